Background: an optimization exercise with open tools, aiming at small area and a short achievable clock period. Do not read the settings as production practice.
Function was checked by simulation only, so behaviour that the tests miss may differ from the original.
Runs are listed by start time; runs that overlapped did not see each other's results, and the first one shown may already differ from the original design.
Some runs may be left out. An edit can pass the tests and still lose a function that they never use.

--- design/flow/run.sh ---
#!/bin/bash
# synth_recipe.tcl (not shown) runs the flow's synth.tcl, then flattens the netlist and writes it again
# the make line also repeats each setting of config.mk as NAME=value (left out here)
make -C /OpenROAD-flow-scripts/flow DESIGN_CONFIG=/design/flow/config.mk WORK_HOME=/design/flow/orfs CLKGATE_MAP_FILE= SYNTH_SCRIPT=/design/flow/synth_recipe.tcl finish
--- design/flow/config.mk ---
export PLATFORM = sky130hd
export DESIGN_NAME = px_deser_top
export DESIGN_NICKNAME = px_deser_top
export VERILOG_FILES = /design/flow/design.v
export SDC_FILE = /design/flow/constraint.sdc
export NUM_CORES = 4
export LEC_CHECK = 0
export CAP_MARGIN = 20
export CORE_MARGIN = 2
export CORE_UTILIZATION = 40
export SLEW_MARGIN = 20
--- design/flow/constraint.sdc ---
create_clock -name core_clock -period 4.0 [get_ports {px_clk}]
set_input_delay 0.8000 -clock core_clock [delete_from_list [all_inputs] [get_ports {px_clk}]]
set_output_delay 0.8000 -clock core_clock [all_outputs]
set_load 0.01 [all_outputs]
--- design/flow/design.v ---
package px_deser_pkg;
   localparam int LANE_BITS      = 8;     
   localparam int PX_BITS        = 7;     
   localparam int FIFO_AW        = 5;     
   localparam int SEQ_BITS       = 3;     
   localparam int NUM_DATA_LANES = 4;     
   typedef logic [LANE_BITS-1:0] lane_word_t;
   typedef logic [PX_BITS-1:0]   pixel_t;
   typedef logic [FIFO_AW-1:0]   fifo_addr_t;
   typedef logic [SEQ_BITS-1:0]  gear_seq_t;
   typedef struct packed {
      logic                                 word_valid;    
      lane_word_t                           clk_word;      
      lane_word_t [NUM_DATA_LANES-1:0]      data_words;    
   } rx_words_s;
   typedef struct packed {
      pixel_t                               clk_px;        
      pixel_t [NUM_DATA_LANES-1:0]          data_px;       
   } px_out_s;
endpackage
module lane_fifo (
   input  logic                   px_clk,
   input  logic                   px_rst_n,
   input  logic                   wr_en,       
   input  px_deser_pkg::lane_word_t wr_word,
   input  px_deser_pkg::fifo_addr_t wr_addr,
   input  px_deser_pkg::fifo_addr_t rd_addr,
   output px_deser_pkg::lane_word_t rd_word
);
   localparam int DEPTH = 2 ** px_deser_pkg::FIFO_AW;
   px_deser_pkg::lane_word_t wr_word_q;                
   px_deser_pkg::lane_word_t mem [DEPTH];              
   always_ff @(posedge px_clk or negedge px_rst_n) begin
      if (!px_rst_n) begin
         wr_word_q <= '0;
      end else begin
         wr_word_q <= wr_word;
      end
   end
   always_ff @(posedge px_clk) begin
      if (wr_en) begin
         mem[wr_addr] <= wr_word_q;                    
      end
   end
   assign rd_word = mem[rd_addr];
endmodule
module gearbox_sequencer #(
   parameter int WR_START = 16              
) (
   input  logic                     px_clk,
   input  logic                     px_rst_n,
   input  logic                     word_valid,
   input  logic                     rd_enable,
   output logic                     wr_en,
   output px_deser_pkg::fifo_addr_t wr_addr,
   output px_deser_pkg::fifo_addr_t rd_addr,
   output px_deser_pkg::gear_seq_t  rd_seq
);
   localparam px_deser_pkg::gear_seq_t SEQ_HOLD = 3'd6;    
   always_ff @(posedge px_clk or negedge px_rst_n) begin
      if (!px_rst_n) begin
         wr_en   <= 1'b0;
         wr_addr <= px_deser_pkg::fifo_addr_t'(WR_START);    
      end else begin
         wr_en <= word_valid;
         if (wr_en) begin
            wr_addr <= wr_addr + px_deser_pkg::fifo_addr_t'(1);
         end
      end
   end
   always_ff @(posedge px_clk or negedge px_rst_n) begin
      if (!px_rst_n) begin
         rd_addr <= '0;
      end else if (rd_seq != SEQ_HOLD) begin
         rd_addr <= rd_addr + px_deser_pkg::fifo_addr_t'(1);
      end
   end
   always_ff @(posedge px_clk or negedge px_rst_n) begin
      if (!px_rst_n) begin
         rd_seq <= '0;
      end else begin
         rd_seq <= rd_seq + px_deser_pkg::gear_seq_t'(rd_enable);    
      end
   end
endmodule
module gearbox_8to7 (
   input  logic                     px_clk,
   input  logic                     px_rst_n,
   input  px_deser_pkg::lane_word_t rd_word,    
   input  px_deser_pkg::gear_seq_t  rd_seq,
   output px_deser_pkg::pixel_t     px
);
   logic [px_deser_pkg::LANE_BITS-1:1] rd_last;   
   always_ff @(posedge px_clk) begin
      rd_last <= rd_word[px_deser_pkg::LANE_BITS-1:1];
   end
   always_ff @(posedge px_clk or negedge px_rst_n) begin
      if (!px_rst_n) begin
         px <= '0;
      end else begin
         case (rd_seq)
            3'd0: begin
               px <= rd_word[6:0];                        
            end
            3'd1: begin
               px <= {rd_word[5:0], rd_last[7]};
            end
            3'd2: begin
               px <= {rd_word[4:0], rd_last[7:6]};
            end
            3'd3: begin
               px <= {rd_word[3:0], rd_last[7:5]};
            end
            3'd4: begin
               px <= {rd_word[2:0], rd_last[7:4]};
            end
            3'd5: begin
               px <= {rd_word[1:0], rd_last[7:3]};
            end
            3'd6: begin
               px <= {rd_word[0], rd_last[7:2]};          
            end
            default: begin
               px <= rd_last[7:1];                       
            end
         endcase
      end
   end
endmodule
module px_align_ctrl #(
   parameter px_deser_pkg::pixel_t CLK_PATTERN = 7'b1100011,   
   parameter int                   GOOD_COUNT  = 8             
) (
   input  logic                 px_clk,
   input  logic                 locked_and_idlyrdy,    
   input  logic                 rx_ready,              
   input  px_deser_pkg::pixel_t clk_px,
   output logic                 px_rst_n,
   output logic                 rd_enable,
   output logic                 px_ready
);
   localparam int GOOD_W = $clog2(GOOD_COUNT + 1);
   localparam int SYNC_STAGES = 4;
   localparam logic [2:0] WAIT_LAST = 3'd5;             
   typedef enum logic [1:0] {
      ST_CHECK,
      ST_SLIP_WAIT,
      ST_DONE
   } align_state_e;
   logic [SYNC_STAGES-1:0] rst_sync;
   logic [SYNC_STAGES-1:0] rdy_sync;
   logic                   rx_ready_px;                
   align_state_e           state;
   logic [2:0]             wait_cnt;
   logic [GOOD_W-1:0]      good_cnt;
   always_ff @(posedge px_clk or negedge locked_and_idlyrdy) begin
      if (!locked_and_idlyrdy) begin
         rst_sync <= '0;
      end else begin
         rst_sync <= {rst_sync[SYNC_STAGES-2:0], 1'b1};
      end
   end
   assign px_rst_n = rst_sync[SYNC_STAGES-1];
   always_ff @(posedge px_clk or negedge rx_ready) begin
      if (!rx_ready) begin
         rdy_sync <= '0;
      end else begin
         rdy_sync <= {rdy_sync[SYNC_STAGES-2:0], 1'b1};
      end
   end
   assign rx_ready_px = rdy_sync[SYNC_STAGES-1];
   always_ff @(posedge px_clk or negedge px_rst_n) begin
      if (!px_rst_n) begin
         state     <= ST_SLIP_WAIT;
         wait_cnt  <= '0;
         good_cnt  <= '0;
         rd_enable <= 1'b0;
      end else if (rx_ready_px) begin                
         case (state)
            ST_CHECK: begin
               if (clk_px == CLK_PATTERN) begin
                  rd_enable <= 1'b1;
                  if (good_cnt == GOOD_W'(GOOD_COUNT - 1)) begin
                     state <= ST_DONE;                  
                  end else begin
                     good_cnt <= good_cnt + GOOD_W'(1);
                  end
               end else begin
                  rd_enable <= 1'b0;                   
                  good_cnt  <= '0;
                  wait_cnt  <= '0;
                  state     <= ST_SLIP_WAIT;
               end
            end
            ST_SLIP_WAIT: begin
               rd_enable <= 1'b1;
               if (wait_cnt == WAIT_LAST) begin
                  state <= ST_CHECK;
               end else begin
                  wait_cnt <= wait_cnt + 3'd1;
               end
            end
            default: begin
               rd_enable <= 1'b1;                      
            end
         endcase
      end
   end
   always_ff @(posedge px_clk or negedge px_rst_n) begin
      if (!px_rst_n) begin
         px_ready <= 1'b0;
      end else begin
         px_ready <= (state == ST_DONE);
      end
   end
endmodule
module px_deser_top #(
   parameter px_deser_pkg::pixel_t CLK_PATTERN = 7'b1100011,
   parameter int                   WR_START    = 16,
   parameter int                   GOOD_COUNT  = 8
) (
   input  logic                    px_clk,
   input  logic                    locked_and_idlyrdy,    
   input  logic                    rx_ready,              
   input  logic [40:0]             rx_words,              
   output logic [34:0]             px_out,                
   output logic [2:0]              px_rd_seq,
   output logic                    px_ready
);
   localparam int NUM_LANES = px_deser_pkg::NUM_DATA_LANES + 1;
   logic                                     px_rst_n;      
   logic                                     rd_enable;
   logic                                     wr_en;
   px_deser_pkg::fifo_addr_t                 wr_addr;
   px_deser_pkg::fifo_addr_t                 rd_addr;
   px_deser_pkg::lane_word_t [NUM_LANES-1:0] lane_in;       
   px_deser_pkg::lane_word_t [NUM_LANES-1:0] lane_rd;
   px_deser_pkg::pixel_t     [NUM_LANES-1:0] lane_px;
   px_deser_pkg::rx_words_s                  rx_words_s;
   assign rx_words_s = px_deser_pkg::rx_words_s'(rx_words);
   assign lane_in = {rx_words_s.data_words, rx_words_s.clk_word};
   assign px_out  = {lane_px[0], lane_px[NUM_LANES-1:1]};   
   px_align_ctrl #(
      .CLK_PATTERN        (CLK_PATTERN),
      .GOOD_COUNT         (GOOD_COUNT)
   ) i_align_ctrl (
      .px_clk             (px_clk),
      .locked_and_idlyrdy (locked_and_idlyrdy),
      .rx_ready           (rx_ready),
      .clk_px             (lane_px[0]),                    
      .px_rst_n           (px_rst_n),
      .rd_enable          (rd_enable),
      .px_ready           (px_ready)
   );
   gearbox_sequencer #(
      .WR_START           (WR_START)
   ) i_sequencer (
      .px_clk             (px_clk),
      .px_rst_n           (px_rst_n),
      .word_valid         (rx_words_s.word_valid),
      .rd_enable          (rd_enable),
      .wr_en              (wr_en),
      .wr_addr            (wr_addr),
      .rd_addr            (rd_addr),
      .rd_seq             (px_rd_seq)
   );
   for (genvar g = 0; g < NUM_LANES; g++) begin : g_lane
      lane_fifo i_fifo (
         .px_clk   (px_clk),
         .px_rst_n (px_rst_n),
         .wr_en    (wr_en),
         .wr_word  (lane_in[g]),
         .wr_addr  (wr_addr),
         .rd_addr  (rd_addr),
         .rd_word  (lane_rd[g])
      );
      gearbox_8to7 i_gearbox (
         .px_clk   (px_clk),
         .px_rst_n (px_rst_n),
         .rd_word  (lane_rd[g]),
         .rd_seq   (px_rd_seq),
         .px       (lane_px[g])                          
      );
   end
endmodule
==> flow_summary.toml, run 1 <==
[timing]
slew_viol_final = 0
rsz0062_at_grt = "false"
tightest_slew_ps = 1131
finClkSkew_ps = 26.35
min_period_over_period_pct = 91.95
clock.fmax_ghz = 0.2719
fin_crit_ps = 3678
hold_violations = 0
setup_violations = 0
setup_ws_ps = 322.1
max-slew-margin-rel_pct = 24.59

[detailed_routing]
viasPerCell = 5.985
wl_per_cell_um = 30.57
drt-total-wl_mm = 152.0
drtAntennaViolNets = 0
vias = 29760
drt_first_pass_iters = 8
drt-initial-drc-count = 4063
post-route-drc-count = 0

[logic_synthesis]
synthArstFlopShare_pct = 7.590
synthAdderAreaFrac_pct = 0.2260
synth_edf_count = 1280
synth_cell_types = 95
synth_area_um2 = 55370
synth_xor_area_share_pct = 0.1740
avgSynthCellArea_um2 = 19.64
synth_seq_cells = 1423
synth-main-ff-cell = "edfxtp_1"
synth_top_area_share_pct = 69.42
synth.largest_area_cell = "edfxtp_1"
synthCells = 2819
synth_mux_area_share_pct = 14.19
ys_seq_area_share_pct = 75.57
synth_compound_area_share_pct = 4.931
synth_top_cells_by_area = "edfxtp_1 69%, mux4_2 8.5%, dfrtp_1 4.8%, mux2i_1 3.9%, mux4_1 1.3%"
synth_comb_area_leader = "multiplexers"
yosys.area_share.simple_pct = 2.874
yosysWarningCount = 4

[worst_setup_path]
required_ps = 4710
r2r_cells = 10
critPathSlowestCell = "dfrtp_4"
crit_arrival_ps = 4390
slowest_delay_ps = 880
timing.rr.start = "i_sequencer.rd_addr[1]"
worstPathCellList = "buf_12 > buf_4 > nor2b_1 > buf_4 > a21oi_1 > a22oi_1 > buf_4 > mux2i_1 > a211oi_1 > buf_4"
critPathCaptureType = "flip-flop"
path_depth = 10
r2r-end = "g_lane[4].i_gearbox.px[6]"
worst-path-max-fanout = 41
cp-start-kind = "flip-flop"
path_common_cell = "buf_4"
worst-path-buf-inv = 5
path_class = "flip-flop to flip-flop"
regToRegSetupSlack_ps = 320
crit_family = "buffers and inverters"

[clock_network]
post_cts_resized = 0
root_buffer = "clkbuf_16"
clock_latency_ps = 770
clkTransAtPathRegs_ps = 60
clock_sinks = 1423
cts_tree = "done"
post_cts_buffers = 0
ctsHtreeMaxLevel = 4
numCtsBuffers = 145
cts-root-to-sink-buffers = 3
holdBufCountCts = 0

[die]
fp.dieW_um = 376.1
die_area_um2 = 141400
pin_count = 83
die_height_um = 376.1
core-area_um2 = 137500
core.rowCount = 136
start_util_pct = 40.27

[finish]
mostFrequentLayoutCells = "1280 x edfxtp_1, 217 x mux2i_1, 208 x mux4_2"
multi_input_area_um2 = 12650
fin_cells = 4973
layout_commonest_cell = "edfxtp_1"
drive_gt1_share_pct = 21.54
nFillCells = 11330
fin_util_pct = 46.45
syn_to_final_growth_pct = 15.34
regArea_um2 = 41870
final_nets = 3108

[global_routing]
grt_overflow = 0
grt_pass1_wl_mm = 215.6
grt_max_degree = 67
use_met3_pct = 3.377
use_met2_pct = 33.93
grt.met1_usage_pct = 30.97
grt.total_usage_pct = 21.43
grt_pass1_vias = 29360
antenna_found_initial = 6
grt.busiest_layer = "met2"

[placement]
portBuffers = 82
dp_slack_ps = 265.6
place.gp.congestion = 0.8755
dp.cells = 4701
dpl.hpwl_mm = 87.84

[status]
outcome = "timing/DRC/antenna clean"

[worst_hold_path]
hold_path_class = "input pin to async pin"

[run]
cap_violations = 0
per-layer routing:
layer | routed length, um | share of wire (%)
met1 | 64630 | 43
met2 | 71550 | 47
met3 | 12400 | 8.2
met4 | 3461 | 2.3
met5 | 7 | 0.0046
flip-flops by register name, summed over array words and instances, names as in the netlist:
name                      count
g_lane.i_fifo.mem          1280
g_lane.i_fifo.wr_word_q      40
g_lane.i_gearbox.px          35
g_lane.i_gearbox.rd_last     35
i_sequencer.rd_addr           5
i_sequencer.wr_addr           5
i_align_ctrl.good_cnt         4
i_align_ctrl.rdy_sync         4
i_align_ctrl.rst_sync         4
i_align_ctrl.wait_cnt         3
i_sequencer.rd_seq            3
i_align_ctrl.state            2
i_align_ctrl.px_ready         1
i_align_ctrl.rd_enable        1
i_sequencer.wr_en             1
cells in the mapped netlist (all sizes together) (4+ instances only):
cell type,n
a31oi,10
nand4,12
o221ai,31
dfrtp,106
and2,6
nand2b,8
nand3,27
o2111ai,5
mux2,23
nand3b,5
ha,10
a22o,7
a211o,5
nor3,16
nor2,105
and2b,4
a22oi,65
xor2,4
and3,9
o21ai,48
edfxtp,1280
a221oi,26
buf,104
nand2,121
dfxtp,35
mux2i,217
a211oi,23
a21oi,68
a32oi,4
mux4,236
o22ai,27
o211ai,10
a222oi,4
inv,19
nor2b,15
clkbuf,54
xnor2,7
through the flow:
stage	TNS [ps]	cell area, um2	hold WS (ps)
6_report	0	63870	228.0
5_1_grt	0	63860	211.9
3_5_place_dp	0	59160	336.4
3_3_place_gp	0	59160	336.7
2_1_floorplan	-40200	55390	331.2
4_1_cts	0	63850	183.5
kinds of logic after synthesis:
logic type	count (synthesis)
other cells	1
compound gates	377
flops	1423
simple gates	343
xor+xnor	11
mux	476
fa+ha+maj	10
buf+inv	178
cell type report:
class | instances | share of cell area (%)
Clock buffer | 186 | 6.165
Tap cell | 1794 | 3.515
Timing Repair Buffer | 245 | 3.632
Clock inverter | 82 | 1.191
Sequential cell | 1423 | 65.56
Multi-Input combinational cell | 1219 | 19.81
Inverter | 20 | 0.1175
Antenna cell | 4 | 0.01567
worst max-delay path by stage:
stage                            from                           to  slack (ps)
2_1_floorplan  i_sequencer.wr_addr[4]  g_lane[0].i_fifo.mem[24][0]        -170
3_3_place_gp   i_sequencer.rd_addr[1]    g_lane[4].i_gearbox.px[6]         330
3_5_place_dp   i_sequencer.rd_addr[1]    g_lane[4].i_gearbox.px[6]         270
4_1_cts        i_sequencer.rd_addr[1]    g_lane[4].i_gearbox.px[6]         270
5_1_grt        i_sequencer.rd_addr[0]    g_lane[0].i_gearbox.px[6]         190
6_report       i_sequencer.rd_addr[1]    g_lane[4].i_gearbox.px[6]         320
Power of run 1 is not shown: the default activity estimate is doubtful for this run.
==> inputs of run 2 (changes only) <==
==> design/flow/design.v (replaced) <==
package px_deser_pkg;
   localparam int LANE_BITS      = 8;     
   localparam int PX_BITS        = 7;     
   localparam int FIFO_AW        = 5;     
   localparam int SEQ_BITS       = 3;     
   localparam int NUM_DATA_LANES = 4;     
   typedef logic [LANE_BITS-1:0] lane_word_t;
   typedef logic [PX_BITS-1:0]   pixel_t;
   typedef logic [FIFO_AW-1:0]   fifo_addr_t;
   typedef logic [SEQ_BITS-1:0]  gear_seq_t;
   typedef struct packed {
      logic                                 word_valid;    
      lane_word_t                           clk_word;      
      lane_word_t [NUM_DATA_LANES-1:0]      data_words;    
   } rx_words_s;
   typedef struct packed {
      pixel_t                               clk_px;        
      pixel_t [NUM_DATA_LANES-1:0]          data_px;       
   } px_out_s;
endpackage
module lane_fifo (
   input  logic        px_clk,
   input  logic        wr_en,       
   input  logic [39:0] wr_word,
   input  logic [4:0]  wr_addr,
   input  logic [31:0] rd_sel,      
   output logic [39:0] rd_word
);
   logic [39:0] wr_word_q;          
   logic [39:0] mem [32];           
   always_ff @(posedge px_clk) begin
      wr_word_q <= wr_word;
   end
   for (genvar e = 0; e < 32; e++) begin : g_ent
      always_ff @(posedge px_clk) begin
         if (wr_en && wr_addr == 5'(e)) begin
            mem[e] <= wr_word_q;
         end
      end
   end
   always_comb begin
      rd_word = '0;
      for (int e = 0; e < 32; e++) begin
         rd_word = rd_word | (mem[e] & {40{rd_sel[e]}});
      end
   end
endmodule
module gearbox_sequencer #(
   parameter int WR_START = 16              
) (
   input  logic        px_clk,
   input  logic        px_rst_n,
   input  logic        word_valid,
   input  logic        rd_enable,
   output logic        wr_en,
   output logic [4:0]  wr_addr,
   output logic [31:0] rd_sel,              
   output logic [7:0]  seq_oh,              
   output logic [2:0]  rd_seq
);
   always_ff @(posedge px_clk or negedge px_rst_n) begin
      if (!px_rst_n) begin
         wr_en   <= 1'b0;
         wr_addr <= 5'(WR_START);
      end else begin
         wr_en <= word_valid;
         if (wr_en) wr_addr <= wr_addr + 5'd1;
      end
   end
   always_ff @(posedge px_clk or negedge px_rst_n) begin
      if (!px_rst_n) begin
         rd_sel <= 32'd1;
      end else if (!seq_oh[6]) begin
         rd_sel <= {rd_sel[30:0], rd_sel[31]};
      end
   end
   always_ff @(posedge px_clk or negedge px_rst_n) begin
      if (!px_rst_n) begin
         rd_seq <= '0;
         seq_oh <= 8'd1;
      end else if (rd_enable) begin
         rd_seq <= rd_seq + 3'd1;
         seq_oh <= {seq_oh[6:0], seq_oh[7]};
      end
   end
endmodule
module gearbox_8to7 (
   input  logic        px_clk,
   input  logic        px_rst_n,
   input  logic [7:0]  rd_word,     
   input  logic [7:0]  seq_oh,      
   output logic [6:0]  px
);
   logic [7:1] rd_last;             
   logic [6:0] px_d;
   always_ff @(posedge px_clk) begin
      rd_last <= rd_word[7:1];
   end
   always_comb begin
      px_d = '0;
      for (int n = 0; n < 8; n++) begin
         for (int i = 0; i < 7; i++) begin
            if (i < n) px_d[i] = px_d[i] | (seq_oh[n] & rd_last[8-n+i]);
            else       px_d[i] = px_d[i] | (seq_oh[n] & rd_word[i-n]);
         end
      end
   end
   always_ff @(posedge px_clk or negedge px_rst_n) begin
      if (!px_rst_n) px <= '0;
      else           px <= px_d;
   end
endmodule
module px_align_ctrl #(
   parameter px_deser_pkg::pixel_t CLK_PATTERN = 7'b1100011,   
   parameter int                   GOOD_COUNT  = 8             
) (
   input  logic                 px_clk,
   input  logic                 locked_and_idlyrdy,    
   input  logic                 rx_ready,              
   input  px_deser_pkg::pixel_t clk_px,
   output logic                 px_rst_n,
   output logic                 rd_enable,
   output logic                 px_ready
);
   localparam int GOOD_W = $clog2(GOOD_COUNT + 1);
   localparam int SYNC_STAGES = 4;
   localparam logic [2:0] WAIT_LAST = 3'd5;             
   typedef enum logic [1:0] {
      ST_CHECK,
      ST_SLIP_WAIT,
      ST_DONE
   } align_state_e;
   logic [SYNC_STAGES-1:0] rst_sync;
   logic [SYNC_STAGES-1:0] rdy_sync;
   logic                   rx_ready_px;                
   align_state_e           state;
   logic [2:0]             wait_cnt;
   logic [GOOD_W-1:0]      good_cnt;
   always_ff @(posedge px_clk or negedge locked_and_idlyrdy) begin
      if (!locked_and_idlyrdy) begin
         rst_sync <= '0;
      end else begin
         rst_sync <= {rst_sync[SYNC_STAGES-2:0], 1'b1};
      end
   end
   assign px_rst_n = rst_sync[SYNC_STAGES-1];
   always_ff @(posedge px_clk or negedge rx_ready) begin
      if (!rx_ready) begin
         rdy_sync <= '0;
      end else begin
         rdy_sync <= {rdy_sync[SYNC_STAGES-2:0], 1'b1};
      end
   end
   assign rx_ready_px = rdy_sync[SYNC_STAGES-1];
   always_ff @(posedge px_clk or negedge px_rst_n) begin
      if (!px_rst_n) begin
         state     <= ST_SLIP_WAIT;
         wait_cnt  <= '0;
         good_cnt  <= '0;
         rd_enable <= 1'b0;
      end else if (rx_ready_px) begin                
         case (state)
            ST_CHECK: begin
               if (clk_px == CLK_PATTERN) begin
                  rd_enable <= 1'b1;
                  if (good_cnt == GOOD_W'(GOOD_COUNT - 1)) begin
                     state <= ST_DONE;                  
                  end else begin
                     good_cnt <= good_cnt + GOOD_W'(1);
                  end
               end else begin
                  rd_enable <= 1'b0;                   
                  good_cnt  <= '0;
                  wait_cnt  <= '0;
                  state     <= ST_SLIP_WAIT;
               end
            end
            ST_SLIP_WAIT: begin
               rd_enable <= 1'b1;
               if (wait_cnt == WAIT_LAST) begin
                  state <= ST_CHECK;
               end else begin
                  wait_cnt <= wait_cnt + 3'd1;
               end
            end
            default: begin
               rd_enable <= 1'b1;                      
            end
         endcase
      end
   end
   always_ff @(posedge px_clk or negedge px_rst_n) begin
      if (!px_rst_n) begin
         px_ready <= 1'b0;
      end else begin
         px_ready <= (state == ST_DONE);
      end
   end
endmodule
module px_deser_top #(
   parameter px_deser_pkg::pixel_t CLK_PATTERN = 7'b1100011,
   parameter int                   WR_START    = 16,
   parameter int                   GOOD_COUNT  = 8
) (
   input  logic                    px_clk,
   input  logic                    locked_and_idlyrdy,    
   input  logic                    rx_ready,              
   input  logic [40:0]             rx_words,              
   output logic [34:0]             px_out,                
   output logic [2:0]              px_rd_seq,
   output logic                    px_ready
);
   localparam int NUM_LANES = px_deser_pkg::NUM_DATA_LANES + 1;
   localparam int DEPTH     = 2 ** px_deser_pkg::FIFO_AW;
   localparam int LW        = px_deser_pkg::LANE_BITS;
   localparam int WW        = NUM_LANES * LW;                 
   logic                px_rst_n;
   logic                rd_enable;
   logic                wr_en;
   logic [4:0]          wr_addr;
   logic [DEPTH-1:0]    rd_sel;         
   logic [7:0]          seq_oh;         
   logic [WW-1:0]       wr_word_q;
   logic [WW-1:0]       mem [DEPTH];
   logic [WW-1:0]       rd_word;
   logic [NUM_LANES*7-1:0] rd_last;     
   logic [6:0]          lane_px [NUM_LANES];
   logic [6:0]          clk_px;
   px_align_ctrl #(
      .CLK_PATTERN        (CLK_PATTERN),
      .GOOD_COUNT         (GOOD_COUNT)
   ) i_align_ctrl (
      .px_clk             (px_clk),
      .locked_and_idlyrdy (locked_and_idlyrdy),
      .rx_ready           (rx_ready),
      .clk_px             (clk_px),
      .px_rst_n           (px_rst_n),
      .rd_enable          (rd_enable),
      .px_ready           (px_ready)
   );
   gearbox_sequencer #(
      .WR_START           (WR_START)
   ) i_sequencer (
      .px_clk             (px_clk),
      .px_rst_n           (px_rst_n),
      .word_valid         (rx_words[40]),
      .rd_enable          (rd_enable),
      .wr_en              (wr_en),
      .wr_addr            (wr_addr),
      .rd_sel             (rd_sel),
      .seq_oh             (seq_oh),
      .rd_seq             (px_rd_seq)
   );
   lane_fifo i_fifo (
      .px_clk   (px_clk),
      .wr_en    (wr_en),
      .wr_word  ({rx_words[39:32], rx_words[31:0]}),
      .wr_addr  (wr_addr),
      .rd_sel   (rd_sel),
      .rd_word  (rd_word)
   );
   for (genvar g = 0; g < NUM_LANES; g++) begin : g_lane
      localparam int WB = (g == 0) ? 32 : 8 * (g - 1);
      gearbox_8to7 i_gearbox (
         .px_clk   (px_clk),
         .px_rst_n (px_rst_n),
         .rd_word  (rd_word[WB +: 8]),
         .seq_oh   (seq_oh),
         .px       (lane_px[g])
      );
   end
   assign clk_px = lane_px[0];
   assign px_out = {lane_px[0], lane_px[4], lane_px[3], lane_px[2], lane_px[1]};
endmodule
==> run 2 against run 1 <==
  * Still clean on timing, DRC and antenna
  * Global-route usage rose by 4.0 points
  * Synthesized area down 6.0%
  * Design area decreased by 5.1%
  * Via count up 4.0%
  * Critical endpoint is now g_lane[3].i_gearbox.px[6]
==> flow_summary.toml, run 2 <==
[die]
die_area_um2 = 133000
core-area_um2 = 129300
core.rowCount = 132
start_util_pct = 40.25
die_height_um = 364.7
pin_count = 83
fp.dieW_um = 364.7

[logic_synthesis]
synth_top_area_share_pct = 73.85
avgSynthCellArea_um2 = 18.31
synth_cell_types = 50
synth_edf_count = 1280
synth-main-ff-cell = "edfxtp_1"
synthMostInstantiatedCell = "edfxtp_1"
synthCells = 2843
synth.largest_area_cell = "edfxtp_1"
ys_seq_area_share_pct = 81.69
yosysWarningCount = 7
synth_area_um2 = 52050
synth_seq_cells = 1458
synth_top_cells_by_area = "edfxtp_1 74%, a22oi_1 8.1%, dfrtp_1 4.8%, dfxtp_1 2.9%, nand4_1 1.4%"
synthArstFlopShare_pct = 7.064
synth_commonest_cells = "1280 x edfxtp_1, 565 x a22oi_1, 118 x nand4_1"

[status]
outcome = "timing/DRC/antenna clean"

[worst_setup_path]
timing.rr.start = "i_sequencer.rd_sel[7]"
cp-start-kind = "flip-flop"
crit_arrival_ps = 4130
worst-path-max-fanout = 20
path_class = "flip-flop to flip-flop"
required_ps = 4610
critPathLaunch = "i_sequencer.rd_sel[7]"
critPathCaptureType = "flip-flop"

[clock_network]
root_buffer = "clkbuf_16"
numCtsBuffers = 150
ctsHtreeMaxLevel = 4
holdBufCountCts = 0
clock_sinks = 1458
cts-root-to-sink-buffers = 3
clock_latency_ps = 780
post_cts_resized = 0
cts_tree = "done"
post_cts_buffers = 0
clkTransAtPathRegs_ps = 60

[finish]
regArea_um2 = 42600
multi_input_area_um2 = 8895
mostFrequentLayoutCells = "1280 x edfxtp_1, 565 x a22oi_1, 152 x clkbuf_16"
top_register = "i_fifo.mem"
top_regs = "i_fifo.mem (1280), i_fifo.wr_word_q (40)"
nFillCells = 10800
drive_gt1_share_pct = 15.33
largest_reg_flops = 1280
final_nets = 3068
syn_to_final_growth_pct = 16.38
layout_commonest_cell = "edfxtp_1"

[global_routing]
grt_max_degree = 59
grt_overflow = 0
grt_pass1_wl_mm = 235.3
grt_pass1_vias = 29930
grt.total_usage_pct = 25.39
antenna_found_initial = 3

[detailed_routing]
post-route-drc-count = 0
vias = 30960
drt-total-wl_mm = 169.0
drtAntennaViolNets = 0
drt-initial-drc-count = 5129
wl_per_cell_um = 34.63
viasPerCell = 6.344
drt_first_pass_iters = 8

[timing]
max-slew-margin-rel_pct = 18.92
slew_viol_final = 0
min_period_over_period_pct = 88.05
tns_ps = 0
fin_crit_ps = 3522
hold_violations = 0
finClkSkew_ps = 33.07
clock.fmax_ghz = 0.2839
rsz0062_at_grt = "false"
tightest_slew_ps = 1216
setup_violations = 0

[run]
cap_violations = 0

[placement]
portBuffers = 82
dpl.hpwl_mm = 95.10
place.gp.congestion = 0.8476

[worst_hold_path]
hold_path_class = "input pin to async pin"
[run 2: changes by cell type in the layout (fill, tap and decap cells not counted), moves of 59 or more]
cell	change
nand2_1	-65
mux4_2	-208
a22oi_1	+504
a21oi_1	-59
nand4_1	+108
mux2i_1	-217
a22o_1	+68
nor2_1	-71
[run 2: final cells by class]
type	count	share of cell area (%)
Timing Repair Buffer	204	3.259
Sequential cell	1458	70.32
Clock inverter	67	1.200
Multi-Input combinational cell	1187	14.68
Antenna cell	1	0.004131
Tap cell	1742	3.598
Inverter	13	0.08055
Clock buffer	208	6.857
[run 2: metrics by stage]
stage	cells	hold WS [ps]	setup slack [ps]	cell area, um2	utilization [%]
after floorplan	2844	331.2	879.4	52050	-
after global placement	4604	334.2	459.7	55660	43.04
after detailed placement	4604	335.5	584.2	55660	43.04
after CTS	4879	185.0	559.6	60550	46.82
after global routing	4879	210.3	455.4	60580	46.84
final	4880	226.5	478.1	60580	46.84
[run 2: path summary, 6_finish.rpt]
check                                             to  slack (ps)  cells after the start
max                        g_lane[3].i_gearbox.px[6]         480                      6
min                         i_align_ctrl.rst_sync[3]         230                      1
max reg2reg                g_lane[3].i_gearbox.px[6]         480                      6
min reg2reg                 i_align_ctrl.rst_sync[2]         350                      0
max in group asynchronous      i_sequencer.seq_oh[0]        2660                      1
min in group core_clock     i_align_ctrl.rst_sync[2]         350                      0
[run 2: logic make-up after synthesis]
kind of cell	after synthesis	share of synthesized area, %
flops	1458	81.69
compound gates	781	11.79
simple gates	347	3.637
buf+inv	199	1.642
mux	41	0.8870
fa+ha+maj	10	0.2404
xor+xnor	6	0.1010
other cells	1	0.007205
[run 2: routing by layer]
metal  up-vias  part of all wire [%]  global-route usage [%]
li1      12300                     -                       -
met1     16100                    38                   34.99
met2      2185                    46                   40.06
met3       374                    11                   4.851
met4         2                   4.1                   9.537
met5         -                0.0065                       0
[run 2: worst max-delay path, cell delays in order, from the launching register on]
cell and delay, ps:
dfrtp_2 680, buf_4 360, a221oi_1 320, nand3_1 230, or4_1 680, a2111oi_0 910, nand3_1 160
Power of run 2 is not shown: the default activity estimate is doubtful for this run.
==> inputs of run 3 (changes only) <==
--- a/design/flow/config.mk
+++ b/design/flow/config.mk
@@ -5,7 +5,9 @@
 export SDC_FILE = /design/flow/constraint.sdc
 export NUM_CORES = 4
 export LEC_CHECK = 0
+export ABC_CLOCK_PERIOD_IN_PS = 2000
 export CAP_MARGIN = 20
 export CORE_MARGIN = 2
-export CORE_UTILIZATION = 40
+export CORE_UTILIZATION = 60
+export SETUP_SLACK_MARGIN = 1.8
 export SLEW_MARGIN = 20
==> run 3 against run 2 <==
  * Still clean on timing, DRC and antenna
  * Design area increased by 5.5%
  * Sequential share of layout area decreased by 3.5 points
  * Clock-buffer cell count increased by 7
  * Register-to-register slack improved by 870 ps
  * Clock skew decreased by 3.2 ps
  * Global-route usage increased by 16 points
  * Final cell count decreased by 6.9%
  * Critical path type unchanged
==> flow_summary.toml, run 3 <==
[timing]
finClkSkew_ps = 29.87
setup_ws_ps = 1350
setup_violations = 0
max-slew-margin-rel_pct = 26.05
tns_ps = 0
slew_viol_final = 0
min_period_over_period_pct = 66.25
tightest_slew_ps = 1108
clock.fmax_ghz = 0.3774
rsz0062_at_grt = "true"
fin_crit_ps = 2650
hold_violations = 0

[die]
fp.dieW_um = 298.5
core-area_um2 = 86350
start_util_pct = 60.28
die_area_um2 = 89120
pin_count = 83
core.rowCount = 108
die_height_um = 298.5

[detailed_routing]
vias = 33650
post-route-drc-count = 0
viasPerCell = 7.411
wl_per_cell_um = 41.36
drtAntennaViolNets = 0
drt-initial-drc-count = 6060
drt_first_pass_iters = 9
drt-total-wl_mm = 187.8

[clock_network]
cts_tree = "done"
numCtsBuffers = 146
clkTransAtPathRegs_ps = 60
holdBufCountCts = 0
clock_latency_ps = 770
cts-root-to-sink-buffers = 3
root_buffer = "clkbuf_16"
clock_sinks = 1458
ctsHtreeMaxLevel = 4

[global_routing]
antenna_found_initial = 5
grt_pass1_vias = 31960
grt_overflow = 0
grt_pass1_wl_mm = 253.2
grt.total_usage_pct = 41.81
grt_max_degree = 58

[logic_synthesis]
synthArstFlopShare_pct = 7.064
avgSynthCellArea_um2 = 18.31
synthCells = 2843
synth.largest_area_cell = "edfxtp_1"
synth_seq_cells = 1458
yosysWarningCount = 7
synth_comb_area_leader = "compound AO/OA/AOI/OAI gates"
synth_mux_area_share_pct = 0.8870
synth_top_cells_by_area = "edfxtp_1 74%, a22oi_1 8.1%, dfrtp_1 4.8%, dfxtp_1 2.9%, nand4_1 1.4%"
synth_top_area_share_pct = 73.85
synth_edf_count = 1280
synthMostInstantiatedCell = "edfxtp_1"
ys_seq_area_share_pct = 81.69
synth_area_um2 = 52050
synth_cell_types = 50
synth_commonest_cells = "1280 x edfxtp_1, 565 x a22oi_1, 118 x nand4_1"
synth_compound_area_share_pct = 11.79
synthAdderAreaFrac_pct = 0.2404
synth_xor_area_share_pct = 0.1010
synth-main-ff-cell = "edfxtp_1"
yosys.area_share.simple_pct = 3.637

[placement]
portBuffers = 82
dpl.hpwl_mm = 92.37
dp_slack_ps = 898.6
place.gp.congestion = 0.8829
dp.cells = 4023

[worst_setup_path]
crit_family = "compound AO/OA/AOI/OAI gates"
crit_arrival_ps = 3270
worst-path-max-fanout = 7
path_class = "flip-flop to flip-flop"
critPathLaunch = "i_sequencer.rd_sel[11]"
critPathCaptureType = "flip-flop"
worst-path-buf-inv = 2
critPathSlowestCell = "dfrtp_4"
worstPathCellList = "buf_12 > buf_4 > a22o_1 > a221oi_2 > nand3_1 > or4_4 > a222oi_1 > nand3_1"
required_ps = 4620
path_common_cell = "nand3_1"
slowest_delay_ps = 570
timing.rr.start = "i_sequencer.rd_sel[11]"
cp-start-kind = "flip-flop"

[run]
cap_violations = 0

[finish]
layout_commonest_cell = "edfxtp_1"
mostFrequentLayoutCells = "1280 x edfxtp_1, 487 x a22oi_1, 173 x buf_4"
largest_reg_flops = 1280
syn_to_final_growth_pct = 22.73
drive_gt1_share_pct = 27.49
top_regs = "i_fifo.mem (1280), i_fifo.wr_word_q (40)"
final_nets = 3312
top_register = "i_fifo.mem"
fin_cells = 4541

[status]
outcome = "timing/DRC/antenna clean"

[worst_hold_path]
hold_path_class = "input pin to async pin"
[run 3: cell types whose count changed in the layout (fill, tap and decap cells not counted), moves of 30 or more]
cell / previous run / this run
a22oi_1: 565 / 487
a22oi_2: 0 / 78
clkdlybuf4s50_1: 82 / 43
buf_6: 0 / 76
a221oi_2: 6 / 53
a221oi_1: 69 / 20
dfrtp_4: 1 / 31
buf_12: 19 / 80
buf_4: 103 / 173
[run 3: cell type report]
cell class              instances  area (um2)
flip-flops and latches       1458       42680
fillers                      5087       22470
multi-input cells            1204       10150
repair buffers                435        4974
clock buffers                 215        4046
well taps                    1155        1445
clock inverters                58       536.8
inverters                      13       48.80
diodes                          3       7.507
[run 3: timing repair]
item                                     CTS  global route
setup buffers                            165            51
gates resized for setup                  438           109
gates cloned                              16             9
endpoints found under the setup margin  1046           801
pin swaps                                147            97
[run 3: metal layers]
layer	vias to the layer above	wire length (um)	GRT usage [%]
met1	17120	63650	57.25
met3	651	28430	11.09
met5	-	32	0
met2	3067	83380	61.72
li1	12810	-	-
met4	6	12310	23.61
[run 3: cell families after synthesis]
family,after synthesis
flops,1458
fa+ha+maj,10
mux,41
buf+inv,199
xor+xnor,6
other cells,1
simple gates,347
compound gates,781
[run 3: path summary, 6_finish.rpt]
kind | slack [ps] | cells after the start | endpoint
min in group core_clock | 350 | 0 | i_align_ctrl.rst_sync[1]
min | 240 | 1 | i_align_ctrl.rst_sync[3]
max reg2reg | 1350 | 8 | g_lane[2].i_gearbox.px[5]
min reg2reg | 350 | 0 | i_align_ctrl.rst_sync[1]
max | 1350 | 8 | g_lane[2].i_gearbox.px[5]
max in group asynchronous | 2630 | 1 | i_sequencer.seq_oh[0]
[run 3: metrics by stage]
| stage | util, % | cell area, um2 | hold slack (ps) |
|---|---|---|---|
| after global routing | 73.97 | 63880 | 230.7 |
| after detailed placement | 63.63 | 54940 | 337.8 |
| after global placement | 63.63 | 54940 | 335.6 |
| final | 73.98 | 63880 | 244.7 |
| after floorplan | - | 52200 | 331.1 |
| after CTS | 72.63 | 62720 | 219.5 |
[run 3: worst register-to-register path, delay by kind of cell, from the launching register on]
| kind | cells | cell delay [ps] |
|---|---|---|
| and+or+nand+nor | 3 | 790 |
| DFF | 1 | 570 |
| AOI/OAI and AO/OA | 3 | 810 |
| buffers and inverters | 2 | 340 |
Power of run 3 is not shown: the default activity estimate is doubtful for this run.
==> inputs of run 4 (changes only) <==
==> design/flow/flow/run.sh (new file) <==
#!/bin/bash
# Standard layout, logged
bash standard.sh > standard.log 2>&1
==> design/flow/standard.sh (new file) <==
#!/bin/bash
# synth_recipe.tcl (not shown) runs the flow's synth.tcl, then flattens the netlist and writes it again
# the make line also repeats each setting of config.mk as NAME=value (left out here)
make -C /OpenROAD-flow-scripts/flow DESIGN_CONFIG=/design/flow/config.mk WORK_HOME=/design/flow/orfs CLKGATE_MAP_FILE= SYNTH_SCRIPT=/design/flow/synth_recipe.tcl "${@:-finish}"
==> design/flow/config.mk (replaced) <==
export PLATFORM = sky130hd
export DESIGN_NAME = px_deser_top
export DESIGN_NICKNAME = px_deser_top
export VERILOG_FILES = /design/flow/design.v
export SDC_FILE = /design/flow/constraint.sdc
export NUM_CORES = 4
export LEC_CHECK = 0
export CAP_MARGIN = 20
export CORE_MARGIN = 2
export CORE_UTILIZATION = 40
export SLEW_MARGIN = 20
removed: design/flow/run.sh
==> run 4 against run 3 <==
  * Still clean on timing, DRC and antenna
  * Synthesized cell count unchanged
  * Routed wire length down 10%
  * Design area down 5.2%
  * Final cell count up 7.5%
  * Global-route usage down 16 points
  * Clock skew up 3.2 ps
  * Setup slack worse by 870 ps
  * Critical endpoint is now g_lane[3].i_gearbox.px[6]
  * Largest cell class unchanged
  * Highest routed layer unchanged
==> flow_summary.toml, run 4 <==
[status]
outcome = "timing/DRC/antenna clean"

[clock_network]
clkTransAtPathRegs_ps = 60
cts_tree = "done"
clock_latency_ps = 780
numCtsBuffers = 150
post_cts_resized = 0
ctsHtreeMaxLevel = 4
post_cts_buffers = 0
clock_sinks = 1458
holdBufCountCts = 0
root_buffer = "clkbuf_16"
cts-root-to-sink-buffers = 3

[finish]
final_nets = 3068
fin_util_pct = 46.84
top_regs = "i_fifo.mem (1280), i_fifo.wr_word_q (40)"
mostFrequentLayoutCells = "1280 x edfxtp_1, 565 x a22oi_1, 152 x clkbuf_16"
top_register = "i_fifo.mem"
nFillCells = 10800
drive_gt1_share_pct = 15.33
largest_reg_flops = 1280
layout_commonest_cell = "edfxtp_1"
syn_to_final_growth_pct = 16.38

[logic_synthesis]
avgSynthCellArea_um2 = 18.31
synthMostInstantiatedCell = "edfxtp_1"
synthArstFlopShare_pct = 7.064
synthAdderAreaFrac_pct = 0.2404
synth_area_um2 = 52050
ys_seq_area_share_pct = 81.69
synth_compound_area_share_pct = 11.79
synth.largest_area_cell = "edfxtp_1"
synth_xor_area_share_pct = 0.1010
yosysWarningCount = 7
synth_top_area_share_pct = 73.85
synth_commonest_cells = "1280 x edfxtp_1, 565 x a22oi_1, 118 x nand4_1"
synth_cell_types = 50
synth-main-ff-cell = "edfxtp_1"
synth_comb_area_leader = "compound AO/OA/AOI/OAI gates"
synth_mux_area_share_pct = 0.8870
synthCells = 2843
synth_seq_cells = 1458
yosys.area_share.simple_pct = 3.637
synth_edf_count = 1280
synth_top_cells_by_area = "edfxtp_1 74%, a22oi_1 8.1%, dfrtp_1 4.8%, dfxtp_1 2.9%, nand4_1 1.4%"

[worst_setup_path]
cp-start-kind = "flip-flop"
path_class = "flip-flop to flip-flop"
crit_arrival_ps = 4130
required_ps = 4610
worst-path-max-fanout = 20
critPathCaptureType = "flip-flop"

[detailed_routing]
drt-total-wl_mm = 169.0
drtAntennaViolNets = 0
drt-initial-drc-count = 5129
viasPerCell = 6.344
drt_first_pass_iters = 8
vias = 30960
wl_per_cell_um = 34.63
post-route-drc-count = 0

[die]
core-area_um2 = 129300
pin_count = 83
die_height_um = 364.7
start_util_pct = 40.25
core.rowCount = 132
fp.dieW_um = 364.7
die_area_um2 = 133000

[global_routing]
grt.total_usage_pct = 25.39
antenna_found_initial = 3
grt_pass1_wl_mm = 235.3
grt_max_degree = 59
grt_overflow = 0
grt_pass1_vias = 29930

[timing]
tightest_slew_ps = 1216
finClkSkew_ps = 33.07
tns_ps = 0
setup_violations = 0
rsz0062_at_grt = "false"
max-slew-margin-rel_pct = 18.92
hold_violations = 0
min_period_over_period_pct = 88.05
fin_crit_ps = 3522
slew_viol_final = 0
clock.fmax_ghz = 0.2839

[placement]
dpl.hpwl_mm = 95.10
place.gp.congestion = 0.8476
portBuffers = 82

[run]
cap_violations = 0

[worst_hold_path]
hold_path_class = "input pin to async pin"
run 4: final timing paths:
kind / from / to / slack [ps] / depth (start not counted)
worst max-delay path: i_sequencer.rd_sel[7] / g_lane[3].i_gearbox.px[6] / 480 / 6
worst min-delay path: locked_and_idlyrdy / i_align_ctrl.rst_sync[3] / 230 / 1
worst max register to register: i_sequencer.rd_sel[7] / g_lane[3].i_gearbox.px[6] / 480 / 6
worst min register to register: i_align_ctrl.rst_sync[1] / i_align_ctrl.rst_sync[2] / 350 / 0
max in group asynchronous: i_align_ctrl.rst_sync[3] / i_sequencer.seq_oh[0] / 2660 / 1
min in group core_clock: i_align_ctrl.rst_sync[1] / i_align_ctrl.rst_sync[2] / 350 / 0
run 4: logic make-up (layout without fill, tap and decap cells):
family	count (synthesis)	count (layout)
compound gates	781	781
xor+xnor	6	6
fa+ha+maj	10	10
buf+inv	199	492
flops	1458	1458
mux	41	41
other cells	1	3
simple gates	347	347
run 4: area by class of cell:
| class | instances | area, um2 | share of cell area, % |
|---|---|---|---|
| Sequential cell | 1458 | 42600 | 70.32 |
| Tap cell | 1742 | 2180 | 3.598 |
| Antenna cell | 1 | 2.502 | 0.004131 |
| Multi-Input combinational cell | 1187 | 8895 | 14.68 |
| Clock inverter | 67 | 726.9 | 1.200 |
| Timing Repair Buffer | 204 | 1974 | 3.259 |
| Clock buffer | 208 | 4154 | 6.857 |
| Inverter | 13 | 48.80 | 0.08055 |
run 4: routing by layer:
metal  share of wire [%]  track usage, %  vias to the layer above
met5              0.0065               0                        -
met2                  46           40.06                     2185
met4                 4.1           9.537                        2
li1                    -               -                    12300
met3                  11           4.851                      374
met1                  38           34.99                    16100
run 4: worst max-delay path: stages (launching register included):
cell and delay [ps]:
dfrtp_2 680, buf_4 360, a221oi_1 320, nand3_1 230
or4_1 680, a2111oi_0 910, nand3_1 160
run 4: stage by stage:
step | instances | setup slack (ps) | hold slack (ps) | cell area, um2
2_1_floorplan | 2844 | 879.4 | 331.2 | 52050
3_3_place_gp | 4604 | 459.7 | 334.2 | 55660
3_5_place_dp | 4604 | 584.2 | 335.5 | 55660
4_1_cts | 4879 | 559.6 | 185.0 | 60550
5_1_grt | 4879 | 455.4 | 210.3 | 60580
6_report | 4880 | 478.1 | 226.5 | 60580
Power of run 4 is not shown: the default activity estimate is doubtful for this run.
==> inputs of run 5 (changes only) <==
--- a/design/flow/design.v
+++ b/design/flow/design.v
@@ -23,11 +23,13 @@
    input  logic        wr_en,       
    input  logic [39:0] wr_word,
    input  logic [4:0]  wr_addr,
-   input  logic [31:0] rd_sel,      
-   output logic [39:0] rd_word
+   input  logic [31:0] rd_next,     
+   input  logic        rd_coll,     
+   output logic [39:0] rd_word      
 );
    logic [39:0] wr_word_q;          
    logic [39:0] mem [32];           
+   logic [39:0] rd_mux;
    always_ff @(posedge px_clk) begin
       wr_word_q <= wr_word;
    end
@@ -39,10 +41,13 @@
       end
    end
    always_comb begin
-      rd_word = '0;
+      rd_mux = '0;
       for (int e = 0; e < 32; e++) begin
-         rd_word = rd_word | (mem[e] & {40{rd_sel[e]}});
-      end
+         rd_mux = rd_mux | (mem[e] & {40{rd_next[e]}});
+      end
+   end
+   always_ff @(posedge px_clk) begin
+      rd_word <= rd_coll ? wr_word_q : rd_mux;
    end
 endmodule
 module gearbox_sequencer #(
@@ -50,28 +55,29 @@
 ) (
    input  logic        px_clk,
    input  logic        px_rst_n,
+   input  logic        rst_next_n,          
    input  logic        word_valid,
    input  logic        rd_enable,
    output logic        wr_en,
    output logic [4:0]  wr_addr,
-   output logic [31:0] rd_sel,              
+   output logic [31:0] rd_next,             
+   output logic        rd_coll,             
    output logic [7:0]  seq_oh,              
    output logic [2:0]  rd_seq
 );
+   logic       seq6_next;                   
+   logic       rd_step;                     
+   logic [4:0] rd_next_bin;                 
+   logic [4:0] rd_next_bin_d;
+   logic [4:0] wr_addr_d;
+   assign wr_addr_d = wr_addr + 5'(wr_en);
    always_ff @(posedge px_clk or negedge px_rst_n) begin
       if (!px_rst_n) begin
          wr_en   <= 1'b0;
          wr_addr <= 5'(WR_START);
       end else begin
-         wr_en <= word_valid;
-         if (wr_en) wr_addr <= wr_addr + 5'd1;
-      end
-   end
-   always_ff @(posedge px_clk or negedge px_rst_n) begin
-      if (!px_rst_n) begin
-         rd_sel <= 32'd1;
-      end else if (!seq_oh[6]) begin
-         rd_sel <= {rd_sel[30:0], rd_sel[31]};
+         wr_en   <= word_valid;
+         wr_addr <= wr_addr_d;
       end
    end
    always_ff @(posedge px_clk or negedge px_rst_n) begin
@@ -81,6 +87,28 @@
       end else if (rd_enable) begin
          rd_seq <= rd_seq + 3'd1;
          seq_oh <= {seq_oh[6:0], seq_oh[7]};
+      end
+   end
+   assign seq6_next = rd_enable ? seq_oh[5] : seq_oh[6];
+   assign rd_step   = !seq6_next;
+   assign rd_next_bin_d = !rst_next_n ? 5'd0 :
+                          !px_rst_n   ? 5'd1 :
+                                        rd_next_bin + 5'(rd_step);
+   always_ff @(posedge px_clk) begin
+      if (!rst_next_n) begin
+         rd_next <= 32'd1;
+      end else if (!px_rst_n) begin
+         rd_next <= 32'd2;
+      end else if (rd_step) begin
+         rd_next <= {rd_next[30:0], rd_next[31]};
+      end
+      rd_next_bin <= rd_next_bin_d;
+   end
+   always_ff @(posedge px_clk or negedge px_rst_n) begin
+      if (!px_rst_n) begin
+         rd_coll <= 1'b0;
+      end else begin
+         rd_coll <= word_valid && (wr_addr_d == rd_next_bin_d);
       end
    end
 endmodule
@@ -119,6 +147,7 @@
    input  logic                 rx_ready,              
    input  px_deser_pkg::pixel_t clk_px,
    output logic                 px_rst_n,
+   output logic                 rst_next_n,            
    output logic                 rd_enable,
    output logic                 px_ready
 );
@@ -143,7 +172,8 @@
          rst_sync <= {rst_sync[SYNC_STAGES-2:0], 1'b1};
       end
    end
-   assign px_rst_n = rst_sync[SYNC_STAGES-1];
+   assign px_rst_n   = rst_sync[SYNC_STAGES-1];
+   assign rst_next_n = rst_sync[SYNC_STAGES-2];
    always_ff @(posedge px_clk or negedge rx_ready) begin
       if (!rx_ready) begin
          rdy_sync <= '0;
@@ -218,7 +248,9 @@
    logic                rd_enable;
    logic                wr_en;
    logic [4:0]          wr_addr;
-   logic [DEPTH-1:0]    rd_sel;         
+   logic [DEPTH-1:0]    rd_next;        
+   logic                rd_coll;
+   logic                rst_next_n;
    logic [7:0]          seq_oh;         
    logic [WW-1:0]       wr_word_q;
    logic [WW-1:0]       mem [DEPTH];
@@ -235,6 +267,7 @@
       .rx_ready           (rx_ready),
       .clk_px             (clk_px),
       .px_rst_n           (px_rst_n),
+      .rst_next_n         (rst_next_n),
       .rd_enable          (rd_enable),
       .px_ready           (px_ready)
    );
@@ -243,11 +276,13 @@
    ) i_sequencer (
       .px_clk             (px_clk),
       .px_rst_n           (px_rst_n),
+      .rst_next_n         (rst_next_n),
       .word_valid         (rx_words[40]),
       .rd_enable          (rd_enable),
       .wr_en              (wr_en),
       .wr_addr            (wr_addr),
-      .rd_sel             (rd_sel),
+      .rd_next            (rd_next),
+      .rd_coll            (rd_coll),
       .seq_oh             (seq_oh),
       .rd_seq             (px_rd_seq)
    );
@@ -256,7 +291,8 @@
       .wr_en    (wr_en),
       .wr_word  ({rx_words[39:32], rx_words[31:0]}),
       .wr_addr  (wr_addr),
-      .rd_sel   (rd_sel),
+      .rd_next  (rd_next),
+      .rd_coll  (rd_coll),
       .rd_word  (rd_word)
    );
    for (genvar g = 0; g < NUM_LANES; g++) begin : g_lane
==> design/flow/run.sh (new file) <==
#!/bin/bash
# synth_recipe.tcl (not shown) runs the flow's synth.tcl, then flattens the netlist and writes it again
# the make line also repeats each setting of config.mk as NAME=value (left out here)
make -C /OpenROAD-flow-scripts/flow DESIGN_CONFIG=/design/flow/config.mk WORK_HOME=/design/flow/orfs CLKGATE_MAP_FILE= SYNTH_SCRIPT=/design/flow/synth_recipe.tcl finish
--- a/design/flow/config.mk
+++ b/design/flow/config.mk
@@ -5,7 +5,9 @@
 export SDC_FILE = /design/flow/constraint.sdc
 export NUM_CORES = 4
 export LEC_CHECK = 0
+export ABC_CLOCK_PERIOD_IN_PS = 1500
 export CAP_MARGIN = 20
 export CORE_MARGIN = 2
-export CORE_UTILIZATION = 40
+export CORE_UTILIZATION = 60
+export SETUP_SLACK_MARGIN = 1.8
 export SLEW_MARGIN = 20
removed: design/flow/flow/run.sh
removed: design/flow/standard.sh
==> run 5 against run 4 <==
  * Still clean on timing, DRC and antenna
  * Die area fell by 31%
  * Non-clock buffer count grew 76
  * Core utilization up 24 points
==> flow_summary.toml, run 5 <==
[worst_setup_path]
worst-path-max-fanout = 17
critPathCaptureType = "flip-flop"
crit_arrival_ps = 2790
required_ps = 4600
cp-start-kind = "flip-flop"
worstPathCellList = "buf_4 > a22oi_1 > nand3_1 > nor4_1 > a21oi_1"
critPathSlowestCell = "dfxtp_2"
path_class = "flip-flop to flip-flop"
slowest_delay_ps = 540

[timing]
clock.fmax_ghz = 0.4556
fin_crit_ps = 2195
tns_ps = 0
hold_violations = 0
min_period_over_period_pct = 54.87
setup_violations = 0
whs_ps = 183.9
max-slew-margin-rel_pct = 27.44
rsz0062_at_grt = "true"
finClkSkew_ps = 24.31
tightest_slew_ps = 1087
slew_viol_final = 0

[finish]
layout_commonest_cell = "edfxtp_1"
fin_util_pct = 70.42
syn_to_final_growth_pct = 16.09
fin_area_um2 = 62330
drive_gt1_share_pct = 16.92
final_nets = 3300
top_regs = "i_fifo.mem (1280), i_fifo.rd_word (40), i_fifo.wr_word_q (40)"
largest_reg_flops = 1280
top_register = "i_fifo.mem"
mostFrequentLayoutCells = "1280 x edfxtp_1, 530 x a22oi_1, 156 x clkbuf_16"

[logic_synthesis]
synth_area_um2 = 53690
synthCells = 3014
synth_top_area_share_pct = 71.59
avgSynthCellArea_um2 = 17.81
synthArstFlopShare_pct = 4.787
synth_seq_cells = 1504
synth_cell_types = 51
synthMostInstantiatedCell = "edfxtp_1"
ys_seq_area_share_pct = 80.62
yosysWarningCount = 7
synth_commonest_cells = "1280 x edfxtp_1, 530 x a22oi_1, 152 x dfxtp_1"
synth_top_cells_by_area = "edfxtp_1 72%, a22oi_1 7.4%, dfxtp_1 5.7%, dfrtp_1 3.2%, nand4_1 1.5%"
synth-main-ff-cell = "edfxtp_1"
synth.largest_area_cell = "edfxtp_1"
synth_edf_count = 1280

[die]
pin_count = 83
core-area_um2 = 88510
start_util_pct = 60.66
core.rowCount = 109
fp.dieW_um = 303.1
die_area_um2 = 91890
die_height_um = 303.1

[clock_network]
clock_latency_ps = 760
cts-root-to-sink-buffers = 3
clock_sinks = 1504
numCtsBuffers = 149
cts_tree = "done"
ctsHtreeMaxLevel = 4
root_buffer = "clkbuf_16"
clkTransAtPathRegs_ps = 60

[detailed_routing]
wl_per_cell_um = 39.21
drtAntennaViolNets = 0
drt-total-wl_mm = 177.8
viasPerCell = 7.335
post-route-drc-count = 0
drt_first_pass_iters = 6
drt-initial-drc-count = 6000
vias = 33260

[global_routing]
grt_overflow = 0
grt_pass1_wl_mm = 245.1
grt.total_usage_pct = 38.99
grt_max_degree = 58
grt_pass1_vias = 31670
antenna_found_initial = 6

[placement]
dpl.hpwl_mm = 98.12
portBuffers = 82
place.gp.congestion = 0.8641
detailed_place.area_um2 = 56570

[worst_hold_path]
hold_path_class = "flip-flop to async pin"

[run]
cap_violations = 0

[status]
outcome = "timing/DRC/antenna clean"
## run 5: cell count changes after synthesis, moves of 23 or more
cell and delta:
dfrtp_1 -30, nand2_1 +32, or4_1 -24, nand3_1 -23, a22oi_1 -35, buf_2 +36
dfxtp_1 +77, a21oi_1 +79, buf_1 -29, mux2_2 -32, a221oi_2 +24
## run 5: timing repair
item,CTS,global route
hold buffers,0,0
setup buffers,45,17
resized for setup,142,24
hold endpoints to repair,0,0
gates cloned,0,1
pin swaps,19,3
endpoints found under the setup margin,1284,276
## run 5: per-stage QoR
stage	cells	setup slack, ps
finish	4535	1805
global placement	4198	1087
CTS	4514	1800
floorplan	3015	1562
detailed placement	4198	1001
global route	4533	1757
## run 5: cell type report
type	instances	area [um2]
flip-flops and latches	1504	43410
fillers	5625	26180
multi-input cells	1298	9681
clock buffers	208	4228
repair buffers	280	2872
well taps	1165	1458
clock inverters	63	618.1
inverters	15	58.81
diodes	2	5.005
## run 5: path summary, 6_finish.rpt
| path | slack [ps] | from | cells after the start | endpoint |
|---|---|---|---|---|
| min in group core_clock | 340 | i_fifo.rd_word[22] | 0 | g_lane[3].i_gearbox.rd_last[6] |
| max in group asynchronous | 2620 | i_align_ctrl.rst_sync[3] | 1 | i_sequencer.seq_oh[6] |
| min | 180 | i_align_ctrl.rst_sync[3] | 0 | i_sequencer.wr_addr[2] |
| max | 1810 | i_sequencer.rd_next[14] | 5 | i_fifo.rd_word[17] |
| min reg2reg | 180 | i_align_ctrl.rst_sync[3] | 0 | i_sequencer.wr_addr[2] |
| max reg2reg | 1810 | i_sequencer.rd_next[14] | 5 | i_fifo.rd_word[17] |
## run 5: per-layer routing
metal	GRT usage, %	share of wire (%)
met1	55.18	36
met2	60.06	46
met3	8.803	14
met4	14.78	4.4
met5	0	0.017
## run 5: worst max-delay path: cells and delay by family (launching register included)
family                 cells  cell delay, ps
DFF                        1             540
and+or+nand+nor            2             660
buffers and inverters      1             370
AOI/OAI and AO/OA          2             470
## run 5: cells by family after synthesis
kind of cell    after synthesis  synth area share (%)
compound gates              869                 12.71
fa+ha+maj                     8                0.1864
buf+inv                     213                 2.058
mux                          13                0.2867
xor+xnor                     11                0.1795
flops                      1504                 80.62
simple gates                395                 3.946
other cells                   1              0.006985
Power of run 5 is not shown: the default activity estimate is doubtful for this run.
==> inputs of run 6 (changes only) <==
--- a/design/flow/config.mk
+++ b/design/flow/config.mk
@@ -6,8 +6,10 @@
 export NUM_CORES = 4
 export LEC_CHECK = 0
 export ABC_CLOCK_PERIOD_IN_PS = 1500
-export CAP_MARGIN = 20
+export CAP_MARGIN = 5
 export CORE_MARGIN = 2
 export CORE_UTILIZATION = 60
-export SETUP_SLACK_MARGIN = 1.8
-export SLEW_MARGIN = 20
+export CTS_CLUSTER_DIAMETER = 100
+export CTS_CLUSTER_SIZE = 25
+export SETUP_SLACK_MARGIN = 2.2
+export SLEW_MARGIN = 5
==> run 6 against run 5 <==
  * Still clean on timing, DRC and antenna
  * Synthesized area unchanged
  * Fmax up 6.7%
  * First-iteration DRC count up 25%
  * Non-clock buffer count up 311
  * Critical path type unchanged
  * Largest cell class unchanged
==> flow_summary.toml, run 6 <==
[logic_synthesis]
synth_seq_cells = 1504
ys_seq_area_share_pct = 80.62
synthCells = 3014
synthArstFlopShare_pct = 4.787
synthMostInstantiatedCell = "edfxtp_1"
synth_edf_count = 1280
synth-main-ff-cell = "edfxtp_1"
synth_cell_types = 51
synth_area_um2 = 53690
synth_commonest_cells = "1280 x edfxtp_1, 530 x a22oi_1, 152 x dfxtp_1"
yosysWarningCount = 7
synth.largest_area_cell = "edfxtp_1"
synth_top_cells_by_area = "edfxtp_1 72%, a22oi_1 7.4%, dfxtp_1 5.7%, dfrtp_1 3.2%, nand4_1 1.5%"
synth_top_area_share_pct = 71.59
avgSynthCellArea_um2 = 17.81

[global_routing]
grt_pass1_vias = 32540
grt_pass1_wl_mm = 261.8
grt_overflow = 0
antenna_found_initial = 11
grt_max_degree = 58
grt.total_usage_pct = 42.20

[clock_network]
clock_sinks = 1504
ctsHtreeMaxLevel = 3
clkTransAtPathRegs_ps = 110
numCtsBuffers = 70
root_buffer = "clkbuf_16"
cts_tree = "done"
holdBufCountCts = 0
clock_latency_ps = 680
cts-root-to-sink-buffers = 3

[timing]
slew_viol_final = 0
clock.fmax_ghz = 0.4863
tns_ps = 0
rsz0062_at_grt = "true"
min_period_over_period_pct = 51.41
tightest_slew_ps = 1351
fin_crit_ps = 2056
finClkSkew_ps = 30.41
setup_violations = 0
max-slew-margin-rel_pct = 9.781
hold_violations = 0

[finish]
final_nets = 3532
syn_to_final_growth_pct = 22.46
mostFrequentLayoutCells = "1280 x edfxtp_1, 494 x a22oi_1, 202 x buf_4"
top_regs = "i_fifo.mem (1280), i_fifo.rd_word (40), i_fifo.wr_word_q (40)"
drive_gt1_share_pct = 24.48
nFillCells = 5082
top_register = "i_fifo.mem"
largest_reg_flops = 1280
layout_commonest_cell = "edfxtp_1"

[detailed_routing]
vias = 36460
drt-total-wl_mm = 213.8
drt-initial-drc-count = 7470
drt_first_pass_iters = 9
wl_per_cell_um = 45.35
drtAntennaViolNets = 0
viasPerCell = 7.735
post-route-drc-count = 0

[placement]
place.gp.congestion = 0.8742
portBuffers = 82
dpl.hpwl_mm = 97.68

[worst_setup_path]
required_ps = 4360
timing.rr.start = "i_sequencer.wr_addr[4]"
worst-path-max-fanout = 6
path_class = "flip-flop to flip-flop"
cp-start-kind = "flip-flop"
r2r-end = "i_fifo.mem[18][15]"
critPathCaptureType = "flip-flop"
regToRegSetupSlack_ps = 1940
r2r_cells = 6
crit_arrival_ps = 2420

[status]
outcome = "timing/DRC/antenna clean"

[run]
cap_violations = 0

[die]
core.rowCount = 109
die_height_um = 303.1
core-area_um2 = 88510
fp.dieW_um = 303.1
die_area_um2 = 91890
pin_count = 83
start_util_pct = 60.66

[worst_hold_path]
hold_path_class = "flip-flop to async pin"
-- run 6: cell counts after synthesis --
Identical to the previous run, type by type.
-- run 6: worst max-delay path by stage --
stage                                    end  slack (ps)  depth (start not counted)               startpoint
final                     i_fifo.mem[18][15]        1940                          6   i_sequencer.wr_addr[4]
after floorplan             i_fifo.mem[8][0]        1520                          3   i_sequencer.wr_addr[2]
after global routing      i_fifo.mem[18][15]        1930                          6   i_sequencer.wr_addr[4]
after global placement    i_fifo.rd_word[14]        1340                          5  i_sequencer.rd_next[30]
after CTS                       px_rd_seq[2]        1970                          1    i_sequencer.rd_seq[2]
after detailed placement  i_fifo.mem[25][32]        1320                          3   i_sequencer.wr_addr[0]
-- run 6: per-stage QoR --
step / area, um2 / cells / hold WS (ps) / util [%] / setup slack (ps)
after global routing: 65720 / 4704 / 221.2 / 74.26 / 1930
after global placement: 56460 / 4198 / 195.4 / 63.79 / 1338
after floorplan: 53940 / 3015 / 309.6 / - / 1516
after CTS: 62160 / 4556 / 203.3 / 70.23 / 1972
after detailed placement: 56460 / 4198 / 197.2 / 63.79 / 1315
final: 65750 / 4714 / 194.5 / 74.28 / 1944
-- run 6: area by class of cell --
type | instances | area, um2 | share of cell area [%]
clock buffer | 125 | 2022 | 3.075
clock inverter | 5 | 65.06 | 0.09896
inverter | 15 | 63.81 | 0.09705
sequential | 1504 | 43430 | 66.06
timing repair buffer | 591 | 8263 | 12.57
antenna | 11 | 27.53 | 0.04187
multi-input combinational | 1298 | 10420 | 15.84
tap | 1165 | 1458 | 2.217
-- run 6: cells by family (layout without fill, tap and decap cells) --
| family | count (synthesis) | in the layout | share of synthesized area, % |
|---|---|---|---|
| buffers and inverters | 213 | 736 | 2.058 |
| flip-flops | 1504 | 1504 | 80.62 |
| multiplexers | 13 | 13 | 0.2867 |
| XOR/XNOR | 11 | 11 | 0.1795 |
| adder cells (fa/ha/maj) | 8 | 8 | 0.1864 |
| AND/OR/NAND/NOR | 395 | 395 | 3.946 |
| other | 1 | 13 | 0.006985 |
| AO/OA/AOI/OAI | 869 | 869 | 12.71 |
-- run 6: routing by layer --
| layer | vias to the layer above | track usage (%) | wire length [um] |
|---|---|---|---|
| li1 | 13460 | - | - |
| met1 | 18120 | 59.21 | 68520 |
| met2 | 4001 | 62.50 | 89360 |
| met3 | 866 | 11.68 | 38760 |
| met4 | 18 | 19.08 | 16810 |
| met5 | - | 0.1035 | 307 |
-- run 6: what timing repair did --
action                      CTS  global route
setup buffers               209            75
pin swaps                    48            95
setup endpoints to repair  1394          1052
gates resized for setup     418           264
gates cloned                 19            72
-- run 6: critical path, stage by stage, from the launching register on --
cell	delay (ps)
dfstp_2	620
buf_6	120
nand4b_1	150
buf_4	190
nor3_4	240
buf_12	230
buf_12	180
Power of run 6 is not shown: the default activity estimate is doubtful for this run.
==> inputs of run 7 (changes only) <==
--- a/design/flow/config.mk
+++ b/design/flow/config.mk
@@ -11,5 +11,5 @@
 export CORE_UTILIZATION = 60
 export CTS_CLUSTER_DIAMETER = 100
 export CTS_CLUSTER_SIZE = 25
-export SETUP_SLACK_MARGIN = 2.2
+export SETUP_SLACK_MARGIN = 2.0
 export SLEW_MARGIN = 5
==> run 7 against run 6 <==
  * Still clean
  * Final cell count down 5.5%
  * Via count is 9.0% lower
  * Sequential share of layout area up 5.7 points
==> flow_summary.toml, run 7 <==
[finish]
fin_cells = 4454
final_nets = 3281
drive_gt1_share_pct = 16.28
nFillCells = 5774
top_regs = "i_fifo.mem (1280), i_fifo.rd_word (40), i_fifo.wr_word_q (40)"
top_register = "i_fifo.mem"
largest_reg_flops = 1280
layout_commonest_cell = "edfxtp_1"
fin_area_um2 = 60510
mostFrequentLayoutCells = "1280 x edfxtp_1, 528 x a22oi_1, 167 x buf_4"
fin_util_pct = 68.37
syn_to_final_growth_pct = 12.71

[status]
outcome = "timing/DRC/antenna clean"

[die]
core-area_um2 = 88510
pin_count = 83
fp.dieW_um = 303.1
die_area_um2 = 91890
start_util_pct = 60.66
die_height_um = 303.1
core.rowCount = 109

[clock_network]
cts-root-to-sink-buffers = 3
clkTransAtPathRegs_ps = 100
clock_latency_ps = 670
clock_sinks = 1504
root_buffer = "clkbuf_16"
numCtsBuffers = 70
ctsHtreeMaxLevel = 3
cts_tree = "done"

[detailed_routing]
drt-total-wl_mm = 181.1
drtAntennaViolNets = 0
viasPerCell = 7.451
wl_per_cell_um = 40.67
drt_first_pass_iters = 9
vias = 33190
post-route-drc-count = 0
drt-initial-drc-count = 6229

[worst_setup_path]
crit_arrival_ps = 2380
critPathSlowestCell = "dfstp_2"
required_ps = 4320
path_class = "flip-flop to flip-flop"
critPathCaptureType = "flip-flop"
timing.rr.start = "i_sequencer.wr_addr[4]"
regToRegSetupSlack_ps = 1930
crit_family = "flip-flops"
critPathLaunch = "i_sequencer.wr_addr[4]"
slowest_delay_ps = 670
worst-path-buf-inv = 3
path_common_cell = "buf_4"
cp-start-kind = "flip-flop"
r2r_cells = 5
worst-path-max-fanout = 29
worstPathCellList = "nand4b_1 > buf_4 > buf_4 > nor2_4 > buf_12"
r2r-end = "i_fifo.mem[21][19]"

[logic_synthesis]
synth_commonest_cells = "1280 x edfxtp_1, 530 x a22oi_1, 152 x dfxtp_1"
synth_seq_cells = 1504
synth_area_um2 = 53690
avgSynthCellArea_um2 = 17.81
synth_top_cells_by_area = "edfxtp_1 72%, a22oi_1 7.4%, dfxtp_1 5.7%, dfrtp_1 3.2%, nand4_1 1.5%"
synthMostInstantiatedCell = "edfxtp_1"
synthCells = 3014
synthArstFlopShare_pct = 4.787
yosysWarningCount = 7
synth-main-ff-cell = "edfxtp_1"
synth_cell_types = 51
synth_edf_count = 1280
synth_top_area_share_pct = 71.59
synth.largest_area_cell = "edfxtp_1"
ys_seq_area_share_pct = 80.62

[timing]
hold_violations = 0
min_period_over_period_pct = 51.70
max-slew-margin-rel_pct = 10.11
slew_viol_final = 0
finClkSkew_ps = 30.96
tns_ps = 0
setup_violations = 0
clock.fmax_ghz = 0.4836
fin_crit_ps = 2068
rsz0062_at_grt = "true"
tightest_slew_ps = 1347

[global_routing]
grt_pass1_wl_mm = 245.2
grt.total_usage_pct = 39.13
grt_pass1_vias = 31020
grt_max_degree = 58
antenna_found_initial = 4
grt_overflow = 0

[placement]
dpl.hpwl_mm = 96.82
dp.cells = 4202
portBuffers = 82
place.gp.congestion = 0.8505
detailed_place.area_um2 = 56590

[run]
cap_violations = 0

[worst_hold_path]
hold_path_class = "flip-flop to async pin"
-- run 7: cell types whose count changed in the layout (fill, tap and decap cells not counted), moves of 16 or more --
cell / previous run / this run
buf_16: 33 / 7
buf_6: 86 / 36
buf_4: 202 / 167
a221oi_1: 27 / 45
buf_12: 117 / 48
a22oi_2: 36 / 2
a22oi_1: 494 / 528
clkbuf_16: 130 / 75
buf_8: 24 / 8
-- run 7: cell type report --
class / instances / area, um2 / share of cell area [%]
sequential: 1504 / 43430 / 71.76
clock buffer: 124 / 2018 / 3.335
antenna: 3 / 7.507 / 0.01241
clock inverter: 5 / 65.06 / 0.1075
multi-input combinational: 1299 / 9856 / 16.29
inverter: 15 / 56.30 / 0.09304
timing repair buffer: 339 / 3626 / 5.992
tap: 1165 / 1458 / 2.409
-- run 7: per-layer routing --
metal | track usage [%] | vias to the layer above | wire [um]
met4 | 14.98 | 2 | 9027
met5 | 0 | - | 13
met2 | 59.07 | 2725 | 80820
met1 | 56.30 | 17030 | 65140
met3 | 9.003 | 508 | 26120
li1 | - | 12920 | -
-- run 7: cell families after synthesis --
kind of cell	count (synthesis)	share of synthesized area [%]
DFF	1504	80.62
AOI/OAI and AO/OA	869	12.71
and+or+nand+nor	395	3.946
buffers and inverters	213	2.058
muxes	13	0.2867
xor gates and xnor gates	11	0.1795
adders and majority gates	8	0.1864
other	1	0.006985
-- run 7: worst max path at each step --
stage               depth (start not counted)                  end  slack [ps]
floorplan                                   3     i_fifo.mem[8][0]        1520
global placement                            7  i_sequencer.rd_coll        1000
detailed placement                          7  i_sequencer.rd_coll         990
CTS                                         9  i_sequencer.rd_coll        1830
global route                                9  i_sequencer.rd_coll        1900
finish                                      5   i_fifo.mem[21][19]        1930
-- run 7: per-stage QoR --
stage	hold slack (ps)	worst slack, ps
6_report	177.6	1932
5_1_grt	189.3	1897
3_5_place_dp	169.6	992.4
3_3_place_gp	171.9	998.7
2_1_floorplan	309.6	1516
4_1_cts	178.5	1830
-- run 7: what timing repair did --
item                       4_1_cts  5_1_grt
pin swaps                       32        3
setup buffers                   91       24
hold buffers                     0        0
gates resized for setup        267       47
gates cloned                     3        2
setup endpoints to repair     1390      553
Power of run 7 is not shown: the default activity estimate is doubtful for this run.
==> inputs of run 8 (changes only) <==
--- a/design/flow/design.v
+++ b/design/flow/design.v
@@ -20,9 +20,8 @@
 endpackage
 module lane_fifo (
    input  logic        px_clk,
-   input  logic        wr_en,       
+   input  logic [31:0] wr_sel,      
    input  logic [39:0] wr_word,
-   input  logic [4:0]  wr_addr,
    input  logic [31:0] rd_next,     
    input  logic        rd_coll,     
    output logic [39:0] rd_word      
@@ -35,7 +34,7 @@
    end
    for (genvar e = 0; e < 32; e++) begin : g_ent
       always_ff @(posedge px_clk) begin
-         if (wr_en && wr_addr == 5'(e)) begin
+         if (wr_sel[e]) begin
             mem[e] <= wr_word_q;
          end
       end
@@ -58,8 +57,7 @@
    input  logic        rst_next_n,          
    input  logic        word_valid,
    input  logic        rd_enable,
-   output logic        wr_en,
-   output logic [4:0]  wr_addr,
+   output logic [31:0] wr_sel,              
    output logic [31:0] rd_next,             
    output logic        rd_coll,             
    output logic [7:0]  seq_oh,              
@@ -70,6 +68,8 @@
    logic [4:0] rd_next_bin;                 
    logic [4:0] rd_next_bin_d;
    logic [4:0] wr_addr_d;
+   logic       wr_en;
+   logic [4:0] wr_addr;
    assign wr_addr_d = wr_addr + 5'(wr_en);
    always_ff @(posedge px_clk or negedge px_rst_n) begin
       if (!px_rst_n) begin
@@ -82,6 +82,15 @@
    end
    always_ff @(posedge px_clk or negedge px_rst_n) begin
       if (!px_rst_n) begin
+         wr_sel <= '0;
+      end else begin
+         for (int e = 0; e < 32; e++) begin
+            wr_sel[e] <= word_valid && (wr_addr_d == 5'(e));
+         end
+      end
+   end
+   always_ff @(posedge px_clk or negedge px_rst_n) begin
+      if (!px_rst_n) begin
          rd_seq <= '0;
          seq_oh <= 8'd1;
       end else if (rd_enable) begin
@@ -104,11 +113,17 @@
       end
       rd_next_bin <= rd_next_bin_d;
    end
+   logic same_ptr, wr_one_ahead, rd_one_ahead, ptr_match;
+   assign same_ptr     = (wr_addr == rd_next_bin);
+   assign wr_one_ahead = (wr_addr == rd_next_bin + 5'd1);
+   assign rd_one_ahead = (wr_addr + 5'd1 == rd_next_bin);
+   assign ptr_match    = (wr_en == rd_step) ? same_ptr :
+                         wr_en              ? rd_one_ahead : wr_one_ahead;
    always_ff @(posedge px_clk or negedge px_rst_n) begin
       if (!px_rst_n) begin
          rd_coll <= 1'b0;
       end else begin
-         rd_coll <= word_valid && (wr_addr_d == rd_next_bin_d);
+         rd_coll <= word_valid && ptr_match;
       end
    end
 endmodule
@@ -246,8 +261,7 @@
    localparam int WW        = NUM_LANES * LW;                 
    logic                px_rst_n;
    logic                rd_enable;
-   logic                wr_en;
-   logic [4:0]          wr_addr;
+   logic [DEPTH-1:0]    wr_sel;         
    logic [DEPTH-1:0]    rd_next;        
    logic                rd_coll;
    logic                rst_next_n;
@@ -279,8 +293,7 @@
       .rst_next_n         (rst_next_n),
       .word_valid         (rx_words[40]),
       .rd_enable          (rd_enable),
-      .wr_en              (wr_en),
-      .wr_addr            (wr_addr),
+      .wr_sel             (wr_sel),
       .rd_next            (rd_next),
       .rd_coll            (rd_coll),
       .seq_oh             (seq_oh),
@@ -288,9 +301,8 @@
    );
    lane_fifo i_fifo (
       .px_clk   (px_clk),
-      .wr_en    (wr_en),
+      .wr_sel   (wr_sel),
       .wr_word  ({rx_words[39:32], rx_words[31:0]}),
-      .wr_addr  (wr_addr),
       .rd_next  (rd_next),
       .rd_coll  (rd_coll),
       .rd_word  (rd_word)
==> run 8 against run 7 <==
  * First-iteration DRC count rose by 7.3%
  * Hold slack improved by 140 ps
  * Final cell count rose by 0.16%
  * Non-clock buffer count fell by 69
  * Global-route usage fell by 0.36 points
  * Setup slack improved by 24 ps
  * Flip-flop and latch count rose by 32
  * Clock-buffer cell count rose by 2
  * Die area rose by 0.87%
  * Synthesized area rose by 0.88%
  * Critical path type unchanged
  * Critical endpoint is now i_fifo.rd_word[22]
==> flow_summary.toml, run 8 <==
[finish]
top_regs = "i_fifo.mem (1280), i_fifo.rd_word (40), i_fifo.wr_word_q (40)"
regArea_um2 = 44260
largest_reg_flops = 1280
final_nets = 3281
drive_gt1_share_pct = 12.64
layout_commonest_cell = "edfxtp_1"
nFillCells = 6082
fin_cells = 4461
top_register = "i_fifo.mem"
syn_to_final_growth_pct = 9.822
multi_input_area_um2 = 9351
mostFrequentLayoutCells = "1280 x edfxtp_1, 586 x a22oi_1, 167 x buf_4"
fin_util_pct = 66.29

[worst_setup_path]
crit_family = "flip-flops"
cp-start-kind = "flip-flop"
r2r-end = "i_fifo.rd_word[22]"
timing.rr.start = "i_sequencer.rd_next[28]"
r2r_cells = 5
regToRegSetupSlack_ps = 1960
path_class = "flip-flop to flip-flop"
worst-path-buf-inv = 1
critPathSlowestCell = "dfxtp_2"
crit_arrival_ps = 2530
required_ps = 4490
worst-path-max-fanout = 25
slowest_delay_ps = 810
worstPathCellList = "buf_12 > a22oi_1 > nand3_1 > nor4_2 > a21oi_1"
critPathCaptureType = "flip-flop"

[timing]
rsz0062_at_grt = "true"
fin_crit_ps = 2044
slew_viol_final = 0
setup_violations = 0
finClkSkew_ps = 48.10
clock.fmax_ghz = 0.4892
tns_ps = 0
tightest_slew_ps = 1302
max-slew-margin-rel_pct = 13.23
min_period_over_period_pct = 51.10
hold_violations = 0

[logic_synthesis]
synth_comb_area_leader = "compound AO/OA/AOI/OAI gates"
synthArstFlopShare_pct = 6.771
ys_seq_area_share_pct = 81.39
synth_compound_area_share_pct = 11.97
synth-main-ff-cell = "edfxtp_1"
synth_xor_area_share_pct = 0.3396
synthAdderAreaFrac_pct = 0.2310
synth_top_area_share_pct = 70.96
synth_cell_types = 49
synth_edf_count = 1280
synth.largest_area_cell = "edfxtp_1"
synth_commonest_cells = "1280 x edfxtp_1, 588 x a22oi_1, 169 x clkbuf_1"
yosys.area_share.simple_pct = 4.158
synthMostInstantiatedCell = "edfxtp_1"
synth_area_um2 = 54160
synth_seq_cells = 1536
synthCells = 3101
avgSynthCellArea_um2 = 17.47
synth_mux_area_share_pct = 0.2264
yosysWarningCount = 7
synth_top_cells_by_area = "edfxtp_1 71%, a22oi_1 8.1%, dfxtp_1 5.6%, dfrtp_1 4.7%, nand4_1 1.6%"

[global_routing]
grt_overflow = 0
antenna_found_initial = 3
grt.total_usage_pct = 38.76
grt.met1_usage_pct = 54.85
use_met3_pct = 8.741
grt_pass1_vias = 31390
grt.busiest_layer = "met2"
grt_max_degree = 58
use_met2_pct = 59.96
grt_pass1_wl_mm = 248.2

[detailed_routing]
drt-total-wl_mm = 181.2
drt_first_pass_iters = 7
drt-initial-drc-count = 6684
viasPerCell = 7.544
vias = 33650
post-route-drc-count = 0
wl_per_cell_um = 40.63
drtAntennaViolNets = 0

[die]
die_height_um = 304.5
start_util_pct = 60.36
fp.dieW_um = 304.5
core.rowCount = 110
die_area_um2 = 92690
core-area_um2 = 89740
pin_count = 83

[status]
outcome = "timing/DRC/antenna clean"

[placement]
dpl.hpwl_mm = 103.5
dp.cells = 4299
place.gp.congestion = 0.8636
portBuffers = 82

[clock_network]
cts-root-to-sink-buffers = 3
clock_latency_ps = 670
cts_tree = "done"
ctsHtreeMaxLevel = 3
clkTransAtPathRegs_ps = 100
root_buffer = "clkbuf_16"
numCtsBuffers = 71
clock_sinks = 1536
holdBufCountCts = 0

[worst_hold_path]
hold_path_class = "input pin to async pin"

[run]
cap_violations = 0
run 8: cell types whose count changed after synthesis, moves of 26 or more:
cell / before / now
a221oi_2: 30 / 0
a22o_1: 86 / 56
a22oi_1: 530 / 588
buf_2: 82 / 30
buf_6: 26 / 0
clkbuf_1: 79 / 169
dfrtp_1: 69 / 101
run 8: worst max-delay path by stage:
stage | slack (ps) | from | endpoint | cells past startpoint
after global routing | 1930 | g_lane[0].i_gearbox.px[0] | px_out[28] | 1
final | 1960 | i_sequencer.rd_next[28] | i_fifo.rd_word[22] | 5
after CTS | 1880 | i_align_ctrl.rd_enable | i_sequencer.rd_coll | 7
after detailed placement | 1220 | i_sequencer.seq_oh[5] | i_sequencer.rd_coll | 7
after global placement | 1190 | i_sequencer.seq_oh[5] | i_sequencer.rd_coll | 7
after floorplan | 2160 | rx_words[40] | i_sequencer.rd_coll | 5
run 8: layout make-up:
class	instances	share of cell area, %
sequential	1536	74.41
multi-input combinational	1334	15.72
clock buffer	126	3.441
clock inverter	4	0.08414
inverter	14	0.09676
antenna	1	0.004207
tap	1176	2.474
timing repair buffer	270	3.765
run 8: timing repair:
| item | in CTS | in global routing |
|---|---|---|
| endpoints found under the setup margin | 151 | 41 |
| pin swaps | 0 | 4 |
| setup buffers | 16 | 14 |
| resized for setup | 215 | 27 |
| cloned | 0 | 1 |
run 8: metal layers:
layer | vias up | wire length [um]
li1 | 12950 | -
met1 | 17250 | 63510
met2 | 2959 | 83110
met3 | 485 | 26730
met4 | 6 | 7836
met5 | - | 57
run 8: logic make-up after synthesis:
| group | Yosys count |
|---|---|
| mux | 10 |
| xor+xnor | 21 |
| simple gates | 420 |
| flops | 1536 |
| compound gates | 871 |
| fa+ha+maj | 10 |
| buf+inv | 232 |
| other cells | 1 |
run 8: stage by stage:
stage          cell area [um2]  hold WS (ps)  setup WS (ps)
2_1_floorplan            54170         309.6           2163
3_3_place_gp             56960         314.6           1185
3_5_place_dp             56960         312.1           1222
4_1_cts                  59230         309.7           1879
5_1_grt                  59480         337.1           1933
6_report                 59480         322.6           1956
Power of run 8 is not shown: the default activity estimate is doubtful for this run.
==> inputs of run 9 (changes only) <==
==> design/flow/flow/run.sh (new file) <==
#!/bin/bash
# The standard layout (standard.sh, unchanged synthesis), with two
# changes passed to the ORFS make targets:
#  - clock tree synthesis without dummy loads (same clustering as config.mk)
#  - port buffers of the smallest buffer cell; timing repair resizes them
# The whole make output goes to standard.log; ORFS keeps each step's log
# under orfs/logs/.
set -euo pipefail
bash standard.sh \
  "CTS_ARGS=-sink_clustering_enable -repair_clock_nets -sink_clustering_size 25 -sink_clustering_max_diameter 100 -dont_use_dummy_load" \
  "BUFFER_PORTS_ARGS=-buffer_cell sky130_fd_sc_hd__buf_1" \
  finish > standard.log 2>&1
==> design/flow/standard.sh (new file) <==
#!/bin/bash
# synth_recipe.tcl (not shown) runs the flow's synth.tcl, then flattens the netlist and writes it again
# the make line also repeats each setting of config.mk as NAME=value (left out here)
make -C /OpenROAD-flow-scripts/flow DESIGN_CONFIG=/design/flow/config.mk WORK_HOME=/design/flow/orfs CLKGATE_MAP_FILE= SYNTH_SCRIPT=/design/flow/synth_recipe.tcl "${@:-finish}"
--- a/design/flow/config.mk
+++ b/design/flow/config.mk
@@ -11,5 +11,6 @@
 export CORE_UTILIZATION = 60
 export CTS_CLUSTER_DIAMETER = 100
 export CTS_CLUSTER_SIZE = 25
+export PLACE_DENSITY = 0.75
 export SETUP_SLACK_MARGIN = 2.0
 export SLEW_MARGIN = 5
removed: design/flow/run.sh
==> run 9 against run 8 <==
  * Setup slack lost 6.3 ps
  * Routed wire length shrank 6.2%
  * Highest routed layer unchanged
  * Flip-flop and latch count is the same
  * Fmax shrank 0.30%
  * Design area shrank 1.7%
  * Clock skew grew 31 ps
  * Via count is essentially flat
  * Clock-buffer cell count shrank 55
  * Hold slack lost 120 ps
  * Synthesized area is the same
==> flow_summary.toml, run 9 <==
[timing]
tns_ps = 0
setup_violations = 0
finClkSkew_ps = 79.22
min_period_over_period_pct = 51.26
hold_violations = 0
clock.fmax_ghz = 0.4877
slew_viol_final = 0
rsz0062_at_grt = "true"
tightest_slew_ps = 1336
max-slew-margin-rel_pct = 10.90
fin_crit_ps = 2050

[detailed_routing]
vias = 33630
drt-total-wl_mm = 170.0
drtAntennaViolNets = 0
wl_per_cell_um = 38.99
drt-initial-drc-count = 7057
post-route-drc-count = 0
viasPerCell = 7.713
drt_first_pass_iters = 7

[clock_network]
root_buffer = "clkbuf_16"
clock_sinks = 1536
clkTransAtPathRegs_ps = 90
ctsHtreeMaxLevel = 3
clock_latency_ps = 680
cts-root-to-sink-buffers = 3
cts_tree = "done"
numCtsBuffers = 71

[worst_setup_path]
timing.rr.start = "i_sequencer.rd_next[20]"
r2r_cells = 5
crit_arrival_ps = 2580
worst-path-buf-inv = 1
regToRegSetupSlack_ps = 1950
worstPathCellList = "buf_4 > a22oi_1 > nand3_1 > nor4_4 > a21oi_1"
critPathSlowestCell = "dfxtp_4"
r2r-end = "i_fifo.rd_word[3]"
path_class = "flip-flop to flip-flop"
slowest_delay_ps = 680
cp-start-kind = "flip-flop"
crit_family = "flip-flops"
worst-path-max-fanout = 18
required_ps = 4530
critPathCaptureType = "flip-flop"

[logic_synthesis]
synth_seq_cells = 1536
synth_edf_count = 1280
synthCells = 3101
synth-main-ff-cell = "edfxtp_1"
synthArstFlopShare_pct = 6.771
synth_cell_types = 49
synth_area_um2 = 54160
synth_top_cells_by_area = "edfxtp_1 71%, a22oi_1 8.1%, dfxtp_1 5.6%, dfrtp_1 4.7%, nand4_1 1.6%"
synthMostInstantiatedCell = "edfxtp_1"
yosysWarningCount = 7
synth_top_area_share_pct = 70.96
synth_commonest_cells = "1280 x edfxtp_1, 588 x a22oi_1, 169 x clkbuf_1"
avgSynthCellArea_um2 = 17.47
ys_seq_area_share_pct = 81.39
synth.largest_area_cell = "edfxtp_1"

[global_routing]
antenna_found_initial = 3
grt_pass1_wl_mm = 234.2
grt_overflow = 0
grt_max_degree = 85
grt_pass1_vias = 31770
grt.total_usage_pct = 35.84

[finish]
syn_to_final_growth_pct = 7.956
drive_gt1_share_pct = 9.997
mostFrequentLayoutCells = "1280 x edfxtp_1, 588 x a22oi_1, 136 x nand4_1"
layout_commonest_cell = "edfxtp_1"
nFillCells = 5899
regArea_um2 = 44260
final_nets = 3237
top_register = "i_fifo.mem"
top_regs = "i_fifo.mem (1280), i_fifo.rd_word (40), i_fifo.wr_word_q (40)"
multi_input_area_um2 = 9276
largest_reg_flops = 1280

[die]
die_height_um = 304.5
fp.dieW_um = 304.5
core-area_um2 = 89740
start_util_pct = 60.36
core.rowCount = 110
pin_count = 83
die_area_um2 = 92690

[placement]
dpl.hpwl_mm = 92.12
place.gp.congestion = 0.8594
portBuffers = 82

[run]
cap_violations = 0

[worst_hold_path]
hold_path_class = "flip-flop to async pin"

[status]
outcome = "timing/DRC/antenna clean"
run 9: cell types whose count changed in the layout (fill, tap and decap cells not counted), moves of 4 or more:
cell | before | now
clkbuf_1 | 52 | 0
clkdlybuf4s50_1 | 43 | 0
clkbuf_2 | 0 | 6
buf_1 | 0 | 76
buf_2 | 34 | 0
buf_6 | 16 | 12
nor4_2 | 14 | 7
buf_4 | 167 | 116
nor4_1 | 16 | 24
run 9: cell type report:
| cell class | instances | share of cell area (%) |
|---|---|---|
| diodes | 3 | 0.01284 |
| multi-input cells | 1334 | 15.86 |
| repair buffers | 226 | 2.782 |
| flip-flops and latches | 1536 | 75.69 |
| inverters | 14 | 0.09415 |
| clock buffers | 71 | 3.039 |
| well taps | 1176 | 2.516 |
run 9: cell families (layout without fill, tap and decap cells):
group	count (synthesis)	count (layout)	share of synthesized area, %
other	1	5	0.006924
AOI/OAI and AO/OA	871	871	11.97
and+or+nand+nor	420	420	4.158
adders and majority gates	10	10	0.2310
muxes	10	10	0.2264
buffers and inverters	232	311	1.677
DFF	1536	1536	81.39
xor gates and xnor gates	21	21	0.3396
run 9: layer usage:
| metal | share of wire [%] | track usage [%] | routed length [um] |
|---|---|---|---|
| met5 | 0.0071 | 0 | 12 |
| met4 | 5.9 | 16.35 | 9989 |
| met3 | 18 | 11.33 | 30230 |
| met2 | 44 | 53.72 | 74840 |
| met1 | 32 | 48.62 | 54940 |
run 9: worst register-to-register path, delay by kind of cell (launching register included):
family / cells / cell delay (ps)
flip-flops: 1 / 680
buffers and inverters: 1 / 440
AO/OA/AOI/OAI: 2 / 600
AND/OR/NAND/NOR: 2 / 260
run 9: through the flow:
stage / cell area (um2) / setup slack, ps / cells / hold WS, ps / utilization (%)
detailed placement: 56090 / 1294 / 4258 / 190.2 / 62.50
global route: 58460 / 1972 / 4357 / 195.9 / 65.15
floorplan: 54170 / 2163 / 3102 / 309.6 / -
finish: 58470 / 1950 / 4360 / 198.2 / 65.16
global placement: 56090 / 1302 / 4258 / 179.9 / 62.50
CTS: 58140 / 1981 / 4340 / 184.5 / 64.79
run 9: repair_timing:
item | in CTS | in global routing
pin swaps | 1 | 3
setup endpoints to repair | 71 | 55
setup buffers | 9 | 17
hold buffers | 2 | 0
resized for setup | 43 | 32
gates cloned | 0 | 0
endpoints found under the hold margin | 8 | 0
run 9: worst max-delay path by stage:
| stage | cells past startpoint | from | slack (ps) | to |
|---|---|---|---|---|
| 6_report | 5 | i_sequencer.rd_next[20] | 1950 | i_fifo.rd_word[3] |
| 4_1_cts | 6 | i_sequencer.seq_oh[5] | 1980 | i_sequencer.rd_coll |
| 2_1_floorplan | 5 | rx_words[40] | 2160 | i_sequencer.rd_coll |
| 3_3_place_gp | 5 | i_sequencer.seq_oh[5] | 1300 | i_sequencer.rd_coll |
| 5_1_grt | 7 | i_sequencer.seq_oh[6] | 1970 | i_sequencer.rd_coll |
| 3_5_place_dp | 5 | i_sequencer.seq_oh[5] | 1290 | i_sequencer.rd_coll |
Power of run 9 is not shown: the default activity estimate is doubtful for this run.
==> inputs of run 10 (changes only) <==
--- a/design/flow/design.v
+++ b/design/flow/design.v
@@ -23,6 +23,7 @@
    input  logic [31:0] wr_sel,      
    input  logic [39:0] wr_word,
    input  logic [31:0] rd_next,     
+   input  logic [31:0] rd_next_b,   
    input  logic        rd_coll,     
    output logic [39:0] rd_word      
 );
@@ -42,7 +43,7 @@
    always_comb begin
       rd_mux = '0;
       for (int e = 0; e < 32; e++) begin
-         rd_mux = rd_mux | (mem[e] & {40{rd_next[e]}});
+         rd_mux = rd_mux | (mem[e] & {{20{rd_next_b[e]}}, {20{rd_next[e]}}});
       end
    end
    always_ff @(posedge px_clk) begin
@@ -59,6 +60,7 @@
    input  logic        rd_enable,
    output logic [31:0] wr_sel,              
    output logic [31:0] rd_next,             
+   output logic [31:0] rd_next_b,           
    output logic        rd_coll,             
    output logic [7:0]  seq_oh,              
    output logic [2:0]  rd_seq
@@ -105,11 +107,14 @@
                                         rd_next_bin + 5'(rd_step);
    always_ff @(posedge px_clk) begin
       if (!rst_next_n) begin
-         rd_next <= 32'd1;
+         rd_next   <= 32'd1;
+         rd_next_b <= 32'd1;
       end else if (!px_rst_n) begin
-         rd_next <= 32'd2;
+         rd_next   <= 32'd2;
+         rd_next_b <= 32'd2;
       end else if (rd_step) begin
-         rd_next <= {rd_next[30:0], rd_next[31]};
+         rd_next   <= {rd_next[30:0], rd_next[31]};
+         rd_next_b <= {rd_next_b[30:0], rd_next_b[31]};
       end
       rd_next_bin <= rd_next_bin_d;
    end
@@ -263,6 +268,7 @@
    logic                rd_enable;
    logic [DEPTH-1:0]    wr_sel;         
    logic [DEPTH-1:0]    rd_next;        
+   logic [DEPTH-1:0]    rd_next_b;      
    logic                rd_coll;
    logic                rst_next_n;
    logic [7:0]          seq_oh;         
@@ -295,6 +301,7 @@
       .rd_enable          (rd_enable),
       .wr_sel             (wr_sel),
       .rd_next            (rd_next),
+      .rd_next_b          (rd_next_b),
       .rd_coll            (rd_coll),
       .seq_oh             (seq_oh),
       .rd_seq             (px_rd_seq)
@@ -304,6 +311,7 @@
       .wr_sel   (wr_sel),
       .wr_word  ({rx_words[39:32], rx_words[31:0]}),
       .rd_next  (rd_next),
+      .rd_next_b(rd_next_b),
       .rd_coll  (rd_coll),
       .rd_word  (rd_word)
    );
==> run 10 against run 9 <==
  * Global-route usage fell by 0.14 points
  * Routed wire length is 0.15% lower
  * Clock-buffer cell count increased by 1
  * Via count increased by 1.4%
  * Clock skew down 22 ps
  * Critical path type unchanged
==> flow_summary.toml, run 10 <==
[detailed_routing]
wl_per_cell_um = 37.79
viasPerCell = 7.591
drt_first_pass_iters = 9
vias = 34100
drt-total-wl_mm = 169.8
drt-initial-drc-count = 7080
post-route-drc-count = 0
drtAntennaViolNets = 0

[clock_network]
ctsHtreeMaxLevel = 3
numCtsBuffers = 72
clock_latency_ps = 680
cts_tree = "done"
cts-root-to-sink-buffers = 3
clkTransAtPathRegs_ps = 90
root_buffer = "clkbuf_16"
clock_sinks = 1568

[logic_synthesis]
synthMostInstantiatedCell = "edfxtp_1"
synth.largest_area_cell = "edfxtp_1"
avgSynthCellArea_um2 = 17.16
yosysWarningCount = 7
synth_commonest_cells = "1280 x edfxtp_1, 578 x a22oi_1, 184 x dfxtp_1"
ys_seq_area_share_pct = 81.13
synth-main-ff-cell = "edfxtp_1"
synth_cell_types = 51
synth_top_cells_by_area = "edfxtp_1 70%, a22oi_1 7.9%, dfxtp_1 6.7%, dfrtp_1 4.6%, nand4_1 1.5%"
synth_area_um2 = 55130
synth_seq_cells = 1568
synthCells = 3212
synthArstFlopShare_pct = 6.633
synth_edf_count = 1280
synth_top_area_share_pct = 69.72

[worst_setup_path]
r2r_cells = 4
worstPathCellList = "a22oi_1 > nand3_1 > nor4_1 > a21oi_1"
cp-start-kind = "flip-flop"
worst-path-buf-inv = 0
critPathCaptureType = "flip-flop"
crit_family = "flip-flops"
timing.rr.start = "i_sequencer.rd_next[28]"
path_depth = 4
critPathLaunch = "i_sequencer.rd_next[28]"
path_class = "flip-flop to flip-flop"
critPathSlowestCell = "dfxtp_2"
slowest_delay_ps = 980
worst-path-max-fanout = 22
required_ps = 4490
crit_arrival_ps = 2550

[worst_hold_path]
holdPathStages = 1
hold_path_class = "input pin to flip-flop"
worstHoldStart = "rx_words[16]"

[finish]
fin_area_um2 = 59340
final_nets = 3362
syn_to_final_growth_pct = 7.635
largest_reg_flops = 1280
num_antenna_cells = 0
top_regs = "i_fifo.mem (1280), i_fifo.rd_word (40), i_fifo.wr_word_q (40)"
layout_commonest_cell = "edfxtp_1"
drive_gt1_share_pct = 10.10
top_register = "i_fifo.mem"
mostFrequentLayoutCells = "1280 x edfxtp_1, 578 x a22oi_1, 145 x a21oi_1"

[timing]
tns_ps = 0
whs_ps = 218.4
slew_viol_final = 0
fin_crit_ps = 2055
min_period_over_period_pct = 51.37
finClkSkew_ps = 57.42
max-slew-margin-rel_pct = 10.47
hold_violations = 0
rsz0062_at_grt = "true"
setup_violations = 0
tightest_slew_ps = 1343
clock.fmax_ghz = 0.4867

[placement]
portBuffers = 82
dpl.hpwl_mm = 93.02
place.gp.congestion = 0.8647
detailed_place.area_um2 = 57210

[die]
core.rowCount = 111
die_height_um = 307.1
fp.dieW_um = 307.1
core-area_um2 = 91390
die_area_um2 = 94330
pin_count = 83
start_util_pct = 60.33

[global_routing]
grt_max_degree = 74
grt.met1_usage_pct = 48.21
grt.busiest_layer = "met2"
use_met2_pct = 54.23
antenna_found_initial = 4
grt.total_usage_pct = 35.70
grt_pass1_vias = 32770
grt_pass1_wl_mm = 236.4
grt_overflow = 0
use_met3_pct = 11.25

[run]
cap_violations = 0

[status]
outcome = "timing/DRC/antenna clean"
## run 10: cell count changes in the layout (fill, tap and decap cells not counted), moves of 5 or more
cell / before / now
nand2_1: 76 / 143
dfxtp_2: 6 / 41
a21oi_1: 112 / 145
dfxtp_4: 26 / 13
a22oi_1: 588 / 578
dfxtp_1: 120 / 130
buf_4: 116 / 124
a22o_1: 56 / 63
a221oi_1: 53 / 59
buf_6: 12 / 6
dfrtp_2: 27 / 33
nand4_1: 136 / 130
dfrtp_4: 9 / 4
## run 10: worst reg2reg max path, stage by stage, from the launching register on
cell and delay (ps):
dfxtp_2 980, a22oi_1 170, nand3_1 170, nor4_1 70, a21oi_1 490
## run 10: final cells by class
cell class              instances  area, um2
repair buffers                217       1429
fillers                      5953      32050
inverters                      16      60.06
clock buffers                  72       1802
flip-flops and latches       1568      44880
well taps                    1186       1484
multi-input cells            1433       9682
## run 10: cell families after synthesis
group                    count (synthesis)  share of synthesized area, %
XOR/XNOR                                20                        0.3314
adder cells (fa/ha/maj)                 10                        0.2270
multiplexers                            11                        0.2247
buffers and inverters                  212                         1.464
AO/OA/AOI/OAI                          906                         12.10
flip-flops                            1568                         81.13
other                                    1                      0.006802
AND/OR/NAND/NOR                        484                         4.514
## run 10: repair_timing
action / CTS / global route
setup buffers: 9 / 4
gates resized for setup: 25 / 38
gates cloned: 0 / 0
pin swaps: 0 / 0
endpoints found under the setup margin: 112 / 38
hold buffers: 2 / 0
endpoints found under the hold margin: 8 / 0
## run 10: metal layers
metal | wire [um] | vias up
li1 | - | 13210
met1 | 54610 | 16800
met2 | 75860 | 3476
met3 | 30440 | 611
met4 | 8829 | 2
met5 | 11 | -
## run 10: final timing paths
path / endpoint / slack, ps
max in group asynchronous: i_align_ctrl.rd_enable / 2580
max reg2reg: i_fifo.rd_word[10] / 1950
min in group asynchronous: i_sequencer.wr_sel[8] / 250
min: i_fifo.wr_word_q[16] / 220
min reg2reg: i_sequencer.wr_sel[8] / 250
max: i_fifo.rd_word[10] / 1950
## run 10: per-stage QoR
step	instances	util (%)	setup slack (ps)
2_1_floorplan	3213	-	2146
3_3_place_gp	4405	62.60	1451
3_5_place_dp	4405	62.60	1475
4_1_cts	4488	64.77	1954
5_1_grt	4492	64.93	1960
6_report	4492	64.93	1945
Power of run 10 is not shown: the default activity estimate is doubtful for this run.
==> inputs of run 11 (changes only) <==
--- a/design/flow/design.v
+++ b/design/flow/design.v
@@ -23,7 +23,6 @@
    input  logic [31:0] wr_sel,      
    input  logic [39:0] wr_word,
    input  logic [31:0] rd_next,     
-   input  logic [31:0] rd_next_b,   
    input  logic        rd_coll,     
    output logic [39:0] rd_word      
 );
@@ -43,7 +42,7 @@
    always_comb begin
       rd_mux = '0;
       for (int e = 0; e < 32; e++) begin
-         rd_mux = rd_mux | (mem[e] & {{20{rd_next_b[e]}}, {20{rd_next[e]}}});
+         rd_mux = rd_mux | (mem[e] & {40{rd_next[e]}});
       end
    end
    always_ff @(posedge px_clk) begin
@@ -60,7 +59,6 @@
    input  logic        rd_enable,
    output logic [31:0] wr_sel,              
    output logic [31:0] rd_next,             
-   output logic [31:0] rd_next_b,           
    output logic        rd_coll,             
    output logic [7:0]  seq_oh,              
    output logic [2:0]  rd_seq
@@ -107,14 +105,11 @@
                                         rd_next_bin + 5'(rd_step);
    always_ff @(posedge px_clk) begin
       if (!rst_next_n) begin
-         rd_next   <= 32'd1;
-         rd_next_b <= 32'd1;
+         rd_next <= 32'd1;
       end else if (!px_rst_n) begin
-         rd_next   <= 32'd2;
-         rd_next_b <= 32'd2;
+         rd_next <= 32'd2;
       end else if (rd_step) begin
-         rd_next   <= {rd_next[30:0], rd_next[31]};
-         rd_next_b <= {rd_next_b[30:0], rd_next_b[31]};
+         rd_next <= {rd_next[30:0], rd_next[31]};
       end
       rd_next_bin <= rd_next_bin_d;
    end
@@ -268,7 +263,6 @@
    logic                rd_enable;
    logic [DEPTH-1:0]    wr_sel;         
    logic [DEPTH-1:0]    rd_next;        
-   logic [DEPTH-1:0]    rd_next_b;      
    logic                rd_coll;
    logic                rst_next_n;
    logic [7:0]          seq_oh;         
@@ -301,7 +295,6 @@
       .rd_enable          (rd_enable),
       .wr_sel             (wr_sel),
       .rd_next            (rd_next),
-      .rd_next_b          (rd_next_b),
       .rd_coll            (rd_coll),
       .seq_oh             (seq_oh),
       .rd_seq             (px_rd_seq)
@@ -311,7 +304,6 @@
       .wr_sel   (wr_sel),
       .wr_word  ({rx_words[39:32], rx_words[31:0]}),
       .rd_next  (rd_next),
-      .rd_next_b(rd_next_b),
       .rd_coll  (rd_coll),
       .rd_word  (rd_word)
    );
--- a/design/flow/config.mk
+++ b/design/flow/config.mk
@@ -12,5 +12,5 @@
 export CTS_CLUSTER_DIAMETER = 100
 export CTS_CLUSTER_SIZE = 25
 export PLACE_DENSITY = 0.75
-export SETUP_SLACK_MARGIN = 2.0
+export SETUP_SLACK_MARGIN = 2.1
 export SLEW_MARGIN = 5
==> run 11 against run 10 <==
  * Routed wire length grew 1.6%
  * Critical endpoint is now px_out[5]
  * Final cell count shrank 1.6%
  * Hold slack lost 22 ps
  * Via count shrank 0.65%
  * First-iteration DRC count grew 6.6%
  * Design area is essentially flat
  * Synthesized cell count shrank 3.5%
  * Clock skew grew 23 ps
==> flow_summary.toml, run 11 <==
[timing]
min_period_over_period_pct = 49.51
tightest_slew_ps = 1328
setup_ws_ps = 2020
finClkSkew_ps = 80.65
fin_crit_ps = 1980
rsz0062_at_grt = "true"
hold_violations = 0
slew_viol_final = 0
tns_ps = 0
clock.fmax_ghz = 0.5050
setup_violations = 0
max-slew-margin-rel_pct = 11.48

[die]
start_util_pct = 60.36
die_area_um2 = 92690
core.rowCount = 110
pin_count = 83
fp.dieW_um = 304.5
die_height_um = 304.5
core-area_um2 = 89740

[worst_setup_path]
crit_family = "flip-flops"
critPathSlowestCell = "dfrtp_1"
crit_arrival_ps = 1180
cp-start-kind = "flip-flop"
required_ps = 3200
worst-path-buf-inv = 1
worstPathCellList = "clkbuf_2"
slowest_delay_ps = 380
worst-path-max-fanout = 1
critPathCaptureType = "primary output"
path_class = "flip-flop to primary output"

[logic_synthesis]
synth-main-ff-cell = "edfxtp_1"
synthArstFlopShare_pct = 6.771
synthCells = 3101
synth_cell_types = 49
synth_top_cells_by_area = "edfxtp_1 71%, a22oi_1 8.1%, dfxtp_1 5.6%, dfrtp_1 4.7%, nand4_1 1.6%"
synth_seq_cells = 1536
synthMostInstantiatedCell = "edfxtp_1"
synth_commonest_cells = "1280 x edfxtp_1, 588 x a22oi_1, 169 x clkbuf_1"
synth_edf_count = 1280
synth.largest_area_cell = "edfxtp_1"
yosysWarningCount = 7
synth_top_area_share_pct = 70.96
ys_seq_area_share_pct = 81.39
avgSynthCellArea_um2 = 17.47
synth_area_um2 = 54160

[detailed_routing]
vias = 33880
wl_met2_mm = 75.53
drtAntennaViolNets = 0
viasPerCell = 7.663
drt-total-wl_mm = 172.5
post-route-drc-count = 0
drt_first_pass_iters = 10
wl_met1_mm = 54.98
wl_per_cell_um = 39.03
drt-initial-drc-count = 7545
top_layer = "met5"
dr_wl_met3_mm = 31.09

[placement]
place.gp.congestion = 0.8594
dp_slack_ps = 1294
portBuffers = 82
dp.cells = 4258
dpl.hpwl_mm = 92.12

[finish]
mostFrequentLayoutCells = "1280 x edfxtp_1, 585 x a22oi_1, 160 x buf_4"
syn_to_final_growth_pct = 9.534
layout_commonest_cell = "edfxtp_1"
final_nets = 3298
nFillCells = 5798
top_register = "i_fifo.mem"
fin_cells = 4421
largest_reg_flops = 1280
drive_gt1_share_pct = 13.17
regArea_um2 = 44300
top_regs = "i_fifo.mem (1280), i_fifo.rd_word (40), i_fifo.wr_word_q (40)"
multi_input_area_um2 = 9394

[clock_network]
root_buffer = "clkbuf_16"
clock_sinks = 1536
clkTransAtPathRegs_ps = 90
cts-root-to-sink-buffers = 3
ctsHtreeMaxLevel = 3
cts_tree = "done"
clock_latency_ps = 680
numCtsBuffers = 71

[global_routing]
grt_pass1_wl_mm = 236.4
grt.total_usage_pct = 36.21
grt_pass1_vias = 31880
grt_max_degree = 85
grt_overflow = 0
antenna_found_initial = 2

[run]
cap_violations = 0

[status]
outcome = "timing/DRC/antenna clean"

[worst_hold_path]
hold_path_class = "flip-flop to async pin"
==> run 11: cell type report <==
class                           count  share of cell area (%)
Inverter                           14                 0.09701
Multi-Input combinational cell   1334                   15.83
Antenna cell                        3                 0.01265
Timing Repair Buffer              287                   3.904
Clock buffer                       71                   2.995
Sequential cell                  1536                   74.68
Tap cell                         1176                   2.480
==> run 11: per-layer routing <==
metal / up-vias / track usage [%]
met2: 3603 / 54.17
met3: 735 / 11.45
met5: - / 0
li1: 12920 / -
met4: 4 / 17.40
met1: 16620 / 48.84
==> run 11: timing repair <==
item / 4_1_cts / 5_1_grt
gates resized for setup: 76 / 84
gates cloned: 0 / 2
pin swaps: 3 / 13
setup buffers: 21 / 64
hold endpoints to repair: 8 / 0
setup endpoints to repair: 251 / 113
hold buffers: 2 / 0
==> run 11: final timing paths <==
path | slack (ps) | startpoint | cells past startpoint | end
min in group core_clock | 210 | rx_words[5] | 1 | i_fifo.wr_word_q[5]
setup reg to reg | 2040 | i_sequencer.wr_sel[23] | 1 | i_fifo.mem[23][0]
hold / removal | 200 | i_align_ctrl.rst_sync[3] | 0 | i_sequencer.rd_coll
setup / recovery | 2020 | g_lane[1].i_gearbox.px[5] | 1 | px_out[5]
max in group asynchronous | 2430 | i_align_ctrl.rst_sync[3] | 1 | i_sequencer.wr_sel[26]
hold reg to reg | 200 | i_align_ctrl.rst_sync[3] | 0 | i_sequencer.rd_coll
==> run 11: stage by stage <==
stage | area, um2 | util (%) | hold slack [ps]
after detailed placement | 56090 | 62.50 | 190.2
after global placement | 56090 | 62.50 | 179.9
final | 59330 | 66.11 | 196.7
after CTS | 58400 | 65.09 | 184.5
after global routing | 59320 | 66.10 | 198.8
after floorplan | 54170 | - | 309.6
==> run 11: logic make-up after synthesis <==
group / synth area share, %
muxes: 0.2264
and+or+nand+nor: 4.158
buffers and inverters: 1.677
adders and majority gates: 0.2310
DFF: 81.39
AOI/OAI and AO/OA: 11.97
other: 0.006924
xor gates and xnor gates: 0.3396
Power of run 11 is not shown: the default activity estimate is doubtful for this run.
==> inputs of run 12 (changes only) <==
--- a/design/flow/design.v
+++ b/design/flow/design.v
@@ -40,13 +40,13 @@
       end
    end
    always_comb begin
-      rd_mux = '0;
+      rd_mux = wr_word_q & {40{rd_coll}};
       for (int e = 0; e < 32; e++) begin
          rd_mux = rd_mux | (mem[e] & {40{rd_next[e]}});
       end
    end
    always_ff @(posedge px_clk) begin
-      rd_word <= rd_coll ? wr_word_q : rd_mux;
+      rd_word <= rd_mux;
    end
 endmodule
 module gearbox_sequencer #(
@@ -57,14 +57,15 @@
    input  logic        rst_next_n,          
    input  logic        word_valid,
    input  logic        rd_enable,
+   input  logic        rd_enable_d,         
    output logic [31:0] wr_sel,              
    output logic [31:0] rd_next,             
    output logic        rd_coll,             
    output logic [7:0]  seq_oh,              
    output logic [2:0]  rd_seq
 );
-   logic       seq6_next;                   
    logic       rd_step;                     
+   logic [7:0] seq_oh_d;
    logic [4:0] rd_next_bin;                 
    logic [4:0] rd_next_bin_d;
    logic [4:0] wr_addr_d;
@@ -89,41 +90,65 @@
          end
       end
    end
+   assign seq_oh_d = rd_enable ? {seq_oh[6:0], seq_oh[7]} : seq_oh;
    always_ff @(posedge px_clk or negedge px_rst_n) begin
       if (!px_rst_n) begin
          rd_seq <= '0;
          seq_oh <= 8'd1;
-      end else if (rd_enable) begin
-         rd_seq <= rd_seq + 3'd1;
-         seq_oh <= {seq_oh[6:0], seq_oh[7]};
+      end else begin
+         rd_seq <= rd_seq + 3'(rd_enable);
+         seq_oh <= seq_oh_d;
       end
    end
-   assign seq6_next = rd_enable ? seq_oh[5] : seq_oh[6];
-   assign rd_step   = !seq6_next;
-   assign rd_next_bin_d = !rst_next_n ? 5'd0 :
-                          !px_rst_n   ? 5'd1 :
-                                        rd_next_bin + 5'(rd_step);
-   always_ff @(posedge px_clk) begin
-      if (!rst_next_n) begin
-         rd_next <= 32'd1;
-      end else if (!px_rst_n) begin
-         rd_next <= 32'd2;
-      end else if (rd_step) begin
-         rd_next <= {rd_next[30:0], rd_next[31]};
+   always_ff @(posedge px_clk or negedge px_rst_n) begin
+      if (!px_rst_n) begin
+         rd_step <= 1'b1;
+      end else begin
+         rd_step <= !(rd_enable_d ? seq_oh_d[5] : seq_oh_d[6]);
       end
-      rd_next_bin <= rd_next_bin_d;
    end
-   logic same_ptr, wr_one_ahead, rd_one_ahead, ptr_match;
-   assign same_ptr     = (wr_addr == rd_next_bin);
-   assign wr_one_ahead = (wr_addr == rd_next_bin + 5'd1);
-   assign rd_one_ahead = (wr_addr + 5'd1 == rd_next_bin);
-   assign ptr_match    = (wr_en == rd_step) ? same_ptr :
-                         wr_en              ? rd_one_ahead : wr_one_ahead;
+   logic [4:0] rd_next_bin_p1;
+   assign rd_next_bin_p1 = rd_next_bin + 5'd1;
+   assign rd_next_bin_d  = !rst_next_n ? 5'd0 :
+                           !px_rst_n   ? 5'd1 :
+                           rd_step     ? rd_next_bin_p1 : rd_next_bin;
+   logic [31:0] rd_dec, rd_dec_d;
+   always_comb begin
+      for (int e = 0; e < 32; e++) rd_dec[e] = (rd_next_bin == 5'(e));
+      if (!rst_next_n)    rd_dec_d = 32'd1;
+      else if (!px_rst_n) rd_dec_d = 32'd2;
+      else if (rd_step)   rd_dec_d = {rd_dec[30:0], rd_dec[31]};
+      else                rd_dec_d = rd_dec;
+   end
+   logic [4:0] ptr_diff, ptr_diff_d;
+   logic       diff_0, diff_1, diff_31;
+   logic       ptr_match, coll_d;
+   logic [4:0] ptr_diff_p1, ptr_diff_m1;
+   assign ptr_diff_p1 = ptr_diff + 5'd1;
+   assign ptr_diff_m1 = ptr_diff - 5'd1;
+   assign ptr_diff_d  = !px_rst_n          ? (rst_next_n ? 5'd15 : 5'd16) :
+                        (wr_en == rd_step) ? ptr_diff :
+                        wr_en              ? ptr_diff_p1 : ptr_diff_m1;
+   always_ff @(posedge px_clk) begin
+      ptr_diff <= ptr_diff_d;
+      diff_0   <= (ptr_diff_d == 5'd0);
+      diff_1   <= (ptr_diff_d == 5'd1);
+      diff_31  <= (ptr_diff_d == 5'd31);
+   end
+   assign ptr_match = (wr_en == rd_step) ? diff_0 :
+                      wr_en              ? diff_31 : diff_1;
+   assign coll_d    = px_rst_n && word_valid && ptr_match;
    always_ff @(posedge px_clk or negedge px_rst_n) begin
       if (!px_rst_n) begin
          rd_coll <= 1'b0;
       end else begin
-         rd_coll <= word_valid && ptr_match;
+         rd_coll <= coll_d;
+      end
+   end
+   always_ff @(posedge px_clk) begin
+      rd_next_bin <= rd_next_bin_d;
+      for (int e = 0; e < 32; e++) begin
+         rd_next[e] <= !coll_d && rd_dec_d[e];
       end
    end
 endmodule
@@ -164,6 +189,7 @@
    output logic                 px_rst_n,
    output logic                 rst_next_n,            
    output logic                 rd_enable,
+   output logic                 rd_enable_d,           
    output logic                 px_ready
 );
    localparam int GOOD_W = $clog2(GOOD_COUNT + 1);
@@ -197,45 +223,60 @@
       end
    end
    assign rx_ready_px = rdy_sync[SYNC_STAGES-1];
-   always_ff @(posedge px_clk or negedge px_rst_n) begin
-      if (!px_rst_n) begin
-         state     <= ST_SLIP_WAIT;
-         wait_cnt  <= '0;
-         good_cnt  <= '0;
-         rd_enable <= 1'b0;
-      end else if (rx_ready_px) begin                
+   align_state_e state_d;
+   logic [2:0]   wait_cnt_d;
+   logic [GOOD_W-1:0] good_cnt_d;
+   always_comb begin
+      state_d     = state;
+      wait_cnt_d  = wait_cnt;
+      good_cnt_d  = good_cnt;
+      rd_enable_d = rd_enable;
+      if (rx_ready_px) begin                           
          case (state)
             ST_CHECK: begin
                if (clk_px == CLK_PATTERN) begin
-                  rd_enable <= 1'b1;
+                  rd_enable_d = 1'b1;
                   if (good_cnt == GOOD_W'(GOOD_COUNT - 1)) begin
-                     state <= ST_DONE;                  
+                     state_d = ST_DONE;                
                   end else begin
-                     good_cnt <= good_cnt + GOOD_W'(1);
+                     good_cnt_d = good_cnt + GOOD_W'(1);
                   end
                end else begin
-                  rd_enable <= 1'b0;                   
-                  good_cnt  <= '0;
-                  wait_cnt  <= '0;
-                  state     <= ST_SLIP_WAIT;
+                  rd_enable_d = 1'b0;                  
+                  good_cnt_d  = '0;
+                  wait_cnt_d  = '0;
+                  state_d     = ST_SLIP_WAIT;
                end
             end
             ST_SLIP_WAIT: begin
-               rd_enable <= 1'b1;
+               rd_enable_d = 1'b1;
                if (wait_cnt == WAIT_LAST) begin
-                  state <= ST_CHECK;
+                  state_d = ST_CHECK;
                end else begin
-                  wait_cnt <= wait_cnt + 3'd1;
+                  wait_cnt_d = wait_cnt + 3'd1;
                end
             end
             default: begin
-               rd_enable <= 1'b1;                      
+               rd_enable_d = 1'b1;                     
             end
          endcase
       end
    end
    always_ff @(posedge px_clk or negedge px_rst_n) begin
       if (!px_rst_n) begin
+         state     <= ST_SLIP_WAIT;
+         wait_cnt  <= '0;
+         good_cnt  <= '0;
+         rd_enable <= 1'b0;
+      end else begin
+         state     <= state_d;
+         wait_cnt  <= wait_cnt_d;
+         good_cnt  <= good_cnt_d;
+         rd_enable <= rd_enable_d;
+      end
+   end
+   always_ff @(posedge px_clk or negedge px_rst_n) begin
+      if (!px_rst_n) begin
          px_ready <= 1'b0;
       end else begin
          px_ready <= (state == ST_DONE);
@@ -261,6 +302,7 @@
    localparam int WW        = NUM_LANES * LW;                 
    logic                px_rst_n;
    logic                rd_enable;
+   logic                rd_enable_d;
    logic [DEPTH-1:0]    wr_sel;         
    logic [DEPTH-1:0]    rd_next;        
    logic                rd_coll;
@@ -283,6 +325,7 @@
       .px_rst_n           (px_rst_n),
       .rst_next_n         (rst_next_n),
       .rd_enable          (rd_enable),
+      .rd_enable_d        (rd_enable_d),
       .px_ready           (px_ready)
    );
    gearbox_sequencer #(
@@ -293,6 +336,7 @@
       .rst_next_n         (rst_next_n),
       .word_valid         (rx_words[40]),
       .rd_enable          (rd_enable),
+      .rd_enable_d        (rd_enable_d),
       .wr_sel             (wr_sel),
       .rd_next            (rd_next),
       .rd_coll            (rd_coll),
==> run 12 against run 11 <==
  * Clock-buffer cell count rose by 1
  * Sequential share of layout area grew 0.94 points
  * Core utilization fell by 0.59 points
==> flow_summary.toml, run 12 <==
[status]
outcome = "timing/DRC/antenna clean"

[global_routing]
grt_pass1_wl_mm = 228.0
grt.total_usage_pct = 35.03
grt_overflow = 0
grt_max_degree = 72
grt_pass1_vias = 31460
antenna_found_initial = 4

[timing]
clock.fmax_ghz = 0.5012
max-slew-margin-rel_pct = 11.18
rsz0062_at_grt = "true"
fin_crit_ps = 1995
min_period_over_period_pct = 49.88
hold_violations = 0
tns_ps = 0
slew_viol_final = 0
tightest_slew_ps = 1332
setup_violations = 0
finClkSkew_ps = 84.00

[logic_synthesis]
synth_commonest_cells = "1280 x edfxtp_1, 741 x a22oi_1, 160 x dfxtp_1"
synth_edf_count = 1280
synthMostInstantiatedCell = "edfxtp_1"
avgSynthCellArea_um2 = 17.71
yosysWarningCount = 7
synthArstFlopShare_pct = 6.796
synth.largest_area_cell = "edfxtp_1"
synth-main-ff-cell = "edfxtp_1"
synth_area_um2 = 54240
synth_top_cells_by_area = "edfxtp_1 71%, a22oi_1 10%, dfxtp_1 5.9%, dfrtp_1 4.7%, nand4_1 1.8%"
synth_cell_types = 59
synth_top_area_share_pct = 70.86
synth_seq_cells = 1545
ys_seq_area_share_pct = 81.62
synthCells = 3063

[worst_setup_path]
crit_arrival_ps = 1200
crit_family = "flip-flops"
path_class = "flip-flop to primary output"
worst-path-max-fanout = 2
required_ps = 3200
critPathSlowestCell = "dfrtp_1"
cp-start-kind = "flip-flop"
slowest_delay_ps = 390
worst-path-buf-inv = 1
worstPathCellList = "clkbuf_2"
critPathCaptureType = "primary output"

[detailed_routing]
post-route-drc-count = 0
wl_per_cell_um = 37.96
drt-initial-drc-count = 6990
drt-total-wl_mm = 165.0
drt_first_pass_iters = 9
vias = 33030
drtAntennaViolNets = 0
viasPerCell = 7.601

[die]
die_area_um2 = 92830
die_height_um = 304.7
start_util_pct = 60.45
pin_count = 83
fp.dieW_um = 304.7
core.rowCount = 110
core-area_um2 = 89740

[finish]
top_register = "i_fifo.mem"
top_regs = "i_fifo.mem (1280), i_fifo.rd_word (40), i_fifo.wr_word_q (40)"
syn_to_final_growth_pct = 8.394
nFillCells = 5831
mostFrequentLayoutCells = "1280 x edfxtp_1, 740 x a22oi_1, 157 x nand4_1"
final_nets = 3230
drive_gt1_share_pct = 11.90
largest_reg_flops = 1280
layout_commonest_cell = "edfxtp_1"

[clock_network]
clock_latency_ps = 670
numCtsBuffers = 72
ctsHtreeMaxLevel = 3
cts-root-to-sink-buffers = 3
root_buffer = "clkbuf_16"
cts_tree = "done"
clkTransAtPathRegs_ps = 90
clock_sinks = 1545

[run]
cap_violations = 0

[placement]
dpl.hpwl_mm = 86.55
portBuffers = 82
place.gp.congestion = 0.8647

[worst_hold_path]
hold_path_class = "flip-flop to async pin"
run 12: changes by cell type in the layout (fill, tap and decap cells not counted), sizes merged, moves of 18 or more:
cell    before  now
a22oi      588  741
nand4      136  157
buf        249  173
a22o        56    0
a221oi      56    0
nor2b       34    6
a21oi      113   10
nand3       70   52
nor2        43   74
run 12: kinds of logic after synthesis:
family | after synthesis | synth area share, %
buffers and inverters | 194 | 1.398
adders and majority gates | 17 | 0.4060
and+or+nand+nor | 457 | 4.553
AOI/OAI and AO/OA | 822 | 11.52
xor gates and xnor gates | 11 | 0.1776
other | 1 | 0.006913
muxes | 16 | 0.3160
DFF | 1545 | 81.62
run 12: repair_timing:
action	4_1_cts	5_1_grt
pin swaps	7	10
endpoints found under the hold margin	8	0
gates resized for setup	57	80
gates cloned	0	0
hold buffers	2	0
setup buffers	18	12
setup endpoints to repair	277	209
run 12: metrics by stage:
step	setup slack, ps	util (%)	cell area [um2]	hold slack [ps]	cells
finish	2005	65.52	58800	220.0	4346
CTS	1974	65.13	58440	212.3	4331
global route	1962	65.51	58790	220.9	4343
global placement	1588	62.69	56250	310.1	4239
detailed placement	1470	62.69	56250	321.1	4239
floorplan	1813	-	54280	309.6	3064
run 12: cell type report:
cell class	count	area, um2	share of cell area, %
Sequential cell	1545	44460	75.62
Tap cell	1176	1471	2.503
Clock buffer	72	1802	3.064
Multi-Input combinational cell	1325	9477	16.12
Antenna cell	3	7.507	0.01277
Timing Repair Buffer	212	1525	2.594
Inverter	13	51.30	0.08725
run 12: final timing paths:
check | from | end | slack (ps) | cells after the start
setup reg to reg | i_sequencer.wr_sel[31] | i_fifo.mem[31][5] | 2000 | 1
min in group core_clock | rx_words[2] | i_fifo.wr_word_q[2] | 230 | 1
max in group asynchronous | i_align_ctrl.rst_sync[3] | i_sequencer.wr_sel[1] | 2780 | 1
setup / recovery | i_sequencer.rd_seq[1] | px_rd_seq[1] | 2000 | 1
hold reg to reg | i_align_ctrl.rst_sync[3] | i_sequencer.wr_sel[27] | 220 | 0
hold / removal | i_align_ctrl.rst_sync[3] | i_sequencer.wr_sel[27] | 220 | 0
run 12: layer usage:
layer / track usage (%) / vias to the layer above / share of wire [%] / routed length [um]
met4: 16.30 / 6 / 5.2 / 8527
met2: 52.89 / 3269 / 45 / 74250
met3: 10.55 / 558 / 17 / 28140
met1: 47.38 / 16430 / 33 / 54000
li1: - / 12770 / - / -
met5: 0 / - / 0.029 / 48
Power of run 12 is not shown: the default activity estimate is doubtful for this run.

## re-timing with driven ports
Ports are ideal in the flow. The routed layouts listed here were re-timed in OpenROAD.
Step 1, drivers: a clkbuf_16 drives px_clk and a buf_2 each remaining input, both assumed.
Step 2 adds t to the input delays and takes it off the output delays; t is the mean of the earliest and latest rising clock arrival at the registers after step 1. Input paths then give back, and output paths get back, about the clock's delay inside the block.
a / b / c = ideal ports / drivers / drivers and shift; a / b = the first two.
run | t (ns) | setup slack, ns | hold slack, ns
run 1 | 0.841 | 0.322 / 0.322 / 0.322 | 0.228 / 0.169 / 0.346
run 2 | 0.839 | 0.478 / 0.478 / 0.478 | 0.227 / 0.183 / 0.346
run 3 | 0.826 | 1.350 / 1.350 / 1.350 | 0.245 / 0.201 / 0.347
run 4 | 0.839 | 0.478 / 0.478 / 0.478 | 0.227 / 0.183 / 0.346
run 5 | 0.817 | 1.805 / 1.772 / 1.805 | 0.184 / 0.184 / 0.184
run 6 | 0.735 | 1.944 / 1.926 / 1.944 | 0.194 / 0.194 / 0.194
run 7 | 0.730 | 1.932 / 1.906 / 1.932 | 0.178 / 0.178 / 0.178
run 8 | 0.726 | 1.956 / 1.908 / 1.630 | 0.323 / 0.272 / 0.329
run 9 | 0.714 | 1.950 / 1.942 / 1.822 | 0.198 / 0.158 / 0.198
run 10 | 0.718 | 1.945 / 1.904 / 1.945 | 0.218 / 0.172 / 0.252
run 11 | 0.708 | 2.020 / 1.946 / 1.863 | 0.197 / 0.163 / 0.197
run 12 | 0.710 | 2.005 / 1.929 / 1.955 | 0.220 / 0.177 / 0.220
After both steps setup and hold are still met in every run listed. For run 8, which loses most, drivers alone change the setup slack by -0.048 ns; drivers and shift together by -0.326 ns.
